This is an optimization exercise on Yosys and OpenROAD, whose aim is small area and a short achievable clock period, not a production implementation.
Function was checked by simulation only, so behaviour that the tests miss may differ from the original.
Order is by start time. A run may have started before the one above it ended, and the first run may already hold edits.
Some runs may be left out. An edit can pass the tests and still lose a function that they never use.
Power is estimated from default activity; no workload was simulated.

### design/flow/config.mk
export PLATFORM = sky130hd
export DESIGN_NAME = branch_predictor
export DESIGN_NICKNAME = branch_predictor
export VERILOG_FILES = /design/flow/design.v
export SDC_FILE = /design/flow/constraint.sdc
export NUM_CORES = 4
export LEC_CHECK = 0
export CAP_MARGIN = 20
export CORE_MARGIN = 2
export CORE_UTILIZATION = 40
export SETUP_SLACK_MARGIN = 0.5
export SLEW_MARGIN = 20
### design/flow/constraint.sdc
create_clock -name core_clock -period 10.0 [get_ports {clk}]
set_input_delay 2.0000 -clock core_clock [delete_from_list [all_inputs] [get_ports {clk}]]
set_output_delay 2.0000 -clock core_clock [all_outputs]
set_load 0.01 [all_outputs]
### design/flow/design.v
package bp_pkg;
  localparam int BP_MAX_XLEN = 64;
  localparam logic [1:0] SNT = 2'b00;
  localparam logic [1:0] WNT = 2'b01;
  localparam logic [1:0] WT  = 2'b10;
  localparam logic [1:0] ST  = 2'b11;
  typedef struct packed {
    logic                   valid;
    logic [BP_MAX_XLEN-1:0] tag;
    logic [1:0]             ctr;
    logic [BP_MAX_XLEN-1:0] target;
  } bp_entry_t;
  function automatic logic [1:0] sat_inc(input logic [1:0] c);
    sat_inc = (c == ST) ? ST : c + 2'd1;
  endfunction
  function automatic logic [1:0] sat_dec(input logic [1:0] c);
    sat_dec = (c == SNT) ? SNT : c - 2'd1;
  endfunction
endpackage
module bp_sat_counter #(
  parameter int W = 16
) (
  input  logic         clk,
  input  logic         reset,
  input  logic         inc,
  output logic [W-1:0] count
);
  always_ff @(posedge clk or posedge reset) begin
    if (reset) begin
      count <= '0;
    end else if (inc && (count != '1)) begin
      count <= count + W'(1);
    end
  end
endmodule
module branch_predictor
#(
  parameter int XLEN    = 32,
  parameter int ENTRIES = 32,
  parameter int CNT_W   = 16
) (
  input  logic             clk,
  input  logic             reset,
  input  logic             enable,
  input  logic [XLEN-1:0]  lookup_pc,
  output logic             pred_taken,
  output logic [XLEN-1:0]  pred_target,
  input  logic             upd_valid,
  input  logic [XLEN-1:0]  upd_pc,
  input  logic             upd_taken,
  input  logic [XLEN-1:0]  upd_target,
  input  logic             upd_pred_taken,
  input  logic [XLEN-1:0]  upd_pred_target,
  output logic             mispredict,
  output logic [XLEN-1:0]  redirect_pc,
  output logic [CNT_W-1:0] mispredict_count
);
  localparam int IDX_W = $clog2(ENTRIES);
  logic [ENTRIES-1:0]                             valid_q;
  logic [ENTRIES-1:0][bp_pkg::BP_MAX_XLEN-1:0]    tag_q;
  logic [ENTRIES-1:0][1:0]                        ctr_q;
  logic [ENTRIES-1:0][bp_pkg::BP_MAX_XLEN-1:0]    tgt_q;
  logic [IDX_W-1:0]       lookup_idx;
  logic [bp_pkg::BP_MAX_XLEN-1:0] lookup_tag;
  bp_pkg::bp_entry_t              lookup_entry;
  logic                   lookup_hit;
  logic [IDX_W-1:0]       upd_idx;
  logic [bp_pkg::BP_MAX_XLEN-1:0] upd_tag;
  bp_pkg::bp_entry_t              upd_entry;
  logic                   upd_hit;
  logic                   wr_en;
  bp_pkg::bp_entry_t              wr_entry;
  logic                   cnt_inc;
  assign lookup_idx   = lookup_pc[IDX_W+1:2];
  assign lookup_tag   = bp_pkg::BP_MAX_XLEN'(lookup_pc >> (IDX_W + 2));
  assign lookup_entry = {valid_q[lookup_idx], tag_q[lookup_idx], ctr_q[lookup_idx], tgt_q[lookup_idx]};
  assign lookup_hit   = lookup_entry.valid && (lookup_entry.tag == lookup_tag);
  assign pred_taken  = !reset && lookup_hit && lookup_entry.ctr[1];
  assign pred_target = pred_taken ? XLEN'(lookup_entry.target) : lookup_pc + XLEN'(4);
  assign upd_idx   = upd_pc[IDX_W+1:2];
  assign upd_tag   = bp_pkg::BP_MAX_XLEN'(upd_pc >> (IDX_W + 2));
  assign upd_entry = {valid_q[upd_idx], tag_q[upd_idx], ctr_q[upd_idx], tgt_q[upd_idx]};
  assign upd_hit   = upd_entry.valid && (upd_entry.tag == upd_tag);
  assign mispredict  = upd_valid && !reset &&
                       ((upd_taken != upd_pred_taken) ||
                        (upd_taken && (upd_target != upd_pred_target)));
  assign redirect_pc = upd_taken ? upd_target : upd_pc + XLEN'(4);
  always_comb begin
    wr_en    = 1'b0;
    wr_entry = upd_entry;
    if (enable && upd_valid) begin
      if (upd_hit) begin
        wr_en = 1'b1;
        if (upd_taken) begin
          wr_entry.ctr    = bp_pkg::sat_inc(upd_entry.ctr);
          wr_entry.target = bp_pkg::BP_MAX_XLEN'(upd_target);
        end else begin
          wr_entry.ctr = bp_pkg::sat_dec(upd_entry.ctr);
        end
      end else if (upd_taken) begin
        wr_en    = 1'b1;
        wr_entry.valid  = 1'b1;
        wr_entry.tag    = upd_tag;
        wr_entry.ctr    = bp_pkg::WT;
        wr_entry.target = bp_pkg::BP_MAX_XLEN'(upd_target);
      end
    end
  end
  always_ff @(posedge clk or posedge reset) begin
    if (reset) begin
      valid_q <= '0;
      tag_q   <= '0;
      ctr_q   <= {ENTRIES{bp_pkg::WNT}};
      tgt_q   <= '0;
    end else if (wr_en) begin
      valid_q[upd_idx] <= wr_entry.valid;
      tag_q[upd_idx]   <= wr_entry.tag;
      ctr_q[upd_idx]   <= wr_entry.ctr;
      tgt_q[upd_idx]   <= wr_entry.target;
    end
  end
  assign cnt_inc = mispredict && enable;
  bp_sat_counter #(
    .W(CNT_W)
  ) u_mispredict_cnt (
    .clk   (clk),
    .reset (reset),
    .inc   (cnt_inc),
    .count (mispredict_count)
  );
endmodule
### design/flow/run.sh
#!/bin/bash
# synth_recipe.tcl (not shown) runs the flow's synth.tcl, then flattens the netlist and writes it again
# the make line also repeats each setting of config.mk as NAME=value (left out here)
make -C /OpenROAD-flow-scripts/flow DESIGN_CONFIG=/design/flow/config.mk WORK_HOME=/design/flow/orfs CLKGATE_MAP_FILE= SYNTH_SCRIPT=/design/flow/synth_recipe.tcl finish
==> key figures, run 1 <==
GRT
  • All-layer global routing usage: 0.286
  • GRT overflow: 0
  • Met2 usage: 0.434
  • Vias in the first global route: 110000
  • GR peak layer: met2
  • Global routing usage on met1: 0.383
  • Grt met3 use: 0.0594
  • Global-route wire length before repair: 826000 um
  • Antenna violations before repair: 33
  • Pin count of the biggest net entering global routing: 184

Synth
  • Post-synthesis sequential area ratio: 0.508
  • Number of synthesized flops with an enable pin: 0
  • Cell taking the most area after synthesis: dfrtp_1
  • Yosys reg bits: 3184
  • Net Count, Synth: 11600
  • Synth warnings: 2
  • Post-synthesis cell count: 11500
  • Top_reg_cell synth: dfrtp_1
  • FFs w/ async S/R, synth: 1.00
  • Synthesized area: 0.157 mm^2
  • Mean Syn Cell Area: 13.6 um^2
  • Count of unique library cells instantiated by Yosys: 82
  • Top cells by area, synth: dfrtp_1, mux4_2, mux2_2
  • Post-synth top area share: 0.503

CTS
  • Root Buffer: clkbuf_16
  • Cts bufs inserted: 358
  • Cts hold-fix bufs: 0
  • CTS Buffer Depth: 4
  • Clk sinks: 3184
  • Worst-Skew Late Latency: 1.00 ns
  • H-tree depth: 5
  • Reg clk slew, reported paths: 0.06 ns
  • CTS tree: built

Worst setup path
  • Family with the most delay on the worst path: compound AO/OA/AOI/OAI gates
  • CP Cell Sequence: buf_8 > buf_4 > nor2b_1 > nand3_1 > a221oi_1 > o32ai_1 > o22ai_1 > or4b_2 > a211oi_2 > buf_4 > o2111ai_2 > buf_4 > mux2i_1 > a221oi_1 > clkdlybuf4s50_1
  • Worst setup SP type: input port
  • R2r setup slk: 3.84 ns
  • WP buf/inv: 5
  • CP max FO: 44
  • Required @ worst endpoint: 8.00 ns
  • Cell repeated most along the worst path: buf_4
  • Worst reg2reg path depth: 12
  • FF-to-FF End: tgt_q[464]
  • Crit path largest cell delay: 0.70 ns
  • Crit end category: primary output
  • Critical path type: in2out
  • Crit-path slowest cell: a211oi_2
  • Arr. time, crit path: 7.48 ns
  • Reg2reg start: tag_q[1148]

Placed design
  • Number of I/O port buffers: 215
  • Pre-CTS setup slack: 0.240 ns
  • Placer Congestion: 0.972
  • Post-DP HPWL: 370000 um

Worst hold path
  • Hold path cells: 1
  • HP Start: valid_q[10]
  • Hold path endpoint: valid_q[10]
  • Worst hold-check path type: reg2reg

Route
  • Total iterations of the first detailed-routing run: 6
  • Residual DRC: 0
  • Via density: 6.35
  • Routed via count: 108000
  • DRT iter0 DRCs: 12900
  • Routed wire length: 576000 um
  • Remaining antenna violation count: 0
  • Post-DR wirelength/cell: 33.9 um

Cells and area
  • Area Growth Syn to Fin: 13.6%
  • Share of cells above drive strength 1: 0.342
  • Final net count: 11600
  • FF+latch area: 0.0797 mm^2
  • Fill count: 34400
  • Multi-input gate area: 0.0727 mm^2

Floorplanning
  • Initial Utilization: 0.402
  • Io pins: 216
  • DIE AREA: 0.397 mm^2
  • Die Y-Extent: 630 um
  • Row count: 229
  • Total core area: 0.390 mm^2
  • Die width: 630 um

STA
  • Hold Vio Cnt, Final: 0
  • Final worst path period need: 9.48 ns
  • Final Max Tran Viols: 0
  • Worst-margin pin slew: 1.29 ns
  • RSZ-0062 raised after global routing: no
  • Clock Skew: 0.117 ns
  • Worst Slack Setup Final: 0.524 ns
  • Fin crit share: 0.948
  • Slew HR: 0.139
  • Setup-failing EPs final: 0
  • Fmax: 0.106 GHz

Run status
  • Run status: complete, no violations

Power
  • Final total power: 31.1 mW
  • Peak VDD IR: 0.136 mV
  • PwrDens: 174 mW/mm^2
  • P_leak: 82.5 nW

Flow run
  • # Max-Cap Violations: 0
-- worst reg2reg max path, stage by stage, from the launching register on --
cell	delay, ns
dfrtp_1	0.39
mux4_2	0.55
nor2_1	0.12
and4b_1	0.36
a211oi_1	0.81
o2111ai_1	0.60
nor4_2	0.48
nand4_1	0.18
o41a_2	0.56
buf_12	0.22
nor3_4	0.92
buf_12	0.37
mux2_2	0.41
-- area by class of cell --
type                    count  area share
multi-input cells        7292       0.408
clock inverters           117     0.00957
diodes                     13    0.000183
clock buffers             531      0.0594
repair buffers            627      0.0381
well taps                5197      0.0365
inverters                  24    0.000632
flip-flops and latches   3184       0.448
-- metal layers --
| layer | vias up | wire length (um) |
|---|---|---|
| met4 | 14 | 37900 |
| li1 | 42900 | - |
| met5 | - | 101 |
| met2 | 5748 | 259000 |
| met3 | 1487 | 50600 |
| met1 | 57800 | 228000 |
-- cell families (layout without fill, tap and decap cells) --
group                    after synthesis  count (layout)  synth area share
multiplexers                        3351            3351             0.308
flip-flops                          3184            3184             0.508
AND/OR/NAND/NOR                     2779            2779             0.102
buffers and inverters               1025            1299            0.0299
AO/OA/AOI/OAI                       1007            1007            0.0427
XOR/XNOR                             148             148           0.00827
adder cells (fa/ha/maj)                7               7          0.000559
other                                  0              13                 0
-- worst max-delay path by stage --
stage	start	endpoint	slack, ns	cells after the start
global placement	lookup_pc[2]	pred_target[7]	-0.11	13
finish	lookup_pc[3]	pred_target[7]	0.52	15
global route	lookup_pc[2]	pred_target[7]	0.53	14
detailed placement	lookup_pc[3]	pred_target[7]	0.24	16
CTS	lookup_pc[2]	pred_target[7]	0.52	16
floorplan	reset	mispredict	-42.21	3
-- state kept, by name, summed over array words and instances, names as in the netlist --
signal	cells
tag_q	2048
valid_q	32
tgt_q	1024
u_mispredict_cnt.count	16
ctr_q	64
-- power by group --
part           internal (mW)  total [mW]  switching [mW]
clock network           8.21        13.8            5.63
logic                   1.41        3.34            1.94
registers               13.4        13.9           0.435
total                   23.1        31.1            8.01
-- timing repair --
item                                    4_1_cts  5_1_grt
resized for setup                             3        1
endpoints found under the setup margin        4        1
setup buffers                                 0        0
-- synth_stat cells, drive strengths merged, types with 73 or more instances --
cell type	number
o21ai	213
nor2b	1265
a21oi	210
nor4	271
nand2	314
buf	524
nand3	165
nand4	73
xnor2	77
nor3	229
nor2	257
mux2	1940
clkbuf	477
mux4	985
mux2i	426
dfrtp	3152
a22oi	154
-- layout by cell type, fill, tap and decap left out, types with 73 or more instances in the layout --
cell type	synthesis	layout
a21oi_1	210	209
a22oi_1	154	154
buf_12	0	116
buf_4	40	288
clkbuf_1	477	84
clkbuf_16	0	365
clkbuf_8	0	82
clkdlybuf4s50_1	0	204
dfrtp_1	3152	3152
mux2_2	1911	1911
mux2i_1	426	417
mux4_2	985	985
nand2_1	314	314
nand3_1	165	165
nand4_1	73	73
nor2_1	256	252
nor2b_1	1265	1260
nor3_1	200	199
nor4_1	266	264
o21ai_0	211	179
xnor2_1	77	74
-- through the flow --
step                hold WS (ns)  std cells  TNS (ns)  utilization  instance area (um^2)
finish                     0.481      17000         0        0.457                178000
global route               0.503      17000         0        0.457                178000
CTS                        0.479      17000         0        0.457                178000
detailed placement         0.466      16300         0        0.425                166000
global placement           0.459      16300    -0.109        0.425                166000
floorplan                  0.444      11500         -            -                157000
==> inputs of run 2 (changes only) <==
==> design/flow/design.v (replaced) <==
package bp_pkg;
  localparam int BP_MAX_XLEN = 64;
  localparam logic [1:0] SNT = 2'b00;
  localparam logic [1:0] WNT = 2'b01;
  localparam logic [1:0] WT  = 2'b10;
  localparam logic [1:0] ST  = 2'b11;
  typedef struct packed {
    logic                   valid;
    logic [BP_MAX_XLEN-1:0] tag;
    logic [1:0]             ctr;
    logic [BP_MAX_XLEN-1:0] target;
  } bp_entry_t;
  function automatic logic [1:0] sat_inc(input logic [1:0] c);
    sat_inc = (c == ST) ? ST : c + 2'd1;
  endfunction
  function automatic logic [1:0] sat_dec(input logic [1:0] c);
    sat_dec = (c == SNT) ? SNT : c - 2'd1;
  endfunction
endpackage
module bp_sat_counter #(
  parameter int W = 16
) (
  input  logic         clk,
  input  logic         reset,
  input  logic         inc,
  output logic [W-1:0] count
);
  always_ff @(posedge clk or posedge reset) begin
    if (reset) begin
      count <= '0;
    end else if (inc && (count != '1)) begin
      count <= count + W'(1);
    end
  end
endmodule
module branch_predictor
#(
  parameter int XLEN    = 32,
  parameter int ENTRIES = 32,
  parameter int CNT_W   = 16
) (
  input  logic             clk,
  input  logic             reset,
  input  logic             enable,
  input  logic [XLEN-1:0]  lookup_pc,
  output logic             pred_taken,
  output logic [XLEN-1:0]  pred_target,
  input  logic             upd_valid,
  input  logic [XLEN-1:0]  upd_pc,
  input  logic             upd_taken,
  input  logic [XLEN-1:0]  upd_target,
  input  logic             upd_pred_taken,
  input  logic [XLEN-1:0]  upd_pred_target,
  output logic             mispredict,
  output logic [XLEN-1:0]  redirect_pc,
  output logic [CNT_W-1:0] mispredict_count
);
  localparam int IDX_W = $clog2(ENTRIES);
  localparam int TAG_W = XLEN - IDX_W - 2;
  logic [ENTRIES-1:0]             v_q;
  logic [ENTRIES-1:0]             p_q;
  logic [ENTRIES-1:0]             c0_q;
  logic [ENTRIES-1:0][TAG_W-1:0]  tag_q;
  logic [ENTRIES-1:0][XLEN-1:0]   tgt_q;
  logic [IDX_W-1:0] lk_idx;
  logic [TAG_W-1:0] lk_tag;
  logic             lk_p;
  logic [TAG_W-1:0] lk_etag;
  logic [XLEN-1:0]  lk_tgt;
  assign lk_idx  = lookup_pc[IDX_W+1:2];
  assign lk_tag  = lookup_pc[XLEN-1:IDX_W+2];
  logic [ENTRIES-1:0] lk_sel;
  always_comb begin
    lk_p    = 1'b0;
    lk_etag = '0;
    lk_tgt  = '0;
    for (int i = 0; i < ENTRIES; i++) begin
      lk_sel[i] = (lk_idx == IDX_W'(i));
      lk_p    = lk_p    | (lk_sel[i] & p_q[i]);
      lk_etag = lk_etag | ({TAG_W{lk_sel[i]}} & tag_q[i]);
      lk_tgt  = lk_tgt  | ({XLEN{lk_sel[i]}} & tgt_q[i]);
    end
  end
  assign pred_taken  = !reset && lk_p && (lk_etag == lk_tag);
  assign pred_target = pred_taken ? lk_tgt : lookup_pc + XLEN'(4);
  assign mispredict  = upd_valid && !reset &&
                       ((upd_taken != upd_pred_taken) ||
                        (upd_taken && (upd_target != upd_pred_target)));
  assign redirect_pc = upd_taken ? upd_target : upd_pc + XLEN'(4);
  logic [IDX_W-1:0] up_idx;
  logic [TAG_W-1:0] up_tag;
  logic             up_hit;
  logic [1:0]       up_ctr;
  logic [1:0]       new_ctr;
  logic             wr;
  assign up_idx  = upd_pc[IDX_W+1:2];
  assign up_tag  = upd_pc[XLEN-1:IDX_W+2];
  logic [ENTRIES-1:0] up_sel;
  logic             up_v;
  logic [TAG_W-1:0] up_etag;
  always_comb begin
    up_v    = 1'b0;
    up_ctr  = '0;
    up_etag = '0;
    for (int i = 0; i < ENTRIES; i++) begin
      up_sel[i] = (up_idx == IDX_W'(i));
      up_v    = up_v    | (up_sel[i] & v_q[i]);
      up_ctr  = up_ctr  | ({2{up_sel[i]}} & {p_q[i], c0_q[i]});
      up_etag = up_etag | ({TAG_W{up_sel[i]}} & tag_q[i]);
    end
  end
  assign up_hit  = up_v && (up_etag == up_tag);
  assign new_ctr = !up_hit  ? bp_pkg::WT :
                   upd_taken ? bp_pkg::sat_inc(up_ctr) : bp_pkg::sat_dec(up_ctr);
  assign wr      = upd_valid && enable && !reset;
  logic [ENTRIES-1:0] we_t;
  logic [ENTRIES-1:0] we_c;
  always_comb begin
    for (int i = 0; i < ENTRIES; i++) begin
      we_t[i] = wr && up_sel[i] && upd_taken;
      we_c[i] = wr && up_sel[i] && (upd_taken || up_hit);
    end
  end
  always_ff @(posedge clk or posedge reset) begin
    if (reset) begin
      v_q <= '0;
      p_q <= '0;
    end else begin
      for (int i = 0; i < ENTRIES; i++) begin
        if (we_t[i]) v_q[i] <= 1'b1;
        if (we_c[i]) p_q[i] <= new_ctr[1];
      end
    end
  end
  always_ff @(posedge clk) begin
    for (int i = 0; i < ENTRIES; i++) begin
      if (we_c[i]) c0_q[i] <= new_ctr[0];
      if (we_t[i]) begin
        tag_q[i] <= up_tag;
        tgt_q[i] <= upd_target;
      end
    end
  end
  bp_sat_counter #(
    .W(CNT_W)
  ) u_mispredict_cnt (
    .clk   (clk),
    .reset (reset),
    .inc   (mispredict && enable),
    .count (mispredict_count)
  );
endmodule
==> key figures, run 2 <==
Worst setup path
  • Crit end category: primary output
  • Reg2reg start: tag_q[37]
  • Arr. time, crit path: 7.47 ns (about the same)
  • WP buf/inv: 8 (+3)
  • Required @ worst endpoint: 8.00 ns (about the same)
  • Critical path type: in2out
  • Crit-path slowest cell: or4_1
  • FF-to-FF End: p_q[20]
  • Worst setup SP type: input port
  • CP Cell Sequence: clkdlybuf4s18_2 > inv_1 > ha_2 > nor4b_2 > buf_4 > a221oi_1 > nand3_1 > or4_1 > xor2_1 > nor4_1 > buf_4 > or4bb_1 > nor4b_4 > buf_4 > buf_4 > buf_12 > mux2i_1 > clkdlybuf4s50_1
  • Crit path largest cell delay: 0.64 ns (-0.06 ns)
  • CP max FO: 16 (-64%)
  • Cell repeated most along the worst path: buf_4
  • R2r setup slk: 4.86 ns (+1.02 ns)
  • Worst reg2reg path depth: 11 (-1)
  • Family with the most delay on the worst path: buffers and inverters

Placed design
  • Number of I/O port buffers: 215 (unchanged)
  • Placer Congestion: 1.08 (+11%)
  • Post-DP HPWL: 258000 um (-30%)

Worst hold path
  • Hold path endpoint: v_q[2]
  • Worst hold-check path type: reg2reg
  • HP Start: v_q[2]
  • Hold path cells: 1 (unchanged)

Power
  • PwrDens: 188 mW/mm^2 (+8.1%)
  • Final total power: 17.8 mW (-43%)
  • P_leak: 30.5 nW (-63%)
  • Peak VDD IR: 0.208 mV (+53%)

Synth
  • Top_reg_cell synth: edfxtp_1
  • Yosys reg bits: 1936 (-39%)
  • Post-synthesis cell count: 5073 (-56%)
  • Count of unique library cells instantiated by Yosys: 83 (+1.2%)
  • Mean Syn Cell Area: 15.7 um^2 (+15%)
  • Number of synthesized flops with an enable pin: 1856 (+1856)
  • Net Count, Synth: 5220 (-55%)
  • Top cells by area, synth: edfxtp_1, a22oi_1, dfrtp_1
  • Synthesized area: 0.0798 mm^2 (-49%)
  • Synth warnings: 2 (unchanged)
  • Post-synth top area share: 0.698 (+0.195)
  • Most frequent cells after synthesis: edfxtp_1, a22oi_1, clkbuf_1
  • Post-synthesis sequential area ratio: 0.723 (+0.215)
  • FFs w/ async S/R, synth: 0.0413 (-0.959)
  • Most common cell in the netlist: edfxtp_1
  • Cell taking the most area after synthesis: edfxtp_1

STA
  • Slew HR: 0.110 (-0.0298)
  • Clock Skew: 0.107 ns (-0.0106 ns)
  • Final Max Tran Viols: 0 (unchanged)
  • Min Hold Slack: 0.464 ns (-0.0167 ns)
  • RSZ-0062 raised after global routing: no
  • Final worst path period need: 9.47 ns (-0.00499 ns)
  • Fmax: 0.106 GHz (about the same)
  • Worst-margin pin slew: 1.32 ns (+0.0363 ns)
  • Setup-failing EPs final: 0 (unchanged)
  • Fin crit share: 0.947 (about the same)
  • Hold Vio Cnt, Final: 0 (unchanged)

Run status
  • Run status: complete, no violations

Route
  • Total iterations of the first detailed-routing run: 13 (+7)
  • Residual DRC: 0 (unchanged)
  • Remaining antenna violation count: 0 (unchanged)
  • Routed via count: 63200 (-41%)
  • DRT iter0 DRCs: 14800 (+16%)
  • Post-DR wirelength/cell: 50.7 um (+49%)
  • Routed wire length: 424000 um (-26%)
  • Via density: 7.55 (+19%)

CTS
  • CTS Buffer Depth: 3 (-1)
  • CTS tree: built
  • Clk sinks: 1936 (-39%)
  • Root Buffer: clkbuf_16
  • Worst-Skew Late Latency: 0.94 ns (-0.06 ns)
  • Cts bufs inserted: 202 (-44%)
  • H-tree depth: 4 (-1)
  • Cts hold-fix bufs: 0 (unchanged)
  • Reg clk slew, reported paths: 0.06 ns (about the same)

Cells and area
  • Commonest non-fill, non-tap cells in the layout: edfxtp_1, a22oi_1, buf_4
  • Top flop regs: tgt_q: 1024 flops, tag_q: 800 flops
  • Largest register FFs: 1024 (-50%)
  • Fill count: 17000 (-51%)
  • Share of cells above drive strength 1: 0.174 (-0.168)
  • FF+latch area: 0.0577 mm^2 (-28%)
  • Layout Utilization: 0.478 (+0.0213)
  • Final net count: 5652 (-51%)
  • Most flops, register: tgt_q
  • Area Growth Syn to Fin: 18.6%
  • Multi-input gate area: 0.0211 mm^2 (-71%)
  • Commonest non-fill, non-tap cell in the layout: edfxtp_1

Floorplanning
  • Die Y-Extent: 451 um (-28%)
  • Die width: 451 um (-28%)
  • Initial Utilization: 0.403 (+0.00102)
  • DIE AREA: 0.203 mm^2 (-49%)
  • Row count: 163 (-29%)
  • Io pins: 216 (unchanged)
  • Total core area: 0.198 mm^2 (-49%)

Flow run
  • # Max-Cap Violations: 0 (unchanged)

GRT
  • Pin count of the biggest net entering global routing: 77 (-58%)
  • Vias in the first global route: 56900 (-48%)
  • GRT overflow: 0 (unchanged)
  • Antenna violations before repair: 45 (+36%)
  • Global-route wire length before repair: 549000 um (-34%)
  • All-layer global routing usage: 0.406 (+0.120)
==> run 2: final cells by class <==
cell class,instances,share of cell area
antenna,50,0.00132
clock buffer,244,0.0554
clock inverter,125,0.0133
inverter,84,0.00334
multi-input combinational,2669,0.223
sequential,1936,0.610
tap,2640,0.0349
timing repair buffer,612,0.0590
==> run 2: worst max-delay path by stage <==
stage	slack (ns)	to	from	cells after the start
floorplan	2.07	pred_target[3]	lookup_pc[4]	17
global placement	-0.34	pred_target[2]	lookup_pc[2]	17
detailed placement	-0.33	pred_target[2]	lookup_pc[2]	18
CTS	0.51	pred_target[19]	lookup_pc[3]	17
global route	0.51	pred_target[28]	lookup_pc[2]	18
finish	0.53	pred_target[28]	lookup_pc[2]	18
==> run 2: logic make-up after synthesis <==
| family | share of synthesized area |
|---|---|
| flip-flops | 0.723 |
| adder cells (fa/ha/maj) | 0.00216 |
| buffers and inverters | 0.0249 |
| XOR/XNOR | 0.0157 |
| multiplexers | 0.0245 |
| AND/OR/NAND/NOR | 0.0665 |
| AO/OA/AOI/OAI | 0.143 |
==> run 2: where the power goes <==
group | total (mW) | switching [mW] | internal (mW)
combinational | 1.37 | 0.976 | 0.391
clock | 7.54 | 3.41 | 4.12
sequential | 8.94 | 0.0240 | 8.91
total | 17.8 | 4.41 | 13.4
==> run 2: timing repair <==
item | 4_1_cts | 5_1_grt
gates resized for setup | 9 | 10
pin swaps | 1 | 4
endpoints found under the setup margin | 33 | 32
setup buffers | 1 | 6
==> run 2: metal layers <==
layer  global-route usage  wire length, um
met1                0.508           144000
met5                    0              156
met4                0.302            39600
met3                0.160            65500
met2                0.567           174000
==> run 2: stage by stage <==
stage / instance area (um^2) / TNS (ns) / setup slack, ns / instances
6_report: 94700 / 0 / 0.529 / 8360
5_1_grt: 94600 / 0 / 0.514 / 8319
4_1_cts: 94400 / 0 / 0.511 / 8302
3_5_place_dp: 87900 / -3.86 / -0.331 / 7932
3_3_place_gp: 87800 / -3.57 / -0.340 / 7931
2_1_floorplan: 79800 / 0 / 2.07 / 5073
==> inputs of run 3 (changes only) <==
--- a/design/flow/design.v
+++ b/design/flow/design.v
@@ -70,16 +70,22 @@
   assign lk_idx  = lookup_pc[IDX_W+1:2];
   assign lk_tag  = lookup_pc[XLEN-1:IDX_W+2];
-  logic [ENTRIES-1:0] lk_sel;
+  localparam int NGRP = ENTRIES / 4;
+  localparam int RD_W = 1 + TAG_W + XLEN;
+  logic [3:0]                  lk_lo;
+  logic [NGRP-1:0]             lk_hi;
+  logic [NGRP-1:0][RD_W-1:0]   lk_grp;
+  logic [RD_W-1:0]             lk_rd;
   always_comb begin
-    lk_p    = 1'b0;
-    lk_etag = '0;
-    lk_tgt  = '0;
-    for (int i = 0; i < ENTRIES; i++) begin
-      lk_sel[i] = (lk_idx == IDX_W'(i));
-      lk_p    = lk_p    | (lk_sel[i] & p_q[i]);
-      lk_etag = lk_etag | ({TAG_W{lk_sel[i]}} & tag_q[i]);
-      lk_tgt  = lk_tgt  | ({XLEN{lk_sel[i]}} & tgt_q[i]);
+    for (int k = 0; k < 4; k++)    lk_lo[k] = (lk_idx[1:0] == 2'(k));
+    for (int g = 0; g < NGRP; g++) lk_hi[g] = (lk_idx[IDX_W-1:2] == (IDX_W-2)'(g));
+    lk_rd = '0;
+    for (int g = 0; g < NGRP; g++) begin
+      lk_grp[g] = '0;
+      for (int k = 0; k < 4; k++)
+        lk_grp[g] = lk_grp[g] | ({RD_W{lk_lo[k]}} & {p_q[4*g+k], tag_q[4*g+k], tgt_q[4*g+k]});
+      lk_rd = lk_rd | ({RD_W{lk_hi[g]}} & lk_grp[g]);
     end
   end
+  assign {lk_p, lk_etag, lk_tgt} = lk_rd;
   assign pred_taken  = !reset && lk_p && (lk_etag == lk_tag);
   assign pred_target = pred_taken ? lk_tgt : lookup_pc + XLEN'(4);
@@ -96,19 +102,24 @@
   assign up_idx  = upd_pc[IDX_W+1:2];
   assign up_tag  = upd_pc[XLEN-1:IDX_W+2];
-  logic [ENTRIES-1:0] up_sel;
-  logic             up_v;
-  logic [TAG_W-1:0] up_etag;
+  localparam int UP_W = 3 + TAG_W;
+  logic [3:0]                  up_lo;
+  logic [NGRP-1:0]             up_hi;
+  logic [NGRP-1:0][UP_W-1:0]   up_grp;
+  logic [UP_W-1:0]             up_rd;
+  logic                        up_v;
+  logic [TAG_W-1:0]            up_etag;
   always_comb begin
-    up_v    = 1'b0;
-    up_ctr  = '0;
-    up_etag = '0;
-    for (int i = 0; i < ENTRIES; i++) begin
-      up_sel[i] = (up_idx == IDX_W'(i));
-      up_v    = up_v    | (up_sel[i] & v_q[i]);
-      up_ctr  = up_ctr  | ({2{up_sel[i]}} & {p_q[i], c0_q[i]});
-      up_etag = up_etag | ({TAG_W{up_sel[i]}} & tag_q[i]);
+    for (int k = 0; k < 4; k++)    up_lo[k] = (up_idx[1:0] == 2'(k));
+    for (int g = 0; g < NGRP; g++) up_hi[g] = (up_idx[IDX_W-1:2] == (IDX_W-2)'(g));
+    up_rd = '0;
+    for (int g = 0; g < NGRP; g++) begin
+      up_grp[g] = '0;
+      for (int k = 0; k < 4; k++)
+        up_grp[g] = up_grp[g] | ({UP_W{up_lo[k]}} & {v_q[4*g+k], p_q[4*g+k], c0_q[4*g+k], tag_q[4*g+k]});
+      up_rd = up_rd | ({UP_W{up_hi[g]}} & up_grp[g]);
     end
   end
-  assign up_hit  = up_v && (up_etag == up_tag);
+  assign {up_v, up_ctr, up_etag} = up_rd;
+  assign up_hit = up_v && (up_etag == up_tag);
   assign new_ctr = !up_hit  ? bp_pkg::WT :
                    upd_taken ? bp_pkg::sat_inc(up_ctr) : bp_pkg::sat_dec(up_ctr);
@@ -118,6 +129,6 @@
   always_comb begin
     for (int i = 0; i < ENTRIES; i++) begin
-      we_t[i] = wr && up_sel[i] && upd_taken;
-      we_c[i] = wr && up_sel[i] && (upd_taken || up_hit);
+      we_t[i] = wr && (up_idx == IDX_W'(i)) && upd_taken;
+      we_c[i] = wr && (up_idx == IDX_W'(i)) && (upd_taken || up_hit);
     end
   end
--- a/design/flow/config.mk
+++ b/design/flow/config.mk
@@ -9,4 +9,7 @@
 export CORE_MARGIN = 2
 export CORE_UTILIZATION = 40
-export SETUP_SLACK_MARGIN = 0.5
+export CTS_BUF_LIST = sky130_fd_sc_hd__clkbuf_16
+export CTS_CLUSTER_DIAMETER = 60
+export CTS_CLUSTER_SIZE = 24
+export SETUP_SLACK_MARGIN = 3.5
 export SLEW_MARGIN = 20
==> key figures, run 3 <==
Run status
  • Run status: complete, no violations

Floorplanning
  • Io pins: 216 (unchanged)
  • Die width: 448 um (-0.50%)
  • Die Y-Extent: 448 um (-0.50%)
  • Initial Utilization: 0.401 (-0.00196)
  • Total core area: 0.197 mm^2 (-0.52%)
  • Row count: 163 (unchanged)
  • DIE AREA: 0.201 mm^2 (-0.99%)

Synth
  • Most common cell in the netlist: edfxtp_1
  • Post-synthesis simple-gate area fraction: 0.0291 (-0.0374)
  • Most frequent cells after synthesis: edfxtp_1, a221oi_1, a22o_1
  • Net Count, Synth: 5027 (-3.7%)
  • Post-synthesis cell count: 4882 (-3.8%)
  • Main combinational cell family by area after synthesis: compound AO/OA/AOI/OAI gates
  • Xor/xnor share of the synthesized area: 0.0149 (-0.000839)
  • Post-synthesis sequential area ratio: 0.731 (+0.00730)
  • Count of unique library cells instantiated by Yosys: 48 (-42%)
  • Number of synthesized flops with an enable pin: 1856 (unchanged)
  • Adder-cell area share of the yosys netlist: 0.00174 (-0.000422)
  • Top_reg_cell synth: edfxtp_1
  • Cell taking the most area after synthesis: edfxtp_1
  • Synth warnings: 2 (unchanged)
  • Top cells by area, synth: edfxtp_1, a221oi_1, a22o_1
  • Post-synthesis compound-gate area fraction: 0.192 (+0.0491)
  • Yosys reg bits: 1936 (unchanged)
  • Mux share of post-synthesis cell area: 0.00980 (-0.0147)
  • Synthesized area: 0.0790 mm^2 (-1.0%)
  • Mean Syn Cell Area: 16.2 um^2 (+2.9%)
  • FFs w/ async S/R, synth: 0.0413 (unchanged)
  • Post-synth top area share: 0.705 (+0.00705)

Route
  • Via density: 6.94 (-8.2%)
  • Post-DR wirelength/cell: 38.8 um (-23%)
  • DRT iter0 DRCs: 9580 (-35%)
  • Routed wire length: 307000 um (-27%)
  • Total iterations of the first detailed-routing run: 8 (-5)
  • Remaining antenna violation count: 0 (unchanged)
  • Residual DRC: 0 (unchanged)
  • Routed via count: 55000 (-13%)

Power
  • P_leak: 29.2 nW (-4.2%)
  • Peak VDD IR: 0.146 mV (-30%)
  • PwrDens: 176 mW/mm^2 (-6.8%)
  • Final total power: 16.3 mW (-8.6%)

GRT
  • Pin count of the biggest net entering global routing: 144 (+87%)
  • Antenna violations before repair: 13 (-71%)
  • All-layer global routing usage: 0.298 (-0.108)
  • Vias in the first global route: 52000 (-8.7%)
  • Global-route wire length before repair: 419000 um (-24%)
  • GRT overflow: 0 (unchanged)

CTS
  • Cts hold-fix bufs: 0 (unchanged)
  • H-tree depth: 4 (unchanged)
  • Clk sinks: 1936 (unchanged)
  • Worst-Skew Late Latency: 0.86 ns (-0.08 ns)
  • Cts bufs inserted: 133 (-34%)
  • Root Buffer: clkbuf_16
  • CTS tree: built
  • CTS Buffer Depth: 3 (unchanged)
  • Reg clk slew, reported paths: 0.08 ns (+0.02 ns)

Worst setup path
  • CP max FO: 24 (+8)
  • Arr. time, crit path: 5.62 ns (-1.85 ns)
  • Worst setup SP type: input port
  • Crit end category: primary output
  • Required @ worst endpoint: 8.00 ns (about the same)
  • Critical path type: in2out

STA
  • Final Max Tran Viols: 0 (unchanged)
  • Final worst path period need: 7.62 ns (-1.85 ns)
  • Setup-failing EPs final: 0 (unchanged)
  • Setup TNS: 0 ns (unchanged)
  • Worst-margin pin slew: 1.30 ns (-0.0278 ns)
  • Fin crit share: 0.762 (-0.185)
  • Fmax: 0.131 GHz (+24%)
  • Clock Skew: 0.0793 ns (-0.0272 ns)
  • Hold Vio Cnt, Final: 0 (unchanged)
  • Slew HR: 0.128 (+0.0187)
  • RSZ-0062 raised after global routing: yes

Cells and area
  • Share of cells above drive strength 1: 0.175 (+0.00116)
  • Most flops, register: tgt_q
  • Final net count: 5311 (-6.0%)
  • Area Growth Syn to Fin: 17.5%
  • Top flop regs: tgt_q: 1024 flops, tag_q: 800 flops
  • Commonest non-fill, non-tap cell in the layout: edfxtp_1
  • Largest register FFs: 1024 (unchanged)
  • Commonest non-fill, non-tap cells in the layout: edfxtp_1, a22o_1, a221oi_1

Placed design
  • Number of I/O port buffers: 215 (unchanged)
  • Placer Congestion: 0.888 (-18%)
  • Post-DP HPWL: 165000 um (-36%)

Flow run
  • # Max-Cap Violations: 0 (unchanged)

Worst hold path
  • Worst hold-check path type: reg2reg
run 3: changes by cell type after synthesis, moves of 52 or more:
cell and change:
nand3_1 -52, inv_1 -68, a32oi_1 -62, a22oi_1 -415, a22o_1 +404, mux2_2 -75
clkbuf_1 +93, a21oi_1 +139, o22ai_1 +245, nor4_1 +62, a222oi_1 -130, nand2_1 -94
a221oi_1 +407, nand4_1 -170
run 3: final timing paths:
path | slack, ns | endpoint | start | cells past startpoint
max in group asynchronous | 6.80 | p_q[27] | reset | 3
setup / recovery | 2.38 | pred_target[2] | lookup_pc[5] | 13
min in group asynchronous | 1.96 | v_q[10] | reset | 2
hold / removal | 0.47 | v_q[16] | v_q[16] | 1
setup reg to reg | 5.65 | p_q[30] | tag_q[540] | 10
hold reg to reg | 0.47 | v_q[16] | v_q[16] | 1
run 3: logic make-up (layout without fill, tap and decap cells):
group | after synthesis | count (layout)
XOR/XNOR | 134 | 134
multiplexers | 64 | 64
adder cells (fa/ha/maj) | 11 | 11
AND/OR/NAND/NOR | 421 | 423
other | 0 | 11
AO/OA/AOI/OAI | 1883 | 1883
buffers and inverters | 433 | 821
flip-flops | 1936 | 1936
run 3: repair_timing:
item | 4_1_cts | 5_1_grt
setup endpoints to repair | 156 | 112
gates resized for setup | 412 | 60
cloned | 18 | 2
setup buffers | 53 | 16
pin swaps | 42 | 20
run 3: metal layers:
| metal | track usage | part of all wire |
|---|---|---|
| met1 | 0.388 | 0.36 |
| met2 | 0.453 | 0.45 |
| met3 | 0.0631 | 0.11 |
| met4 | 0.192 | 0.076 |
| met5 | 0 | 0.00013 |
run 3: final cells by class:
| cell class | instances | area, um^2 |
|---|---|---|
| Inverter | 17 | 82.6 |
| Fill cell | 16600 | 104000 |
| Multi-Input combinational cell | 2515 | 21000 |
| Sequential cell | 1936 | 57700 |
| Tap cell | 2640 | 3300 |
| Clock inverter | 108 | 1210 |
| Timing Repair Buffer | 563 | 6130 |
| Antenna cell | 11 | 27.5 |
| Clock buffer | 133 | 3330 |
run 3: through the flow:
stage / cell area, um^2 / cells / utilization / hold slack [ns] / setup WS, ns
2_1_floorplan: 79600 / 4882 / - / 0.440 / 2.55
3_3_place_gp: 86100 / 7576 / 0.437 / 0.451 / 0.719
3_5_place_dp: 86200 / 7581 / 0.438 / 0.456 / 0.752
4_1_cts: 92400 / 7893 / 0.469 / 0.476 / 2.53
5_1_grt: 92800 / 7916 / 0.472 / 0.487 / 2.31
6_report: 92900 / 7923 / 0.472 / 0.475 / 2.38
run 3: power breakdown:
group          leakage (nW)  internal (mW)  switching (mW)  total, mW
Combinational          9.16          0.528           0.965       1.49
Clock                  2.24           2.77            3.10       5.87
Sequential             17.8           8.91          0.0361       8.95
run 3: critical path, stage by stage:
cell	delay (ns)
buf_2	0.43
nand3b_1	0.29
buf_12	0.37
o22ai_1	0.18
nor4_2	0.44
xor2_1	0.24
nand4_1	0.18
nor4_4	0.41
nand4_1	0.22
buf_6	0.22
buf_16	0.20
mux2i_4	0.20
buf_2	0.18
==> inputs of run 4 (changes only) <==
==> design/flow/flow/run.sh (new file) <==
#!/bin/bash
# Layout flow: the standard flow (standard.sh, all steps through finish),
# with the port buffers that global placement inserts made buf_2 cells
# instead of the flow's default choice. Every input and output port still
# gets its own buffer; everything else is the standard flow unchanged.
set -euo pipefail
export BUFFER_PORTS_ARGS="-buffer_cell sky130_fd_sc_hd__buf_2"
bash standard.sh finish > standard_flow.log 2>&1
==> design/flow/standard.sh (new file) <==
#!/bin/bash
# synth_recipe.tcl (not shown) runs the flow's synth.tcl, then flattens the netlist and writes it again
# the make line also repeats each setting of config.mk as NAME=value (left out here)
make -C /OpenROAD-flow-scripts/flow DESIGN_CONFIG=/design/flow/config.mk WORK_HOME=/design/flow/orfs CLKGATE_MAP_FILE= SYNTH_SCRIPT=/design/flow/synth_recipe.tcl "${@:-finish}"
--- a/design/flow/config.mk
+++ b/design/flow/config.mk
@@ -10,6 +10,7 @@
 export CORE_UTILIZATION = 40
 export CTS_BUF_LIST = sky130_fd_sc_hd__clkbuf_16
-export CTS_CLUSTER_DIAMETER = 60
+export CTS_CLUSTER_DIAMETER = 80
 export CTS_CLUSTER_SIZE = 24
+export PLACE_DENSITY = 0.75
 export SETUP_SLACK_MARGIN = 3.5
 export SLEW_MARGIN = 20
removed: design/flow/run.sh
==> key figures, run 4 <==
Synth
  • Synthesized area: 0.0790 mm^2 (unchanged)
  • Mean Syn Cell Area: 16.2 um^2 (unchanged)
  • Net Count, Synth: 5027 (unchanged)
  • Synth warnings: 2 (unchanged)
  • FFs w/ async S/R, synth: 0.0413 (unchanged)
  • Post-synthesis cell count: 4882 (unchanged)
  • Post-synthesis sequential area ratio: 0.731 (unchanged)
  • Yosys reg bits: 1936 (unchanged)
  • Most common cell in the netlist: edfxtp_1
  • Count of unique library cells instantiated by Yosys: 48 (unchanged)
  • Cell taking the most area after synthesis: edfxtp_1
  • Top cells by area, synth: edfxtp_1, a221oi_1, a22o_1
  • Most frequent cells after synthesis: edfxtp_1, a221oi_1, a22o_1
  • Number of synthesized flops with an enable pin: 1856 (unchanged)
  • Post-synth top area share: 0.705 (unchanged)
  • Top_reg_cell synth: edfxtp_1

Route
  • DRT iter0 DRCs: 11800 (+23%)
  • Routed via count: 55900 (+1.7%)
  • Post-DR wirelength/cell: 37.6 um (-3.0%)
  • Via density: 7.18 (+3.5%)
  • Residual DRC: 0 (unchanged)
  • Routed wire length: 293000 um (-4.7%)
  • Remaining antenna violation count: 0 (unchanged)
  • Total iterations of the first detailed-routing run: 12 (+4)

STA
  • Fin crit share: 0.780 (+0.0182)
  • Final Max Tran Viols: 0 (unchanged)
  • Fmax: 0.128 GHz (-2.3%)
  • Hold Vio Cnt, Final: 0 (unchanged)
  • Clock Skew: 0.0797 ns (+0.000368 ns)
  • Slew HR: 0.132 (+0.00349)
  • RSZ-0062 raised after global routing: yes
  • Setup TNS: 0 ns (unchanged)
  • Final worst path period need: 7.80 ns (+0.182 ns)
  • Setup-failing EPs final: 0 (unchanged)
  • Worst-margin pin slew: 1.30 ns (+0.00363 ns)

GRT
  • Antenna violations before repair: 47 (+34)
  • Pin count of the biggest net entering global routing: 164 (+14%)
  • GRT overflow: 0 (unchanged)
  • All-layer global routing usage: 0.278 (-0.0196)
  • Global-route wire length before repair: 397000 um (-5.3%)
  • Vias in the first global route: 52100 (+0.29%)

Worst hold path
  • HP Start: v_q[0]
  • Worst hold-check path type: reg2reg
  • Hold path endpoint: v_q[0]
  • Hold path cells: 1 (unchanged)

Cells and area
  • Most flops, register: tgt_q
  • Share of cells above drive strength 1: 0.183 (+0.00826)
  • Area Growth Syn to Fin: 14.2%
  • Commonest non-fill, non-tap cell in the layout: edfxtp_1
  • Largest register FFs: 1024 (unchanged)
  • Commonest non-fill, non-tap cells in the layout: edfxtp_1, a22o_1, a221oi_1
  • Final net count: 5218 (-1.8%)
  • Layout Utilization: 0.458 (-0.0134)
  • Top flop regs: tgt_q: 1024 flops, tag_q: 800 flops

Placed design
  • Placer Congestion: 0.921 (+3.6%)
  • Number of I/O port buffers: 215 (unchanged)
  • Post-DP HPWL: 152000 um (-7.9%)

CTS
  • H-tree depth: 3 (-1)
  • Root Buffer: clkbuf_16
  • Worst-Skew Late Latency: 0.82 ns (-0.04 ns)
  • Cts hold-fix bufs: 0 (unchanged)
  • CTS tree: built
  • Cts bufs inserted: 98 (-26%)
  • Clk sinks: 1936 (unchanged)
  • Reg clk slew, reported paths: 0.10 ns (+0.02 ns)
  • CTS Buffer Depth: 3 (unchanged)

Floorplanning
  • Initial Utilization: 0.401 (unchanged)
  • Row count: 163 (unchanged)
  • Die Y-Extent: 448 um (unchanged)
  • Io pins: 216 (unchanged)
  • Total core area: 0.197 mm^2 (unchanged)
  • DIE AREA: 0.201 mm^2 (unchanged)
  • Die width: 448 um (unchanged)

Worst setup path
  • Worst setup SP type: input port
  • FF-to-FF End: p_q[27]
  • R2r setup slk: 5.36 ns (-0.29 ns)
  • Worst reg2reg path depth: 10 (unchanged)
  • Crit end category: primary output
  • Required @ worst endpoint: 8.00 ns (about the same)
  • Reg2reg start: tag_q[640]
  • Arr. time, crit path: 5.80 ns (+0.18 ns)
  • CP max FO: 9 (-63%)
  • Critical path type: in2out

Power
  • Comb pwr share: 0.096 (+0.004)
  • Power share of the sequential group: 0.597 (+0.049)
  • PwrDens: 166 mW/mm^2 (-5.4%)
  • Internal: 11.3 mW (-7.2%)
  • P_leak: 28.2 nW (-3.5%)
  • Peak VDD IR: 0.149 mV (+1.8%)
  • Sw frac: 0.244 (-0.00736)
  • Switch Pwr: 3.66 mW (-11%)
  • Clk pwr share: 0.307 (-0.053)

Flow run
  • # Max-Cap Violations: 0 (unchanged)

Run status
  • Run status: complete, no violations
run 4: cell types whose count changed in the layout (fill, tap and decap cells not counted), moves of 18 or more:
cell,delta
buf_12,-33
buf_2,+162
buf_4,-39
clkbuf_16,-24
clkdlybuf4s50_1,-134
inv_6,-18
run 4: metal layers:
metal	GRT usage	share of wire	up-vias
met5	0	0.0011	-
met4	0.224	0.10	48
met3	0.0889	0.16	1415
met2	0.406	0.43	5776
met1	0.340	0.31	27400
li1	-	-	21300
run 4: power groups by stage:
stage	Combinational (mW)	Sequential, mW	Clock [mW]
2_1_floorplan	0.649	9.12	0
3_3_place_gp	1.21	9.12	0
3_5_place_dp	1.23	9.13	0
4_1_cts	1.33	8.94	4.58
5_1_grt	1.47	8.95	4.85
6_report	1.44	8.94	4.60
run 4: repair_timing:
action,CTS,global route
resized for setup,128,97
cloned,14,13
endpoints found under the hold margin,0,0
setup endpoints to repair,136,86
pin swaps,45,27
setup buffers,52,23
run 4: critical path: stages:
cell and delay [ns]:
buf_12 0.11, clkinvlp_4 0.17, ha_4 0.23, buf_12 0.18, buf_16 0.18, a221oi_1 0.38
o22ai_1 0.18, nor4_2 0.29, xor2_1 0.30, nand4_1 0.37, nor4_2 0.37, nand4_1 0.14
buf_6 0.16, buf_12 0.14, clkbuf_16 0.17, mux2i_4 0.19, buf_6 0.17
run 4: stage by stage:
stage	total power [mW]	setup WS, ns	hold slack (ns)	area (um^2)	instances
4_1_cts	14.8	2.49	0.476	89000	7728
3_3_place_gp	10.3	1.09	0.452	84200	7504
6_report	15.0	2.20	0.479	90200	7786
2_1_floorplan	9.77	2.55	0.440	79600	4882
5_1_grt	15.3	2.16	0.490	90200	7775
3_5_place_dp	10.4	1.10	0.453	84300	7508
run 4: layout make-up:
class                           count  area, um^2
Multi-Input combinational cell   2517       21300
Tap cell                         2640        3300
Fill cell                       16300      107000
Sequential cell                  1936       57700
Clock buffer                       99        2480
Clock inverter                     55         573
Timing Repair Buffer              503        4690
Antenna cell                       19        47.5
Inverter                           17        83.8
run 4: cell families after synthesis:
group,count (synthesis),synth area share
AOI/OAI and AO/OA,1883,0.192
xor gates and xnor gates,134,0.0149
adders and majority gates,11,0.00174
buffers and inverters,433,0.0219
DFF,1936,0.731
muxes,64,0.00980
and+or+nand+nor,421,0.0291
run 4: worst max path at each step:
stage                            start              end  cells after the start  slack, ns
after floorplan                  reset       tag_q[400]                      5       2.55
after global placement    lookup_pc[2]  pred_target[30]                     13       1.09
after detailed placement  lookup_pc[2]  pred_target[12]                     15       1.10
after CTS                 lookup_pc[2]   pred_target[0]                     17       2.49
after global routing      lookup_pc[2]  pred_target[18]                     17       2.16
final                     lookup_pc[3]  pred_target[18]                     17       2.20
==> inputs of run 5 (changes only) <==
==> design/flow/flow/run.sh (replaced) <==
#!/bin/bash
# Layout flow: the standard flow (standard.sh, all steps through finish),
# with the port buffers that global placement inserts made buf_1 cells
# instead of the flow's default choice. Every input and output port still
# gets its own buffer; everything else is the standard flow unchanged.
set -euo pipefail
export BUFFER_PORTS_ARGS="-buffer_cell sky130_fd_sc_hd__buf_1"
bash standard.sh finish > standard_flow.log 2>&1
--- a/design/flow/config.mk
+++ b/design/flow/config.mk
@@ -10,5 +10,5 @@
 export CORE_UTILIZATION = 40
 export CTS_BUF_LIST = sky130_fd_sc_hd__clkbuf_16
-export CTS_CLUSTER_DIAMETER = 80
+export CTS_CLUSTER_DIAMETER = 100
 export CTS_CLUSTER_SIZE = 24
 export PLACE_DENSITY = 0.75
==> key figures, run 5 <==
STA
  • Slew HR: 0.166 (+0.0342)
  • Clock Skew: 0.0344 ns (-0.0453 ns)
  • Fmax: 0.119 GHz (-7.0%)
  • RSZ-0062 raised after global routing: yes
  • Final Max Tran Viols: 0 (unchanged)
  • Worst-margin pin slew: 1.25 ns (-0.0512 ns)
  • Final worst path period need: 8.39 ns (+0.584 ns)
  • Setup-failing EPs final: 0 (unchanged)
  • Setup TNS: 0 ns (unchanged)
  • Fin crit share: 0.839 (+0.0584)
  • Hold Vio Cnt, Final: 0 (unchanged)

Synth
  • Mean Syn Cell Area: 16.2 um^2 (unchanged)
  • Most common cell in the netlist: edfxtp_1
  • Synthesized area: 0.0790 mm^2 (unchanged)
  • Most frequent cells after synthesis: edfxtp_1, a221oi_1, a22o_1
  • Synth warnings: 2 (unchanged)
  • FFs w/ async S/R, synth: 0.0413 (unchanged)
  • Top_reg_cell synth: edfxtp_1
  • Cell taking the most area after synthesis: edfxtp_1
  • Number of synthesized flops with an enable pin: 1856 (unchanged)
  • Post-synthesis sequential area ratio: 0.731 (unchanged)
  • Net Count, Synth: 5027 (unchanged)
  • Top cells by area, synth: edfxtp_1, a221oi_1, a22o_1
  • Yosys reg bits: 1936 (unchanged)
  • Post-synth top area share: 0.705 (unchanged)
  • Post-synthesis cell count: 4882 (unchanged)
  • Count of unique library cells instantiated by Yosys: 48 (unchanged)

Worst hold path
  • HP Start: v_q[7]
  • Hold path cells: 1 (unchanged)
  • Hold path endpoint: v_q[7]
  • Worst hold-check path type: reg2reg

Floorplanning
  • DIE AREA: 0.201 mm^2 (unchanged)
  • Initial Utilization: 0.401 (unchanged)
  • Total core area: 0.197 mm^2 (unchanged)
  • Io pins: 216 (unchanged)
  • Row count: 163 (unchanged)
  • Die width: 448 um (unchanged)
  • Die Y-Extent: 448 um (unchanged)

Cells and area
  • FF+latch area: 0.0577 mm^2 (unchanged)
  • Area Growth Syn to Fin: 12.8%
  • Multi-input gate area: 0.0212 mm^2 (-0.69%)
  • Top flop regs: tgt_q: 1024 flops, tag_q: 800 flops
  • Share of cells above drive strength 1: 0.145 (-0.0386)
  • Largest register FFs: 1024 (unchanged)
  • Fill count: 16400 (+0.75%)
  • Final net count: 5207 (-0.21%)
  • Commonest non-fill, non-tap cells in the layout: edfxtp_1, a22o_1, a221oi_1
  • Most flops, register: tgt_q
  • Final Instance Area: 0.0892 mm^2 (-1.2%)
  • Commonest non-fill, non-tap cell in the layout: edfxtp_1

Worst setup path
  • Arr. time, crit path: 6.39 ns (+0.59 ns)
  • Crit end category: primary output
  • CP Cell Sequence: buf_4 > nand3_4 > buf_12 > o22ai_1 > nor4_1 > xor2_1 > nand4_1 > nor4_4 > nand4_1 > buf_6 > buf_12 > mux2i_4 > clkbuf_2
  • Family with the most delay on the worst path: simple AND/OR/NAND/NOR gates
  • Crit-path slowest cell: nor4_4
  • Worst reg2reg path depth: 11 (+1)
  • Worst setup SP type: input port
  • CP max FO: 28 (+19)
  • Required @ worst endpoint: 8.00 ns (about the same)
  • WP buf/inv: 5 (-3)
  • Critical path type: in2out
  • Reg2reg start: tag_q[640]
  • FF-to-FF End: p_q[6]
  • R2r setup slk: 5.35 ns (about the same)
  • Crit path largest cell delay: 0.90 ns (+0.52 ns)

Route
  • Via density: 7.21 (+0.43%)
  • Remaining antenna violation count: 0 (unchanged)
  • Post-DR wirelength/cell: 37.5 um (-0.39%)
  • Routed via count: 55900 (+0.066%)
  • DRT iter0 DRCs: 11500 (-2.1%)
  • Routed wire length: 291000 um (-0.75%)
  • Total iterations of the first detailed-routing run: 9 (-3)
  • Residual DRC: 0 (unchanged)

CTS
  • Cts hold-fix bufs: 0 (unchanged)
  • CTS tree: built
  • Root Buffer: clkbuf_16
  • Clk sinks: 1936 (unchanged)
  • Worst-Skew Late Latency: 0.80 ns (-0.02 ns)
  • Cts bufs inserted: 91 (-7.1%)
  • H-tree depth: 3 (unchanged)
  • CTS Buffer Depth: 3 (unchanged)
  • Reg clk slew, reported paths: 0.09 ns (about the same)

Power
  • Power share of the sequential group: 0.612 (+0.015)
  • PwrDens: 164 mW/mm^2 (-1.3%)
  • Sw frac: 0.240 (-0.00396)
  • Switch Pwr: 3.51 mW (-4.1%)
  • P_leak: 27.4 nW (-2.7%)
  • Internal: 11.1 mW (-2.0%)
  • Clk pwr share: 0.290 (-0.017)
  • Comb pwr share: 0.097 (about the same)
  • Peak VDD IR: 0.143 mV (-4.4%)

GRT
  • Antenna violations before repair: 38 (-19%)
  • All-layer global routing usage: 0.279 (+0.000675)
  • Pin count of the biggest net entering global routing: 151 (-7.9%)
  • Global-route wire length before repair: 398000 um (+0.27%)
  • Vias in the first global route: 52600 (+0.84%)
  • GRT overflow: 0 (unchanged)

Placed design
  • Number of I/O port buffers: 215 (unchanged)
  • Placer Congestion: 0.921 (about the same)
  • DP Area: 0.0844 mm^2 (+0.10%)
  • Post-DP HPWL: 151000 um (-0.30%)

Flow run
  • # Max-Cap Violations: 0 (unchanged)

Run status
  • Run status: complete, no violations
run 5: cell count changes in the layout (fill, tap and decap cells not counted), moves of 8 or more:
cell and delta:
clkbuf_2 +32, buf_16 -10, buf_2 -179, buf_1 +163
clkbuf_16 -18, a221oi_4 -8, buf_12 +14, buf_6 -18
run 5: layout make-up:
class / count / share of cell area
sequential: 1936 / 0.648
multi-input combinational: 2516 / 0.238
timing repair buffer: 500 / 0.0471
tap: 2640 / 0.0371
clock buffer: 93 / 0.0261
clock inverter: 42 / 0.00328
inverter: 17 / 0.000926
antenna: 14 / 0.000393
run 5: timing repair:
item                                    4_1_cts  5_1_grt
resized for setup                           177       50
setup buffers                                47       10
endpoints found under the hold margin         0        0
pin swaps                                    63        9
gates cloned                                 14        0
endpoints found under the setup margin      152       76
run 5: kinds of logic after synthesis:
kind of cell / after synthesis / synth area share
xor+xnor: 134 / 0.0149
mux: 64 / 0.00980
buf+inv: 433 / 0.0219
flops: 1936 / 0.731
compound gates: 1883 / 0.192
simple gates: 421 / 0.0291
fa+ha+maj: 11 / 0.00174
run 5: stage by stage:
step / setup slack [ns] / power [mW] / util / hold slack (ns) / cells
3_5_place_dp: 0.713 / 10.4 / 0.429 / 0.453 / 7537
4_1_cts: 2.44 / 14.5 / 0.451 / 0.474 / 7733
6_report: 1.61 / 14.6 / 0.453 / 0.474 / 7758
5_1_grt: 1.82 / 14.9 / 0.453 / 0.488 / 7747
2_1_floorplan: 2.55 / 9.77 / - / 0.440 / 4882
3_3_place_gp: 0.680 / 10.3 / 0.429 / 0.451 / 7537
run 5: worst max-delay path by stage:
stage / startpoint / end / slack (ns) / depth (start not counted)
final: lookup_pc[5] / pred_target[29] / 1.61 / 13
after CTS: lookup_pc[2] / pred_target[1] / 2.44 / 17
after floorplan: reset / tag_q[400] / 2.55 / 5
after global routing: lookup_pc[2] / pred_target[12] / 1.82 / 17
after global placement: lookup_pc[2] / pred_target[26] / 0.68 / 15
after detailed placement: lookup_pc[2] / pred_target[12] / 0.71 / 15
run 5: worst reg2reg max path, delay by kind of cell, from the launching register on:
kind,cells,cell delay [ns]
compound gates,4,1.18
buf+inv,2,0.56
flops,1,0.43
mux,1,0.29
simple gates,4,2.08
run 5: power groups by stage:
stage	combinational (mW)	sequential [mW]	clock, mW
after floorplan	0.649	9.12	0
after global placement	1.22	9.13	0
after detailed placement	1.24	9.13	0
after CTS	1.34	8.94	4.21
after global routing	1.44	8.95	4.47
final	1.42	8.95	4.24
run 5: layer usage:
layer  part of all wire  global-route usage  vias up
met5             0.0014                   0        -
met4              0.099               0.224       52
met3               0.15               0.100     1477
met2               0.43               0.412     5537
met1               0.31               0.330    27700
li1                   -                   -    21200
==> inputs of run 6 (changes only) <==
--- a/design/flow/design.v
+++ b/design/flow/design.v
@@ -65,6 +65,4 @@
   logic [IDX_W-1:0] lk_idx;
   logic [TAG_W-1:0] lk_tag;
-  logic             lk_p;
-  logic [TAG_W-1:0] lk_etag;
   logic [XLEN-1:0]  lk_tgt;
   assign lk_idx  = lookup_pc[IDX_W+1:2];
@@ -75,18 +73,25 @@
   logic [NGRP-1:0]             lk_hi;
   logic [NGRP-1:0][RD_W-1:0]   lk_grp;
-  logic [RD_W-1:0]             lk_rd;
+  logic [NGRP-1:0]             lk_ghit;
+  logic                        lk_hit;
+  logic                        lk_gp;
+  logic [TAG_W-1:0]            lk_gtag;
+  logic [XLEN-1:0]             lk_gtgt;
   always_comb begin
     for (int k = 0; k < 4; k++)    lk_lo[k] = (lk_idx[1:0] == 2'(k));
     for (int g = 0; g < NGRP; g++) lk_hi[g] = (lk_idx[IDX_W-1:2] == (IDX_W-2)'(g));
-    lk_rd = '0;
+    lk_tgt = '0;
+    lk_hit = 1'b0;
     for (int g = 0; g < NGRP; g++) begin
       lk_grp[g] = '0;
       for (int k = 0; k < 4; k++)
         lk_grp[g] = lk_grp[g] | ({RD_W{lk_lo[k]}} & {p_q[4*g+k], tag_q[4*g+k], tgt_q[4*g+k]});
-      lk_rd = lk_rd | ({RD_W{lk_hi[g]}} & lk_grp[g]);
+      {lk_gp, lk_gtag, lk_gtgt} = lk_grp[g];
+      lk_ghit[g] = lk_gp && (lk_gtag == lk_tag);
+      lk_tgt = lk_tgt | ({XLEN{lk_hi[g]}} & lk_gtgt);
+      lk_hit = lk_hit | (lk_hi[g] & lk_ghit[g]);
     end
   end
-  assign {lk_p, lk_etag, lk_tgt} = lk_rd;
-  assign pred_taken  = !reset && lk_p && (lk_etag == lk_tag);
+  assign pred_taken  = !reset && lk_hit;
   assign pred_target = pred_taken ? lk_tgt : lookup_pc + XLEN'(4);
   assign mispredict  = upd_valid && !reset &&
==> design/flow/flow/run.sh (replaced) <==
#!/bin/bash
# Layout flow: the standard flow (standard.sh, all steps through finish),
# with the port buffers that global placement inserts made buf_2 cells
# instead of the flow's default choice. Every input and output port still
# gets its own buffer; everything else is the standard flow unchanged.
set -euo pipefail
export BUFFER_PORTS_ARGS="-buffer_cell sky130_fd_sc_hd__buf_2"
bash standard.sh finish > standard_flow.log 2>&1
--- a/design/flow/config.mk
+++ b/design/flow/config.mk
@@ -10,5 +10,5 @@
 export CORE_UTILIZATION = 40
 export CTS_BUF_LIST = sky130_fd_sc_hd__clkbuf_16
-export CTS_CLUSTER_DIAMETER = 100
+export CTS_CLUSTER_DIAMETER = 80
 export CTS_CLUSTER_SIZE = 24
 export PLACE_DENSITY = 0.75
==> key figures, run 6 <==
CTS
  • Clk sinks: 1936 (unchanged)
  • H-tree depth: 3 (unchanged)
  • CTS tree: built
  • Reg clk slew, reported paths: 0.10 ns (about the same)
  • Cts bufs inserted: 91 (unchanged)
  • Cts hold-fix bufs: 0 (unchanged)
  • Root Buffer: clkbuf_16
  • CTS Buffer Depth: 3 (unchanged)
  • Worst-Skew Late Latency: 0.79 ns (about the same)

Route
  • Via density: 7.15 (-0.79%)
  • Residual DRC: 0 (unchanged)
  • DRT iter0 DRCs: 12300 (+6.9%)
  • Remaining antenna violation count: 0 (unchanged)
  • Post-DR wirelength/cell: 38.0 um (+1.4%)
  • Routed wire length: 303000 um (+4.4%)
  • Routed via count: 57200 (+2.2%)
  • Total iterations of the first detailed-routing run: 8 (-1)

Cells and area
  • Commonest non-fill, non-tap cell in the layout: edfxtp_1
  • FF+latch area: 0.0577 mm^2 (unchanged)
  • Area Growth Syn to Fin: 12.4%
  • Commonest non-fill, non-tap cells in the layout: edfxtp_1, a22o_1, a221oi_1
  • Largest register FFs: 1024 (unchanged)
  • Top flop regs: tgt_q: 1024 flops, tag_q: 800 flops
  • Share of cells above drive strength 1: 0.165 (+0.0200)
  • Fill count: 16900 (+3.2%)
  • Multi-input gate area: 0.0219 mm^2 (+3.4%)
  • Final net count: 5416 (+4.0%)
  • Most flops, register: tgt_q

Power
  • Clk pwr share: 0.288 (-0.002)
  • Internal: 11.1 mW (+0.26%)
  • Comb pwr share: 0.105 (+0.008)
  • Power share of the sequential group: 0.607 (-0.005)
  • PwrDens: 164 mW/mm^2 (about the same)
  • P_leak: 28.5 nW (+3.7%)
  • Switch Pwr: 3.60 mW (+2.5%)
  • Sw frac: 0.244 (+0.00406)
  • Peak VDD IR: 0.131 mV (-7.8%)

STA
  • Fin crit share: 0.765 (-0.0739)
  • Worst Slack Setup Final: 2.35 ns (+0.739 ns)
  • Hold Vio Cnt, Final: 0 (unchanged)
  • Setup TNS: 0 ns (unchanged)
  • Setup-failing EPs final: 0 (unchanged)
  • Final Max Tran Viols: 0 (unchanged)
  • Fmax: 0.131 GHz (+9.7%)
  • Slew HR: 0.231 (+0.0653)
  • Worst-margin pin slew: 1.15 ns (-0.0977 ns)
  • Final worst path period need: 7.65 ns (-0.739 ns)
  • Clock Skew: 0.0566 ns (+0.0222 ns)
  • RSZ-0062 raised after global routing: yes

GRT
  • All-layer global routing usage: 0.286 (+0.00703)
  • Pin count of the biggest net entering global routing: 141 (-6.6%)
  • Global-route wire length before repair: 415000 um (+4.1%)
  • Antenna violations before repair: 44 (+16%)
  • Vias in the first global route: 53200 (+1.3%)
  • GRT overflow: 0 (unchanged)

Worst hold path
  • Worst hold-check path type: reg2reg
  • Hold path cells: 1 (unchanged)

Worst setup path
  • Crit end category: primary output
  • Critical Path Sink: pred_target[30]
  • Worst Setup SP: lookup_pc[2]
  • Critical path type: in2out
  • Crit-path slowest cell: nand4_1
  • R2r setup slk: 5.52 ns (+0.17 ns)
  • Reg2reg start: tag_q[732]
  • CP max FO: 11 (-61%)
  • Crit path largest cell delay: 0.41 ns (-0.49 ns)
  • Arr. time, crit path: 5.65 ns (-0.74 ns)
  • FF-to-FF End: c0_q[31]
  • CP Cell Sequence: buf_12 > inv_4 > ha_4 > buf_6 > buf_16 > buf_4 > a221oi_4 > xor2_4 > nand4_1 > nor3_1 > nand4_1 > nand4_1 > o21ai_4 > buf_12 > buf_12 > mux2i_4 > buf_2
  • Worst setup SP type: input port
  • Worst reg2reg path depth: 10 (-1)
  • Required @ worst endpoint: 8.00 ns (about the same)

Floorplanning
  • Total core area: 0.199 mm^2 (+1.2%)
  • Die width: 451 um (+0.61%)
  • Io pins: 216 (unchanged)
  • Die Y-Extent: 451 um (+0.61%)
  • DIE AREA: 0.204 mm^2 (+1.2%)
  • Row count: 164 (+0.61%)
  • Initial Utilization: 0.401 (about the same)

Synth
  • Cell taking the most area after synthesis: edfxtp_1
  • Post-synthesis sequential area ratio: 0.722 (-0.00889)
  • Number of synthesized flops with an enable pin: 1856 (unchanged)
  • Post-synth top area share: 0.697 (-0.00859)
  • Synthesized area: 0.0800 mm^2 (+1.2%)
  • Post-synthesis cell count: 5095 (+4.4%)
  • Top_reg_cell synth: edfxtp_1
  • FFs w/ async S/R, synth: 0.0413 (unchanged)
  • Mean Syn Cell Area: 15.7 um^2 (-3.0%)
  • Synth warnings: 2 (unchanged)
  • Most common cell in the netlist: edfxtp_1
  • Count of unique library cells instantiated by Yosys: 54 (+13%)
  • Yosys reg bits: 1936 (unchanged)
  • Net Count, Synth: 5240 (+4.2%)
  • Most frequent cells after synthesis: edfxtp_1, a22o_1, a221oi_1
  • Top cells by area, synth: edfxtp_1, a22o_1, a221oi_1

Placed design
  • Number of I/O port buffers: 215 (unchanged)
  • Post-DP HPWL: 176000 um (+16%)
  • Pre-CTS setup slack: 1.52 ns (+0.809 ns)
  • Placer Congestion: 1.06 (+15%)

Run status
  • Run status: complete, no violations

Flow run
  • # Max-Cap Violations: 0 (unchanged)
-- run 6: cell types whose count changed after synthesis, sizes merged, moves of 38 or more --
cell	delta
buf	+68
xor2	+88
nand4	+38
clkbuf	-65
nor2	+76
o22ai	-107
xnor2	+87
-- run 6: metrics by stage --
step / hold WS, ns / instances / instance area [um^2] / total power [mW] / utilization
CTS: 0.477 / 7953 / 89400 / 14.6 / 0.449
finish: 0.478 / 7991 / 89900 / 14.7 / 0.451
detailed placement: 0.454 / 7771 / 85100 / 10.5 / 0.427
floorplan: 0.440 / 5095 / 80100 / 9.81 / -
global placement: 0.452 / 7763 / 84900 / 10.5 / 0.426
global route: 0.483 / 7974 / 89800 / 15.0 / 0.451
-- run 6: final cells by class --
type | instances | area share
Timing Repair Buffer | 501 | 0.0464
Inverter | 19 | 0.00102
Tap cell | 2656 | 0.0370
Clock inverter | 42 | 0.00337
Clock buffer | 91 | 0.0253
Multi-Input combinational cell | 2722 | 0.244
Sequential cell | 1936 | 0.642
Antenna cell | 24 | 0.000668
-- run 6: timing repair --
item                       CTS  global route
setup endpoints to repair  102           113
gates cloned                 6             1
pin swaps                   38            24
setup buffers               43            12
gates resized for setup    184            38
hold endpoints to repair     0             0
-- run 6: worst min-delay path by stage --
stage	startpoint	end	slack, ns
2_1_floorplan	v_q[27]	v_q[27]	0.44
3_3_place_gp	v_q[15]	v_q[15]	0.45
3_5_place_dp	v_q[22]	v_q[22]	0.45
4_1_cts	v_q[22]	v_q[22]	0.48
5_1_grt	v_q[22]	v_q[22]	0.48
6_report	v_q[31]	v_q[31]	0.48
-- run 6: power groups by stage --
stage | sequential [mW] | combinational, mW | clock [mW]
global placement | 9.12 | 1.33 | 0
CTS | 8.94 | 1.45 | 4.22
global route | 8.95 | 1.55 | 4.46
floorplan | 9.12 | 0.690 | 0
detailed placement | 9.13 | 1.36 | 0
finish | 8.94 | 1.54 | 4.24
-- run 6: per-layer routing --
layer / vias to the layer above / track usage / wire, um
met5: - / 0 / 194
met4: 28 / 0.205 / 28000
met3: 1446 / 0.0997 / 47600
met2: 5898 / 0.426 / 132000
met1: 28100 / 0.346 / 95700
li1: 21700 / - / -
-- run 6: worst max-delay path, delay by kind of cell --
kind,cells,cell delay [ns]
xor+xnor,1,0.33
compound gates,2,0.45
buf+inv,8,1.19
mux,1,0.31
simple gates,4,1.06
fa+ha+maj,1,0.28
-- run 6: logic make-up after synthesis --
kind of cell             synth area share
AO/OA/AOI/OAI                       0.177
XOR/XNOR                           0.0338
adder cells (fa/ha/maj)           0.00197
buffers and inverters              0.0232
flip-flops                          0.722
multiplexers                      0.00462
AND/OR/NAND/NOR                    0.0375
==> inputs of run 7 (changes only) <==
--- a/design/flow/design.v
+++ b/design/flow/design.v
@@ -68,7 +68,9 @@
   assign lk_idx  = lookup_pc[IDX_W+1:2];
   assign lk_tag  = lookup_pc[XLEN-1:IDX_W+2];
-  localparam int NGRP = ENTRIES / 4;
+  localparam int LGSZ = 2;
+  localparam int LGB  = $clog2(LGSZ);
+  localparam int NGRP = ENTRIES / LGSZ;
   localparam int RD_W = 1 + TAG_W + XLEN;
-  logic [3:0]                  lk_lo;
+  logic [LGSZ-1:0]             lk_lo;
   logic [NGRP-1:0]             lk_hi;
   logic [NGRP-1:0][RD_W-1:0]   lk_grp;
@@ -79,12 +81,12 @@
   logic [XLEN-1:0]             lk_gtgt;
   always_comb begin
-    for (int k = 0; k < 4; k++)    lk_lo[k] = (lk_idx[1:0] == 2'(k));
-    for (int g = 0; g < NGRP; g++) lk_hi[g] = (lk_idx[IDX_W-1:2] == (IDX_W-2)'(g));
+    for (int k = 0; k < LGSZ; k++) lk_lo[k] = (lk_idx[LGB-1:0] == LGB'(k));
+    for (int g = 0; g < NGRP; g++) lk_hi[g] = (lk_idx[IDX_W-1:LGB] == (IDX_W-LGB)'(g));
     lk_tgt = '0;
     lk_hit = 1'b0;
     for (int g = 0; g < NGRP; g++) begin
       lk_grp[g] = '0;
-      for (int k = 0; k < 4; k++)
-        lk_grp[g] = lk_grp[g] | ({RD_W{lk_lo[k]}} & {p_q[4*g+k], tag_q[4*g+k], tgt_q[4*g+k]});
+      for (int k = 0; k < LGSZ; k++)
+        lk_grp[g] = lk_grp[g] | ({RD_W{lk_lo[k]}} & {p_q[LGSZ*g+k], tag_q[LGSZ*g+k], tgt_q[LGSZ*g+k]});
       {lk_gp, lk_gtag, lk_gtgt} = lk_grp[g];
       lk_ghit[g] = lk_gp && (lk_gtag == lk_tag);
@@ -107,8 +109,9 @@
   assign up_idx  = upd_pc[IDX_W+1:2];
   assign up_tag  = upd_pc[XLEN-1:IDX_W+2];
-  localparam int UP_W = 3 + TAG_W;
+  localparam int UP_W  = 3 + TAG_W;
+  localparam int UNGRP = ENTRIES / 4;
   logic [3:0]                  up_lo;
-  logic [NGRP-1:0]             up_hi;
-  logic [NGRP-1:0][UP_W-1:0]   up_grp;
+  logic [UNGRP-1:0]            up_hi;
+  logic [UNGRP-1:0][UP_W-1:0]  up_grp;
   logic [UP_W-1:0]             up_rd;
   logic                        up_v;
@@ -116,7 +119,7 @@
   always_comb begin
     for (int k = 0; k < 4; k++)    up_lo[k] = (up_idx[1:0] == 2'(k));
-    for (int g = 0; g < NGRP; g++) up_hi[g] = (up_idx[IDX_W-1:2] == (IDX_W-2)'(g));
+    for (int g = 0; g < UNGRP; g++) up_hi[g] = (up_idx[IDX_W-1:2] == (IDX_W-2)'(g));
     up_rd = '0;
-    for (int g = 0; g < NGRP; g++) begin
+    for (int g = 0; g < UNGRP; g++) begin
       up_grp[g] = '0;
       for (int k = 0; k < 4; k++)
==> key figures, run 7 <==
Power
  • Peak VDD IR: 0.140 mV (+6.6%)
  • Comb pwr share: 0.100 (-0.005)
  • Sw frac: 0.249 (+0.00433)
  • Final total power: 14.9 mW (+1.3%)
  • PwrDens: 159 mW/mm^2 (-3.2%)
  • Power share of the sequential group: 0.600 (-0.007)
  • Internal: 11.2 mW (+0.73%)
  • Switch Pwr: 3.71 mW (+3.1%)
  • Clk pwr share: 0.301 (+0.013)
  • P_leak: 32.1 nW (+13%)

Route
  • Total iterations of the first detailed-routing run: 8 (unchanged)
  • Residual DRC: 0 (unchanged)
  • DR top layer: met5
  • Remaining antenna violation count: 0 (unchanged)
  • Met3 Wirelength: 45000 um (-5.4%)
  • Post-DR wirelength/cell: 37.0 um (-2.5%)
  • Routed via count: 56400 (-1.3%)
  • Metal-1 WL: 103000 um (+7.3%)
  • WL met2: 137000 um (+3.7%)
  • Routed wire length: 314000 um (+3.4%)
  • DRT iter0 DRCs: 11100 (-9.8%)
  • Via density: 6.66 (-6.9%)

STA
  • Final worst path period need: 7.40 ns (-0.247 ns)
  • Clock Skew: 0.0734 ns (+0.0167 ns)
  • Fmax: 0.135 GHz (+3.3%)
  • Final Max Tran Viols: 0 (unchanged)
  • Fin crit share: 0.740 (-0.0247)
  • Worst-margin pin slew: 1.25 ns (+0.100 ns)
  • RSZ-0062 raised after global routing: yes
  • Hold Vio Cnt, Final: 0 (unchanged)
  • Setup TNS: 0 ns (unchanged)
  • Setup-failing EPs final: 0 (unchanged)
  • Slew HR: 0.159 (-0.0727)

CTS
  • Cts bufs inserted: 97 (+6.6%)
  • Root Buffer: clkbuf_16
  • Reg clk slew, reported paths: 0.09 ns (about the same)
  • H-tree depth: 3 (unchanged)
  • Cts hold-fix bufs: 0 (unchanged)
  • CTS tree: built
  • Worst-Skew Late Latency: 0.80 ns (about the same)
  • Clk sinks: 1936 (unchanged)
  • CTS Buffer Depth: 3 (unchanged)

GRT
  • Pin count of the biggest net entering global routing: 106 (-25%)
  • All-layer global routing usage: 0.281 (-0.00490)
  • Global-route wire length before repair: 425000 um (+2.5%)
  • GRT overflow: 0 (unchanged)
  • Antenna violations before repair: 40 (-9.1%)
  • Vias in the first global route: 53000 (-0.51%)

Synth
  • Yosys reg bits: 1936 (unchanged)
  • Number of synthesized flops with an enable pin: 1856 (unchanged)
  • Top_reg_cell synth: edfxtp_1
  • Cell taking the most area after synthesis: edfxtp_1
  • Top cells by area, synth: edfxtp_1, mux2i_1, a22oi_1
  • Net Count, Synth: 5575 (+6.4%)
  • Post-synthesis cell count: 5433 (+6.6%)
  • Synth warnings: 2 (unchanged)
  • Synthesized area: 0.0841 mm^2 (+5.1%)
  • Most common cell in the netlist: edfxtp_1
  • Mean Syn Cell Area: 15.5 um^2 (-1.4%)
  • Count of unique library cells instantiated by Yosys: 52 (-3.7%)
  • Most frequent cells after synthesis: edfxtp_1, mux2i_1, a22oi_1
  • Post-synthesis sequential area ratio: 0.687 (-0.0351)
  • Post-synth top area share: 0.663 (-0.0339)
  • FFs w/ async S/R, synth: 0.0413 (unchanged)

Worst setup path
  • Worst setup SP type: input port
  • Required @ worst endpoint: 8.00 ns (about the same)
  • Crit path largest cell delay: 0.69 ns (+0.28 ns)
  • Arr. time, crit path: 5.40 ns (-0.25 ns)
  • Crit end category: primary output
  • Critical path type: in2out
  • Crit-path slowest cell: nor3_1
  • CP max FO: 16 (+5)
  • CP Cell Sequence: buf_16 > buf_12 > buf_8 > mux2i_1 > xnor2_1 > nor3_1 > nand4_1 > nor4_4 > nor4_2 > a31oi_4 > buf_12 > buf_16 > mux2_2 > buf_2

Floorplanning
  • Die Y-Extent: 462 um (+2.5%)
  • Die width: 462 um (+2.5%)
  • Total core area: 0.209 mm^2 (+5.0%)
  • Row count: 168 (+2.4%)
  • DIE AREA: 0.214 mm^2 (+5.1%)
  • Io pins: 216 (unchanged)
  • Initial Utilization: 0.402 (+0.000541)

Placed design
  • Post-DP HPWL: 186000 um (+5.8%)
  • Number of I/O port buffers: 215 (unchanged)
  • Placer Congestion: 1.02 (-3.3%)
  • DP Cell Count: 8259 (+6.3%)

Cells and area
  • Largest register FFs: 1024 (unchanged)
  • Most flops, register: tgt_q
  • Commonest non-fill, non-tap cell in the layout: edfxtp_1
  • Top flop regs: tgt_q: 1024 flops, tag_q: 800 flops
  • Area Growth Syn to Fin: 11.9%
  • Non-filler instance count after layout: 8474 (+6.0%)
  • Share of cells above drive strength 1: 0.146 (-0.0181)
  • Commonest non-fill, non-tap cells in the layout: edfxtp_1, mux2i_1, a22oi_1
  • Final net count: 5744 (+6.1%)

Run status
  • Run status: complete, no violations

Worst hold path
  • Worst hold-check path type: reg2reg

Flow run
  • # Max-Cap Violations: 0 (unchanged)
==> run 7: cell types whose count changed after synthesis, moves of 30 or more <==
cell      delta
nor4_1      +76
a22o_1     -476
nor2_1      -52
nand2_1     +42
buf_2      +105
xor2_1      +72
mux2i_1    +900
clkbuf_1   -135
o22ai_1    +123
a221oi_1   -475
nand4_1     +30
xnor2_1    +127
==> run 7: logic make-up after synthesis <==
family                     after synthesis  share of synthesized area
AOI/OAI and AO/OA                      985                     0.0798
muxes                                  964                      0.115
xor gates and xnor gates               508                     0.0529
and+or+nand+nor                        662                     0.0437
DFF                                   1936                      0.687
adders and majority gates               10                    0.00143
buffers and inverters                  368                     0.0201
==> run 7: worst max-delay path, delay by kind of cell <==
kind / cells / cell delay [ns]
and+or+nand+nor: 4 / 1.39
buffers and inverters: 6 / 1.08
muxes: 2 / 0.63
AOI/OAI and AO/OA: 1 / 0.17
xor gates and xnor gates: 1 / 0.09
==> run 7: cell type report <==
cell class              instances  area, um^2
multi-input cells            3129       26000
clock inverters                47         440
well taps                    2805        3510
inverters                      10        38.8
diodes                         22        55.1
clock buffers                  97        2430
fillers                     17900      115000
repair buffers                428        3890
flip-flops and latches       1936       57700
==> run 7: timing repair <==
action,in CTS,in global routing
endpoints found under the setup margin,87,74
gates resized for setup,206,80
gates cloned,22,3
pin swaps,25,22
setup buffers,13,11
==> run 7: path summary, 6_finish.rpt <==
kind                         startpoint  cells after the start  slack, ns                   endpoint
hold / removal                  v_q[13]                      1       0.48                    v_q[13]
max in group asynchronous         reset                      3       7.27  u_mispredict_cnt.count[6]
setup reg to reg             tag_q[176]                      9       5.80                    p_q[30]
min in group asynchronous         reset                      2       1.53                     p_q[7]
hold reg to reg                 v_q[13]                      1       0.48                    v_q[13]
setup / recovery           lookup_pc[2]                     14       2.60            pred_target[13]
==> run 7: layer usage <==
layer	GRT usage	up-vias
li1	-	21800
met1	0.339	28200
met2	0.422	5233
met3	0.0887	1193
met4	0.210	26
met5	0	-
==> run 7: per-stage QoR <==
stage | area (um^2) | hold slack [ns] | util | setup WS, ns
after floorplan | 84200 | 0.440 | - | 3.50
after global placement | 88700 | 0.451 | 0.424 | 1.56
after detailed placement | 88800 | 0.456 | 0.424 | 1.60
after CTS | 93500 | 0.478 | 0.447 | 2.88
after global routing | 94100 | 0.495 | 0.450 | 2.69
final | 94100 | 0.476 | 0.450 | 2.60
==> run 7: power groups by stage <==
stage	combinational [mW]	clock [mW]	sequential, mW
after floorplan	0.690	0	9.12
after global placement	1.30	0	9.13
after detailed placement	1.31	0	9.13
after CTS	1.40	4.45	8.94
after global routing	1.50	4.72	8.95
final	1.49	4.48	8.95
==> inputs of run 8 (changes only) <==
--- a/design/flow/design.v
+++ b/design/flow/design.v
@@ -68,9 +68,7 @@
   assign lk_idx  = lookup_pc[IDX_W+1:2];
   assign lk_tag  = lookup_pc[XLEN-1:IDX_W+2];
-  localparam int LGSZ = 2;
-  localparam int LGB  = $clog2(LGSZ);
-  localparam int NGRP = ENTRIES / LGSZ;
+  localparam int NGRP = ENTRIES / 4;
   localparam int RD_W = 1 + TAG_W + XLEN;
-  logic [LGSZ-1:0]             lk_lo;
+  logic [3:0]                  lk_lo;
   logic [NGRP-1:0]             lk_hi;
   logic [NGRP-1:0][RD_W-1:0]   lk_grp;
@@ -81,12 +79,12 @@
   logic [XLEN-1:0]             lk_gtgt;
   always_comb begin
-    for (int k = 0; k < LGSZ; k++) lk_lo[k] = (lk_idx[LGB-1:0] == LGB'(k));
-    for (int g = 0; g < NGRP; g++) lk_hi[g] = (lk_idx[IDX_W-1:LGB] == (IDX_W-LGB)'(g));
+    for (int k = 0; k < 4; k++)    lk_lo[k] = (lk_idx[IDX_W-1:IDX_W-2] == 2'(k));
+    for (int g = 0; g < NGRP; g++) lk_hi[g] = (lk_idx[IDX_W-3:0] == (IDX_W-2)'(g));
     lk_tgt = '0;
     lk_hit = 1'b0;
     for (int g = 0; g < NGRP; g++) begin
       lk_grp[g] = '0;
-      for (int k = 0; k < LGSZ; k++)
-        lk_grp[g] = lk_grp[g] | ({RD_W{lk_lo[k]}} & {p_q[LGSZ*g+k], tag_q[LGSZ*g+k], tgt_q[LGSZ*g+k]});
+      for (int k = 0; k < 4; k++)
+        lk_grp[g] = lk_grp[g] | ({RD_W{lk_lo[k]}} & {p_q[NGRP*k+g], tag_q[NGRP*k+g], tgt_q[NGRP*k+g]});
       {lk_gp, lk_gtag, lk_gtgt} = lk_grp[g];
       lk_ghit[g] = lk_gp && (lk_gtag == lk_tag);
@@ -109,9 +107,8 @@
   assign up_idx  = upd_pc[IDX_W+1:2];
   assign up_tag  = upd_pc[XLEN-1:IDX_W+2];
-  localparam int UP_W  = 3 + TAG_W;
-  localparam int UNGRP = ENTRIES / 4;
+  localparam int UP_W = 3 + TAG_W;
   logic [3:0]                  up_lo;
-  logic [UNGRP-1:0]            up_hi;
-  logic [UNGRP-1:0][UP_W-1:0]  up_grp;
+  logic [NGRP-1:0]             up_hi;
+  logic [NGRP-1:0][UP_W-1:0]   up_grp;
   logic [UP_W-1:0]             up_rd;
   logic                        up_v;
@@ -119,7 +116,7 @@
   always_comb begin
     for (int k = 0; k < 4; k++)    up_lo[k] = (up_idx[1:0] == 2'(k));
-    for (int g = 0; g < UNGRP; g++) up_hi[g] = (up_idx[IDX_W-1:2] == (IDX_W-2)'(g));
+    for (int g = 0; g < NGRP; g++) up_hi[g] = (up_idx[IDX_W-1:2] == (IDX_W-2)'(g));
     up_rd = '0;
-    for (int g = 0; g < UNGRP; g++) begin
+    for (int g = 0; g < NGRP; g++) begin
       up_grp[g] = '0;
       for (int k = 0; k < 4; k++)
==> key figures, run 8 <==
Synth
  • Most common cell in the netlist: edfxtp_1
  • Count of unique library cells instantiated by Yosys: 58 (+12%)
  • Most frequent cells after synthesis: edfxtp_1, mux4_2, a22oi_1
  • Cell taking the most area after synthesis: edfxtp_1
  • Post-synth top area share: 0.680 (+0.0170)
  • Net Count, Synth: 4661 (-16%)
  • Top cells by area, synth: edfxtp_1, mux4_2, a22oi_1
  • Post-synthesis sequential area ratio: 0.704 (+0.0176)
  • Yosys reg bits: 1936 (unchanged)
  • FFs w/ async S/R, synth: 0.0413 (unchanged)
  • Synth warnings: 2 (unchanged)
  • Top_reg_cell synth: edfxtp_1
  • Post-synthesis cell count: 4514 (-17%)
  • Number of synthesized flops with an enable pin: 1856 (unchanged)
  • Synthesized area: 0.0820 mm^2 (-2.5%)
  • Mean Syn Cell Area: 18.2 um^2 (+17%)

CTS
  • Clk sinks: 1936 (unchanged)
  • Reg clk slew, reported paths: 0.09 ns (about the same)
  • CTS tree: built
  • Worst-Skew Late Latency: 0.80 ns (about the same)
  • Cts bufs inserted: 97 (unchanged)
  • Root Buffer: clkbuf_16
  • CTS Buffer Depth: 3 (unchanged)
  • H-tree depth: 3 (unchanged)
  • Cts hold-fix bufs: 0 (unchanged)

Worst setup path
  • Family with the most delay on the worst path: buffers and inverters
  • CP max FO: 7 (-9)
  • Crit end category: primary output
  • Critical path type: in2out
  • Crit path largest cell delay: 0.50 ns (-0.19 ns)
  • Arr. time, crit path: 5.35 ns (-0.05 ns)
  • CP Cell Sequence: bufbuf_16 > buf_16 > mux4_2 > xnor2_1 > nand4_1 > nor4_2 > a41oi_2 > a31oi_4 > buf_12 > buf_8 > buf_12 > buf_8 > buf_4 > nor2_4 > a21oi_2 > buf_2
  • Crit-path slowest cell: mux4_2
  • Worst setup SP type: input port
  • WP buf/inv: 8 (+2)
  • Required @ worst endpoint: 8.00 ns (about the same)

Power
  • Power share of the sequential group: 0.606 (+0.006)
  • Sw frac: 0.239 (-0.00963)
  • Final total power: 14.8 mW (-1.0%)
  • Switch Pwr: 3.53 mW (-4.9%)
  • Comb pwr share: 0.094 (-0.006)
  • Internal: 11.2 mW (+0.22%)
  • Peak VDD IR: 0.151 mV (+7.7%)
  • Clk pwr share: 0.300 (about the same)
  • P_leak: 28.9 nW (-10%)
  • PwrDens: 160 mW/mm^2 (+1.1%)

Placed design
  • Post-DP HPWL: 171000 um (-8.1%)
  • Pre-CTS setup slack: 1.11 ns (-0.496 ns)
  • Placer Congestion: 1.03 (+0.79%)
  • Number of I/O port buffers: 215 (unchanged)
  • DP Area: 0.0868 mm^2 (-2.2%)

STA
  • Worst-margin pin slew: 1.28 ns (+0.0265 ns)
  • Slew HR: 0.149 (-0.0100)
  • Clock Skew: 0.0511 ns (-0.0222 ns)
  • RSZ-0062 raised after global routing: yes
  • Fmax: 0.136 GHz (+0.66%)
  • Fin crit share: 0.735 (-0.00486)
  • Worst Slack Setup Final: 2.65 ns (+0.0486 ns)
  • Setup-failing EPs final: 0 (unchanged)
  • Final Max Tran Viols: 0 (unchanged)
  • Hold Vio Cnt, Final: 0 (unchanged)
  • Setup TNS: 0 ns (unchanged)
  • Final worst path period need: 7.35 ns (-0.0486 ns)

GRT
  • All-layer global routing usage: 0.267 (-0.0142)
  • Grt met3 use: 0.0859 (-0.00280)
  • Antenna violations before repair: 48 (+20%)
  • Global-route wire length before repair: 391000 um (-8.0%)
  • GR peak layer: met2
  • Met2 usage: 0.395 (-0.0271)
  • Pin count of the biggest net entering global routing: 113 (+6.6%)
  • Global routing usage on met1: 0.326 (-0.0136)
  • GRT overflow: 0 (unchanged)
  • Vias in the first global route: 49100 (-7.3%)

Cells and area
  • Commonest non-fill, non-tap cells in the layout: edfxtp_1, mux4_2, a22oi_1
  • FF+latch area: 0.0577 mm^2 (unchanged)
  • Commonest non-fill, non-tap cell in the layout: edfxtp_1
  • Largest register FFs: 1024 (unchanged)
  • Layout Utilization: 0.451 (+0.000972)
  • Multi-input gate area: 0.0238 mm^2 (-8.6%)
  • Share of cells above drive strength 1: 0.262 (+0.116)
  • Most flops, register: tgt_q
  • Fill count: 16900 (-5.7%)
  • Final net count: 4897 (-15%)
  • Area Growth Syn to Fin: 12.3%
  • Top flop regs: tgt_q: 1024 flops, tag_q: 800 flops
  • Final Instance Area: 0.0921 mm^2 (-2.2%)

Floorplanning
  • DIE AREA: 0.209 mm^2 (-2.5%)
  • Die width: 457 um (-1.2%)
  • Die Y-Extent: 457 um (-1.2%)
  • Total core area: 0.204 mm^2 (-2.4%)
  • Initial Utilization: 0.401 (-0.000475)
  • Row count: 166 (-1.2%)
  • Io pins: 216 (unchanged)

Route
  • Remaining antenna violation count: 0 (unchanged)
  • Post-DR wirelength/cell: 38.2 um (+3.3%)
  • Residual DRC: 0 (unchanged)
  • Total iterations of the first detailed-routing run: 10 (+2)
  • DRT iter0 DRCs: 10600 (-4.6%)
  • Routed wire length: 287000 um (-8.6%)
  • Routed via count: 51700 (-8.4%)
  • Via density: 6.89 (+3.5%)

Worst hold path
  • Worst hold-check path type: reg2reg

Flow run
  • # Max-Cap Violations: 0 (unchanged)

Run status
  • Run status: complete, no violations
## run 8: repair_timing
action                     in CTS  in global routing
setup endpoints to repair      98                 38
pin swaps                      37                 26
cloned                         17                  3
setup buffers                  47                 12
resized for setup             166                 97
## run 8: cell families after synthesis
logic type      count (synthesis)  synth area share
compound gates                872            0.0759
flops                        1936             0.704
buf+inv                       336            0.0194
mux                           469             0.128
fa+ha+maj                      15           0.00223
xor+xnor                      307            0.0328
simple gates                  579            0.0372
## run 8: path summary, 6_finish.rpt
check                             start                   endpoint  slack (ns)  cells past startpoint
max                        lookup_pc[5]             pred_target[1]        2.65                     16
min                              v_q[0]                     v_q[0]        0.48                      1
max reg2reg                   tag_q[97]                    p_q[16]        5.57                      9
min reg2reg                      v_q[0]                     v_q[0]        0.48                      1
max in group asynchronous         reset                    v_q[31]        7.81                      3
min in group asynchronous         reset  u_mispredict_cnt.count[4]        1.66                      3
## run 8: final cells by class
| type | count | share of cell area |
|---|---|---|
| sequential | 1936 | 0.627 |
| clock inverter | 38 | 0.00412 |
| tap | 2688 | 0.0365 |
| inverter | 17 | 0.000734 |
| timing repair buffer | 456 | 0.0460 |
| antenna | 20 | 0.000544 |
| clock buffer | 98 | 0.0266 |
| multi-input combinational | 2242 | 0.258 |
## run 8: layer usage
layer | wire, um | up-vias
met1 | 90900 | 26100
met2 | 126000 | 5101
met4 | 26300 | 30
met3 | 43500 | 1236
met5 | 267 | -
li1 | - | 19200
## run 8: power groups by stage
| stage | sequential (mW) | combinational [mW] | clock [mW] |
|---|---|---|---|
| after floorplan | 9.12 | 0.681 | 0 |
| after global placement | 9.12 | 1.23 | 0 |
| after detailed placement | 9.13 | 1.24 | 0 |
| after CTS | 8.94 | 1.33 | 4.43 |
| after global routing | 8.95 | 1.42 | 4.69 |
| final | 8.94 | 1.39 | 4.43 |
## run 8: per-stage QoR
stage / std cells / hold slack [ns]
finish: 7495 / 0.477
global placement: 7252 / 0.451
floorplan: 4514 / 0.440
detailed placement: 7259 / 0.453
global route: 7483 / 0.491
CTS: 7459 / 0.475
==> inputs of run 9 (changes only) <==
--- a/design/flow/config.mk
+++ b/design/flow/config.mk
@@ -8,5 +8,5 @@
 export CAP_MARGIN = 20
 export CORE_MARGIN = 2
-export CORE_UTILIZATION = 40
+export CORE_UTILIZATION = 50
 export CTS_BUF_LIST = sky130_fd_sc_hd__clkbuf_16
 export CTS_CLUSTER_DIAMETER = 80
==> key figures, run 9 <==
Worst setup path
  • Critical path type: in2out
  • Critical Path Sink: pred_target[24]
  • Required @ worst endpoint: 8.00 ns (about the same)
  • Crit end category: primary output
  • Arr. time, crit path: 5.25 ns (-0.10 ns)
  • Reg2reg start: tag_q[117]
  • Worst Setup SP: lookup_pc[5]
  • Worst reg2reg path depth: 9 (unchanged)
  • Worst setup SP type: input port
  • CP max FO: 12 (+5)
  • R2r setup slk: 5.74 ns (+0.17 ns)
  • FF-to-FF End: p_q[28]

Cells and area
  • Final net count: 4863 (-0.69%)
  • Commonest non-fill, non-tap cell in the layout: edfxtp_1
  • Most flops, register: tgt_q
  • Commonest non-fill, non-tap cells in the layout: edfxtp_1, mux4_2, a22oi_1
  • Largest register FFs: 1024 (unchanged)
  • Top flop regs: tgt_q: 1024 flops, tag_q: 800 flops
  • Area Growth Syn to Fin: 11.2%
  • Share of cells above drive strength 1: 0.261 (-0.00160)
  • Final Instance Area: 0.0911 mm^2 (-1.0%)

CTS
  • Worst-Skew Late Latency: 0.80 ns (about the same)
  • Clk sinks: 1936 (unchanged)
  • Root Buffer: clkbuf_16
  • CTS Buffer Depth: 3 (unchanged)
  • H-tree depth: 3 (unchanged)
  • CTS tree: built
  • Cts bufs inserted: 96 (-1.0%)
  • Reg clk slew, reported paths: 0.09 ns (about the same)
  • Cts hold-fix bufs: 0 (unchanged)

Placed design
  • Number of I/O port buffers: 215 (unchanged)
  • Post-DP HPWL: 164000 um (-4.2%)
  • DP Area: 0.0860 mm^2 (-1.0%)
  • Pre-CTS setup slack: 1.59 ns (+0.483 ns)
  • Placer Congestion: 1.03 (+0.22%)

Power
  • PwrDens: 163 mW/mm^2 (+1.4%)
  • Sw frac: 0.239 (+0.000292)
  • Internal: 11.3 mW (+0.33%)
  • Comb pwr share: 0.093 (about the same)
  • Peak VDD IR: 0.210 mV (+39%)
  • Clk pwr share: 0.304 (+0.004)
  • Power share of the sequential group: 0.604 (-0.002)
  • P_leak: 28.8 nW (-0.26%)
  • Switch Pwr: 3.55 mW (+0.49%)
  • Final total power: 14.8 mW (+0.37%)

STA
  • Slew HR: 0.162 (+0.0130)
  • Setup TNS: 0 ns (unchanged)
  • Setup-failing EPs final: 0 (unchanged)
  • Worst-margin pin slew: 1.26 ns (-0.0195 ns)
  • Fmax: 0.138 GHz (+1.4%)
  • Clock Skew: 0.0463 ns (-0.00480 ns)
  • Hold Vio Cnt, Final: 0 (unchanged)
  • RSZ-0062 raised after global routing: yes
  • Final worst path period need: 7.25 ns (-0.104 ns)
  • Final Max Tran Viols: 0 (unchanged)
  • Worst Slack Setup Final: 2.75 ns (+0.104 ns)
  • Fin crit share: 0.725 (-0.0104)

Route
  • DRT iter0 DRCs: 10200 (-3.7%)
  • Remaining antenna violation count: 0 (unchanged)
  • Total iterations of the first detailed-routing run: 10 (unchanged)
  • Via density: 7.43 (+7.9%)
  • Post-DR wirelength/cell: 40.3 um (+5.3%)
  • Routed wire length: 280000 um (-2.5%)
  • Residual DRC: 0 (unchanged)
  • Routed via count: 51600 (-0.14%)

Synth
  • Net Count, Synth: 4661 (unchanged)
  • Post-synthesis sequential area ratio: 0.704 (unchanged)
  • Synthesized area: 0.0820 mm^2 (unchanged)
  • Most frequent cells after synthesis: edfxtp_1, mux4_2, a22oi_1
  • Top_reg_cell synth: edfxtp_1
  • Count of unique library cells instantiated by Yosys: 58 (unchanged)
  • Top cells by area, synth: edfxtp_1, mux4_2, a22oi_1
  • Post-synth top area share: 0.680 (unchanged)
  • Mean Syn Cell Area: 18.2 um^2 (unchanged)
  • Cell taking the most area after synthesis: edfxtp_1
  • Number of synthesized flops with an enable pin: 1856 (unchanged)
  • Most common cell in the netlist: edfxtp_1
  • Post-synthesis cell count: 4514 (unchanged)
  • FFs w/ async S/R, synth: 0.0413 (unchanged)
  • Yosys reg bits: 1936 (unchanged)
  • Synth warnings: 2 (unchanged)

Floorplanning
  • Io pins: 216 (unchanged)
  • Die Y-Extent: 409 um (-10%)
  • Row count: 148 (-11%)
  • Initial Utilization: 0.504 (+0.102)
  • Total core area: 0.163 mm^2 (-20%)
  • DIE AREA: 0.167 mm^2 (-20%)
  • Die width: 409 um (-10%)

GRT
  • Global-route wire length before repair: 383000 um (-2.0%)
  • Pin count of the biggest net entering global routing: 135 (+19%)
  • All-layer global routing usage: 0.329 (+0.0621)
  • GRT overflow: 0 (unchanged)
  • Vias in the first global route: 48800 (-0.72%)
  • Antenna violations before repair: 32 (-33%)

Worst hold path
  • Worst hold-check path type: reg2reg

Flow run
  • # Max-Cap Violations: 0 (unchanged)

Run status
  • Run status: complete, no violations
-- run 9: cell families after synthesis --
logic type	after synthesis	synth area share
xor+xnor	307	0.0328
mux	469	0.128
fa+ha+maj	15	0.00223
simple gates	579	0.0372
compound gates	872	0.0759
flops	1936	0.704
buf+inv	336	0.0194
-- run 9: how the worst min path moves through the flow --
stage                       start       to  slack, ns  cells after the start
after floorplan            v_q[0]   v_q[0]       0.44                      1
after global placement     v_q[8]   v_q[8]       0.45                      1
after detailed placement  v_q[18]  v_q[18]       0.46                      1
after CTS                 v_q[18]  v_q[18]       0.48                      1
after global routing      v_q[10]  v_q[10]       0.49                      1
final                      v_q[5]   v_q[5]       0.47                      1
-- run 9: layer usage --
| layer | GRT usage | vias to the layer above | routed length, um |
|---|---|---|---|
| met3 | 0.135 | 959 | 48000 |
| met2 | 0.471 | 5252 | 121000 |
| met5 | 0 | - | 327 |
| li1 | - | 19100 | - |
| met1 | 0.430 | 26200 | 92000 |
| met4 | 0.176 | 32 | 17800 |
-- run 9: final cells by class --
| cell class | count | area [um^2] |
|---|---|---|
| Tap cell | 2175 | 2720 |
| Fill cell | 12000 | 71700 |
| Sequential cell | 1936 | 57700 |
| Antenna cell | 9 | 22.5 |
| Clock buffer | 97 | 2430 |
| Inverter | 17 | 67.6 |
| Clock inverter | 40 | 484 |
| Timing Repair Buffer | 423 | 3760 |
| Multi-Input combinational cell | 2242 | 23900 |
-- run 9: power groups by stage --
stage	clock network [mW]	registers, mW	logic, mW
after floorplan	0	9.12	0.681
after global placement	0	9.13	1.21
after detailed placement	0	9.13	1.22
after CTS	4.50	8.94	1.30
after global routing	4.76	8.95	1.40
final	4.50	8.95	1.37
-- run 9: metrics by stage --
step,hold slack [ns],cells,utilization
after floorplan,0.440,4514,-
after global placement,0.452,6727,0.528
after detailed placement,0.455,6728,0.528
after CTS,0.478,6917,0.556
after global routing,0.489,6935,0.560
final,0.474,6939,0.560
-- run 9: critical path, cell delays in order --
cell	delay, ns
buf_16	0.13
buf_4	0.22
buf_16	0.19
mux4_2	0.53
xor2_1	0.21
nor4_1	0.60
a41oi_2	0.27
a31oi_4	0.25
buf_12	0.20
buf_6	0.13
buf_16	0.16
nor2_2	0.06
a21oi_2	0.11
buf_2	0.13
-- run 9: timing repair --
| action | CTS | global route |
|---|---|---|
| cloned | 16 | 1 |
| setup buffers | 36 | 11 |
| resized for setup | 184 | 93 |
| endpoints found under the setup margin | 78 | 71 |
| pin swaps | 28 | 19 |
==> inputs of run 10 (changes only) <==
--- a/design/flow/config.mk
+++ b/design/flow/config.mk
@@ -13,4 +13,4 @@
 export CTS_CLUSTER_SIZE = 24
 export PLACE_DENSITY = 0.75
-export SETUP_SLACK_MARGIN = 3.5
+export SETUP_SLACK_MARGIN = 4.5
 export SLEW_MARGIN = 20
==> key figures, run 10 <==
STA
  • Slew HR: 0.156 (-0.00586)
  • Fin crit share: 0.730 (+0.00554)
  • RSZ-0062 raised after global routing: yes
  • Final worst path period need: 7.30 ns (+0.0554 ns)
  • Setup TNS: 0 ns (unchanged)
  • Final Max Tran Viols: 0 (unchanged)
  • Fmax: 0.137 GHz (-0.76%)
  • Setup-failing EPs final: 0 (unchanged)
  • Worst Slack Setup Final: 2.70 ns (-0.0554 ns)
  • Clock Skew: 0.0897 ns (+0.0434 ns)
  • Hold Vio Cnt, Final: 0 (unchanged)
  • Min Hold Slack: 0.472 ns (-0.00161 ns)
  • Worst-margin pin slew: 1.27 ns (+0.00879 ns)

Cells and area
  • Top flop regs: tgt_q: 1024 flops, tag_q: 800 flops
  • Multi-input gate area: 0.0247 mm^2 (+3.3%)
  • Fill count: 11700 (-2.3%)
  • Share of cells above drive strength 1: 0.294 (+0.0335)
  • FF+latch area: 0.0577 mm^2 (unchanged)
  • Final net count: 4959 (+2.0%)
  • Area Growth Syn to Fin: 14.6%
  • Commonest non-fill, non-tap cells in the layout: edfxtp_1, mux4_2, a22oi_1
  • Largest register FFs: 1024 (unchanged)
  • Most flops, register: tgt_q
  • Commonest non-fill, non-tap cell in the layout: edfxtp_1
  • Final Instance Area: 0.0939 mm^2 (+3.1%)
  • Non-filler instance count after layout: 7030 (+1.3%)
  • Layout Utilization: 0.577 (+0.0172)

Route
  • Routed via count: 52300 (+1.3%)
  • Remaining antenna violation count: 0 (unchanged)
  • Total iterations of the first detailed-routing run: 10 (unchanged)
  • Routed wire length: 292000 um (+4.6%)
  • Via density: 7.43 (about the same)
  • Post-DR wirelength/cell: 41.6 um (+3.2%)
  • Residual DRC: 0 (unchanged)
  • DRT iter0 DRCs: 10300 (+1.0%)

GRT
  • Vias in the first global route: 50000 (+2.6%)
  • Global-route wire length before repair: 396000 um (+3.3%)
  • Antenna violations before repair: 20 (-38%)
  • Pin count of the biggest net entering global routing: 119 (-12%)
  • GRT overflow: 0 (unchanged)
  • All-layer global routing usage: 0.342 (+0.0129)

Synth
  • Top_reg_cell synth: edfxtp_1
  • Yosys reg bits: 1936 (unchanged)
  • Net Count, Synth: 4661 (unchanged)
  • Count of unique library cells instantiated by Yosys: 58 (unchanged)
  • Post-synth top area share: 0.680 (unchanged)
  • Post-synthesis cell count: 4514 (unchanged)
  • Cell taking the most area after synthesis: edfxtp_1
  • FFs w/ async S/R, synth: 0.0413 (unchanged)
  • Most frequent cells after synthesis: edfxtp_1, mux4_2, a22oi_1
  • Synthesized area: 0.0820 mm^2 (unchanged)
  • Top cells by area, synth: edfxtp_1, mux4_2, a22oi_1
  • Mean Syn Cell Area: 18.2 um^2 (unchanged)
  • Number of synthesized flops with an enable pin: 1856 (unchanged)
  • Post-synthesis sequential area ratio: 0.704 (unchanged)
  • Most common cell in the netlist: edfxtp_1
  • Synth warnings: 2 (unchanged)

CTS
  • H-tree depth: 3 (unchanged)
  • Clk sinks: 1936 (unchanged)
  • Root Buffer: clkbuf_16
  • Cts bufs inserted: 101 (+5.2%)
  • CTS Buffer Depth: 3 (unchanged)
  • CTS tree: built
  • Cts hold-fix bufs: 0 (unchanged)
  • Worst-Skew Late Latency: 0.81 ns (about the same)
  • Reg clk slew, reported paths: 0.08 ns (about the same)

Worst setup path
  • Arr. time, crit path: 5.30 ns (+0.05 ns)
  • R2r setup slk: 6.30 ns (+0.56 ns)
  • Worst reg2reg path depth: 10 (+1)
  • Critical path type: in2out
  • Worst Setup SP: lookup_pc[5]
  • Worst setup SP type: input port
  • Reg2reg start: tag_q[122]
  • Critical Path Stages: 13 (-1)
  • Critical Path Sink: pred_target[7]
  • FF-to-FF End: p_q[3]
  • WP buf/inv: 6 (-1)
  • Family with the most delay on the worst path: buffers and inverters
  • CP max FO: 23 (+11)
  • Crit path largest cell delay: 0.56 ns (-0.04 ns)
  • CP Cell Sequence: bufbuf_16 > mux4_2 > xnor2_1 > nand4_1 > nor4_2 > a41oi_2 > a31oi_4 > buf_12 > buf_12 > buf_12 > buf_16 > o21ai_0 > buf_2
  • Crit end category: primary output
  • Crit-path slowest cell: mux4_2
  • Required @ worst endpoint: 8.00 ns (about the same)
  • Cell repeated most along the worst path: buf_12

Floorplanning
  • Initial Utilization: 0.504 (unchanged)
  • Die width: 409 um (unchanged)
  • Io pins: 216 (unchanged)
  • DIE AREA: 0.167 mm^2 (unchanged)
  • Total core area: 0.163 mm^2 (unchanged)
  • Row count: 148 (unchanged)
  • Die Y-Extent: 409 um (unchanged)

Placed design
  • Placer Congestion: 1.05 (+2.0%)
  • DP Area: 0.0862 mm^2 (+0.27%)
  • Post-DP HPWL: 166000 um (+1.6%)
  • Number of I/O port buffers: 215 (unchanged)
  • Pre-CTS setup slack: 1.48 ns (-0.106 ns)
  • DP Cell Count: 6733 (+0.074%)

Worst hold path
  • Worst hold-check path type: reg2reg

Power
  • P_leak: 29.9 nW (+3.5%)
  • Peak VDD IR: 0.154 mV (-27%)
  • PwrDens: 161 mW/mm^2 (-0.92%)
  • Final total power: 15.1 mW (+2.1%)

Run status
  • Run status: complete, no violations

Flow run
  • # Max-Cap Violations: 0 (unchanged)
run 10: cell counts after synthesis:
Identical to the previous run, type by type.
run 10: logic make-up (layout without fill, tap and decap cells):
family                     after synthesis  count (layout)  synth area share
xor gates and xnor gates               307             307            0.0328
AOI/OAI and AO/OA                      872             872            0.0759
and+or+nand+nor                        579             580            0.0372
buffers and inverters                  336             670            0.0194
muxes                                  469             469             0.128
adders and majority gates               15              15           0.00223
DFF                                   1936            1936             0.704
other                                    0               6                 0
run 10: how the worst min path moves through the flow:
| stage | startpoint | to | slack (ns) | depth (start not counted) |
|---|---|---|---|---|
| 6_report | v_q[10] | v_q[10] | 0.47 | 1 |
| 5_1_grt | v_q[10] | v_q[10] | 0.48 | 1 |
| 4_1_cts | v_q[2] | v_q[2] | 0.48 | 1 |
| 3_5_place_dp | v_q[10] | v_q[10] | 0.46 | 1 |
| 3_3_place_gp | v_q[28] | v_q[28] | 0.45 | 1 |
| 2_1_floorplan | v_q[0] | v_q[0] | 0.44 | 1 |
run 10: timing repair:
action                     4_1_cts  5_1_grt
resized for setup              380      145
setup endpoints to repair      374      141
setup buffers                   72       44
pin swaps                       51       62
gates cloned                    26        8
run 10: worst register-to-register path, cell delays in order (launching register included):
cell	delay, ns
edfxtp_1	0.43
a22oi_1	0.19
a21oi_1	0.12
nor4_1	0.54
a21oi_1	0.13
or4_1	0.70
nor4_4	0.44
nand4_1	0.14
buf_4	0.20
or2_4	0.32
o32a_1	0.35
run 10: layer usage:
layer,GRT usage,wire (um),vias to the layer above
met5,0,128,-
met4,0.194,20900,20
met3,0.140,54000,1087
met2,0.488,125000,5460
met1,0.444,92800,26400
li1,-,-,19300
run 10: final cells by class:
class	count	share of cell area
Antenna cell	6	0.000160
Clock buffer	103	0.0274
Clock inverter	37	0.00562
Inverter	17	0.000879
Multi-Input combinational cell	2243	0.263
Sequential cell	1936	0.615
Tap cell	2175	0.0290
Timing Repair Buffer	513	0.0591
run 10: power breakdown:
| part | switching, mW | internal [mW] | total, mW |
|---|---|---|---|
| Sequential | 0.0340 | 8.91 | 8.94 |
| Clock | 2.68 | 1.98 | 4.66 |
| Combinational | 0.975 | 0.552 | 1.53 |
| Total | 3.69 | 11.4 | 15.1 |

static timing again, ports no longer ideal:
No port has a modelled driver above. Below, the same layouts with a new extraction and two added sets of constraints. Step 1 sets driving cells, clkbuf_16 on the clock port and buf_2 on the other inputs (assumed; they add their load-dependent delay and slew). Step 2 also shifts input and output timing later by t, the mid clock arrival at the registers, as if the neighbouring blocks saw the same clock. Slacks: ideal / step 1 / step 2; pairs: ideal / step 1.
run | t (ns) | setup WS [ns] | latest minus earliest clock arrival (ns) | worst register clock-pin slew, ns | worst slew at a driven data input, ns
run 1 | 1.049 | 0.524 / 0.477 / 0.477 | 0.123 / 0.124 | 0.07 / 0.07 | 0.27
run 2 | 0.978 | 0.529 / 0.503 / 0.503 | 0.111 / 0.111 | 0.07 / 0.07 | 0.17
run 3 | 0.904 | 2.379 / 2.291 / 2.291 | 0.082 / 0.082 | 0.10 / 0.10 | 0.10
run 4 | 0.873 | 2.197 / 2.018 / 2.018 | 0.082 / 0.082 | 0.10 / 0.10 | 0.27
run 5 | 0.868 | 1.613 / 1.482 / 1.482 | 0.040 / 0.040 | 0.11 / 0.11 | 0.22
run 6 | 0.842 | 2.353 / 2.286 / 2.286 | 0.065 / 0.065 | 0.11 / 0.11 | 0.23
run 7 | 0.847 | 2.600 / 2.211 / 2.211 | 0.078 / 0.078 | 0.11 / 0.11 | 0.45
run 8 | 0.844 | 2.648 / 2.221 / 2.221 | 0.069 / 0.069 | 0.10 / 0.10 | 0.46
run 9 | 0.860 | 2.753 / 2.340 / 2.340 | 0.076 / 0.076 | 0.10 / 0.10 | 0.48
run 10 | 0.845 | 2.697 / 2.412 / 2.412 | 0.101 / 0.101 | 0.10 / 0.10 | 0.33
After both steps every run listed still meets setup and hold. The setup slack of run 8, which loses most, moves by -0.427 ns with the drivers and by -0.427 ns with both steps.
